What follows belongs to an exercise in optimizing a design on an open flow for small area; a production flow would make more cautious choices.
In this exercise RTL edits were held to simulation tests only and were not proved equivalent to the original.
The runs stand in the order in which they began. Some may have run side by side, so a run need not build on the results above it, and the first need not be the original design.
The series may have gaps, and a smaller design here may also do less where the tests do not look.
Power figures rest on the tool's default switching activity, not on a simulated workload.

==> flow/design.v <==
package pifo_pkg;
    localparam int RANK_W     = 16;
    localparam int LEN_W      = 8;
    localparam int CNT_W      = 8;
    localparam int MAX_LEVELS = 8;   
    typedef logic [RANK_W-1:0]     rank_t;        
    typedef logic [LEN_W-1:0]      pkt_len_t;
    typedef logic [CNT_W-1:0]      cnt_t;         
    typedef logic [MAX_LEVELS-2:0] node_addr_t;   
    typedef struct packed {
        pkt_len_t len;
        rank_t    rank;
    } pifo_entry_t;
    typedef struct packed {
        cnt_t        cnt;
        pifo_entry_t entry;
    } node_slot_t;
    typedef struct packed {
        node_slot_t slot1;
        node_slot_t slot0;
    } node_word_t;
    localparam rank_t       RANK_EMPTY  = '1;
    localparam pifo_entry_t ENTRY_EMPTY = '1;
    localparam node_slot_t  SLOT_EMPTY  = {CNT_W'(0), ENTRY_EMPTY};
    localparam node_word_t  WORD_EMPTY  = {SLOT_EMPTY, SLOT_EMPTY};
    localparam int WORD_W = 2 * (CNT_W + LEN_W + RANK_W);   
    typedef struct packed {
        logic        push;
        logic        pop;
        node_addr_t  addr;
        pifo_entry_t entry;
    } level_cmd_t;
    typedef enum logic [1:0] {
        ST_IDLE,
        ST_PUSH,
        ST_POP,
        ST_WB
    } level_state_e;
    typedef logic [3:0]  apb_addr_t;
    typedef logic [31:0] apb_data_t;
    localparam apb_addr_t APB_ADDR_PUSH   = 4'h0;
    localparam apb_addr_t APB_ADDR_POP    = 4'h4;
    localparam apb_addr_t APB_ADDR_STATUS = 4'h8;
endpackage
module pifo_node_mem #(
    parameter int DEPTH = 1
) (
    input  logic                 i_clk,
    input  logic                 i_arst_n,
    input  logic                 i_rd_en,
    input  pifo_pkg::node_addr_t i_rd_addr,
    output pifo_pkg::node_word_t o_rd_data,
    input  logic                 i_wr_en,
    input  pifo_pkg::node_addr_t i_wr_addr,
    input  pifo_pkg::node_word_t i_wr_data
);
    logic [pifo_pkg::WORD_W-1:0] mem_q [DEPTH];
    pifo_pkg::node_word_t rd_word;
    always_comb begin
        rd_word = mem_q[0];
        for (int i = 1; i < DEPTH; i++) begin
            if (i_rd_addr == pifo_pkg::node_addr_t'(i)) begin
                rd_word = mem_q[i];
            end
        end
    end
    always_ff @(posedge i_clk or negedge i_arst_n) begin
        if (!i_arst_n) begin
            for (int i = 0; i < DEPTH; i++) begin
                mem_q[i] <= pifo_pkg::WORD_EMPTY;   
            end
            o_rd_data <= pifo_pkg::WORD_EMPTY;
        end else begin
            for (int i = 0; i < DEPTH; i++) begin
                if (i_wr_en && i_wr_addr == pifo_pkg::node_addr_t'(i)) begin
                    mem_q[i] <= i_wr_data;
                end
            end
            if (i_rd_en) begin
                o_rd_data <= rd_word;   
            end
        end
    end
endmodule
module pifo_level #(
    parameter int LEVELS    = 4,
    parameter int LEVEL_IDX = 0
) (
    input  logic                  i_clk,
    input  logic                  i_arst_n,
    input  pifo_pkg::level_cmd_t  i_cmd,
    output pifo_pkg::pifo_entry_t o_pop_entry,
    output pifo_pkg::level_cmd_t  o_child_cmd,
    input  pifo_pkg::pifo_entry_t i_child_pop_entry,
    output logic                  o_mem_rd_en,
    output pifo_pkg::node_addr_t  o_mem_rd_addr,
    input  pifo_pkg::node_word_t  i_mem_rd_data,
    output logic                  o_mem_wr_en,
    output pifo_pkg::node_addr_t  o_mem_wr_addr,
    output pifo_pkg::node_word_t  o_mem_wr_data
);
    localparam bit IS_LEAF = (LEVEL_IDX == LEVELS - 1);
    pifo_pkg::level_state_e state_q;
    pifo_pkg::node_addr_t   addr_q;
    pifo_pkg::pifo_entry_t  entry_q;
    logic                   accept;
    logic                   cmd_valid;
    logic                   push_sel;
    logic                   pop_sel;
    logic                   sel;
    pifo_pkg::node_slot_t   cur_slot;
    pifo_pkg::node_slot_t   new_slot;
    pifo_pkg::pifo_entry_t  down_entry;
    pifo_pkg::pifo_entry_t  refill_entry;
    pifo_pkg::pifo_entry_t  pop_entry;
    pifo_pkg::node_word_t   wr_word;
    logic                   child_push;
    logic                   child_pop;
    logic                   wr_en;
    assign accept        = (state_q != pifo_pkg::ST_POP);   
    assign cmd_valid     = i_cmd.push | i_cmd.pop;
    assign o_mem_rd_en   = accept & cmd_valid;
    assign o_mem_rd_addr = i_cmd.addr;
    always_ff @(posedge i_clk or negedge i_arst_n) begin
        if (!i_arst_n) begin
            state_q <= pifo_pkg::ST_IDLE;
        end else begin
            case (state_q)
                pifo_pkg::ST_POP: begin
                    state_q <= pifo_pkg::ST_WB;   
                end
                default: begin
                    if (i_cmd.push) begin
                        state_q <= pifo_pkg::ST_PUSH;
                    end else if (i_cmd.pop) begin
                        state_q <= pifo_pkg::ST_POP;
                    end else begin
                        state_q <= pifo_pkg::ST_IDLE;
                    end
                end
            endcase
        end
    end
    always_ff @(posedge i_clk) begin
        if (o_mem_rd_en) begin
            addr_q  <= i_cmd.addr;
            entry_q <= i_cmd.entry;
        end
    end
    assign push_sel = (i_mem_rd_data.slot1.cnt < i_mem_rd_data.slot0.cnt);
    assign pop_sel  = (i_mem_rd_data.slot1.entry.rank < i_mem_rd_data.slot0.entry.rank);
    assign sel      = (state_q == pifo_pkg::ST_PUSH) ? push_sel : pop_sel;
    assign cur_slot = sel ? i_mem_rd_data.slot1 : i_mem_rd_data.slot0;
    assign refill_entry = IS_LEAF ? pifo_pkg::ENTRY_EMPTY : i_child_pop_entry;
    always_comb begin
        new_slot   = cur_slot;
        down_entry = entry_q;
        pop_entry  = pifo_pkg::ENTRY_EMPTY;
        child_push = 1'b0;
        child_pop  = 1'b0;
        wr_en      = 1'b0;
        case (state_q)
            pifo_pkg::ST_PUSH: begin
                wr_en        = 1'b1;
                new_slot.cnt = cur_slot.cnt + pifo_pkg::cnt_t'(1);
                if (cur_slot.entry.rank == pifo_pkg::RANK_EMPTY) begin
                    new_slot.entry = entry_q;   
                end else begin
                    child_push = 1'b1;
                    if (entry_q.rank < cur_slot.entry.rank) begin
                        new_slot.entry = entry_q;
                        down_entry     = cur_slot.entry;
                    end
                end
            end
            pifo_pkg::ST_POP: begin
                pop_entry = cur_slot.entry;
                child_pop = 1'b1;
            end
            pifo_pkg::ST_WB: begin
                wr_en = 1'b1;
                if (cur_slot.cnt != '0) begin
                    new_slot.cnt   = cur_slot.cnt - pifo_pkg::cnt_t'(1);
                    new_slot.entry = refill_entry;   
                end
            end
            default: begin
            end
        endcase
    end
    always_comb begin
        wr_word = i_mem_rd_data;
        if (sel) begin
            wr_word.slot1 = new_slot;
        end else begin
            wr_word.slot0 = new_slot;
        end
    end
    assign o_mem_wr_en   = wr_en;
    assign o_mem_wr_addr = addr_q;
    assign o_mem_wr_data = wr_word;
    assign o_pop_entry   = pop_entry;
    assign o_child_cmd.push  = child_push & ~IS_LEAF;
    assign o_child_cmd.pop   = child_pop & ~IS_LEAF;
    assign o_child_cmd.addr  = {addr_q[pifo_pkg::MAX_LEVELS-3:0], sel};
    assign o_child_cmd.entry = down_entry;
endmodule
module pifo_apb_port #(
    parameter int LEVELS = 4
) (
    input  logic                  i_clk,
    input  logic                  i_arst_n,
    input  logic                  i_psel,
    input  logic                  i_penable,
    input  logic                  i_pwrite,
    input  pifo_pkg::apb_addr_t   i_paddr,
    input  pifo_pkg::apb_data_t   i_pwdata,
    output pifo_pkg::apb_data_t   o_prdata,
    output logic                  o_pready,
    output logic                  o_pslverr,
    output pifo_pkg::level_cmd_t  o_root_cmd,
    input  pifo_pkg::pifo_entry_t i_root_pop_entry
);
    localparam int CAPACITY = 2 * ((1 << LEVELS) - 1);
    localparam int OCC_W    = $clog2(CAPACITY + 1);
    localparam int ENTRY_W  = pifo_pkg::RANK_W + pifo_pkg::LEN_W;
    logic [OCC_W-1:0] occ_q;
    logic             full;
    logic             empty;
    logic             access;
    logic             first_acc;
    logic             rd_wait_q;
    logic             wr_push;
    logic             rd_pop;
    logic             rd_status;
    logic             do_push;
    logic             do_pop;
    logic             pop_q;
    logic             status_q;
    logic             rd_err_q;
    assign access    = i_psel & i_penable;
    assign first_acc = access & ~rd_wait_q;
    assign full      = (occ_q == OCC_W'(CAPACITY));
    assign empty     = (occ_q == '0);
    assign wr_push   = i_pwrite & (i_paddr == pifo_pkg::APB_ADDR_PUSH);
    assign rd_pop    = ~i_pwrite & (i_paddr == pifo_pkg::APB_ADDR_POP);
    assign rd_status = ~i_pwrite & (i_paddr == pifo_pkg::APB_ADDR_STATUS);
    assign do_push = first_acc & wr_push & ~full;
    assign do_pop  = first_acc & rd_pop & ~empty;
    assign o_root_cmd.push  = do_push;
    assign o_root_cmd.pop   = do_pop;
    assign o_root_cmd.addr  = '0;
    assign o_root_cmd.entry = i_pwdata[ENTRY_W-1:0];
    always_ff @(posedge i_clk or negedge i_arst_n) begin
        if (!i_arst_n) begin
            occ_q <= '0;
        end else if (do_push) begin
            occ_q <= occ_q + OCC_W'(1);
        end else if (do_pop) begin
            occ_q <= occ_q - OCC_W'(1);
        end
    end
    always_ff @(posedge i_clk or negedge i_arst_n) begin
        if (!i_arst_n) begin
            rd_wait_q <= 1'b0;
            pop_q     <= 1'b0;
            status_q  <= 1'b0;
            rd_err_q  <= 1'b0;
        end else begin
            rd_wait_q <= first_acc & ~i_pwrite;
            if (first_acc && !i_pwrite) begin
                pop_q    <= do_pop;
                status_q <= rd_status;
                rd_err_q <= ~(do_pop | rd_status);   
            end
        end
    end
    assign o_pready = access & (i_pwrite | rd_wait_q);
    always_comb begin
        o_prdata  = '0;
        o_pslverr = 1'b0;
        if (access && i_pwrite) begin
            o_pslverr = ~wr_push | full;
        end else if (access && rd_wait_q) begin
            o_pslverr = rd_err_q;
            if (pop_q) begin
                o_prdata = pifo_pkg::apb_data_t'(i_root_pop_entry);
            end else if (status_q) begin
                o_prdata = pifo_pkg::apb_data_t'(occ_q);
            end else begin
                o_prdata = '1;
            end
        end
    end
endmodule
module pifo_top #(
    parameter int LEVELS = 4
) (
    input  logic                i_clk,
    input  logic                i_arst_n,
    input  logic                i_psel,
    input  logic                i_penable,
    input  logic                i_pwrite,
    input  pifo_pkg::apb_addr_t i_paddr,
    input  pifo_pkg::apb_data_t i_pwdata,
    output pifo_pkg::apb_data_t o_prdata,
    output logic                o_pready,
    output logic                o_pslverr
);
    localparam int CMD_W   = 2 + (pifo_pkg::MAX_LEVELS - 1) + pifo_pkg::RANK_W + pifo_pkg::LEN_W;
    localparam int ENTRY_W = pifo_pkg::RANK_W + pifo_pkg::LEN_W;
    logic [(LEVELS+1)*CMD_W-1:0]   cmd;
    logic [(LEVELS+1)*ENTRY_W-1:0] pop_entry;
    assign pop_entry[LEVELS*ENTRY_W +: ENTRY_W] = pifo_pkg::ENTRY_EMPTY;   
    pifo_apb_port #(
        .LEVELS (LEVELS)
    ) apb_port_i (
        .i_clk            (i_clk),
        .i_arst_n         (i_arst_n),
        .i_psel           (i_psel),
        .i_penable        (i_penable),
        .i_pwrite         (i_pwrite),
        .i_paddr          (i_paddr),
        .i_pwdata         (i_pwdata),
        .o_prdata         (o_prdata),
        .o_pready         (o_pready),
        .o_pslverr        (o_pslverr),
        .o_root_cmd       (cmd[0 +: CMD_W]),
        .i_root_pop_entry (pop_entry[0 +: ENTRY_W])
    );
    for (genvar k = 0; k < LEVELS; k++) begin : g_level
        logic                 mem_rd_en;
        pifo_pkg::node_addr_t mem_rd_addr;
        pifo_pkg::node_word_t mem_rd_data;
        logic                 mem_wr_en;
        pifo_pkg::node_addr_t mem_wr_addr;
        pifo_pkg::node_word_t mem_wr_data;
        pifo_level #(
            .LEVELS    (LEVELS),
            .LEVEL_IDX (k)
        ) level_i (
            .i_clk             (i_clk),
            .i_arst_n          (i_arst_n),
            .i_cmd             (cmd[k*CMD_W +: CMD_W]),
            .o_pop_entry       (pop_entry[k*ENTRY_W +: ENTRY_W]),
            .o_child_cmd       (cmd[(k+1)*CMD_W +: CMD_W]),
            .i_child_pop_entry (pop_entry[(k+1)*ENTRY_W +: ENTRY_W]),
            .o_mem_rd_en       (mem_rd_en),
            .o_mem_rd_addr     (mem_rd_addr),
            .i_mem_rd_data     (mem_rd_data),
            .o_mem_wr_en       (mem_wr_en),
            .o_mem_wr_addr     (mem_wr_addr),
            .o_mem_wr_data     (mem_wr_data)
        );
        pifo_node_mem #(
            .DEPTH (1 << k)   
        ) mem_i (
            .i_clk     (i_clk),
            .i_arst_n  (i_arst_n),
            .i_rd_en   (mem_rd_en),
            .i_rd_addr (mem_rd_addr),
            .o_rd_data (mem_rd_data),
            .i_wr_en   (mem_wr_en),
            .i_wr_addr (mem_wr_addr),
            .i_wr_data (mem_wr_data)
        );
    end
endmodule
==> flow/run.sh <==
#!/bin/bash
# synth_recipe.tcl (not shown) runs the flow's synth.tcl, then flattens the netlist and writes it again
# the make line also repeats each setting of config.mk as NAME=value (left out here)
make -C /OpenROAD-flow-scripts/flow DESIGN_CONFIG=/design/flow/config.mk WORK_HOME=/design/flow/orfs CLKGATE_MAP_FILE= SYNTH_SCRIPT=/design/flow/synth_recipe.tcl finish
==> flow/config.mk <==
export PLATFORM = sky130hd
export DESIGN_NAME = pifo_top
export DESIGN_NICKNAME = pifo_top
export VERILOG_FILES = /design/flow/design.v
export SDC_FILE = /design/flow/constraint.sdc
export NUM_CORES = 4
export LEC_CHECK = 0
export CAP_MARGIN = 20
export CORE_MARGIN = 2
export CORE_UTILIZATION = 40
export SLEW_MARGIN = 20
==> flow/constraint.sdc <==
create_clock -name core_clock -period 10.0 [get_ports {i_clk}]
set_input_delay 2.0000 -clock core_clock [delete_from_list [all_inputs] [get_ports {i_clk}]]
set_output_delay 2.0000 -clock core_clock [all_outputs]
set_load 0.01 [all_outputs]
==> results of run 1 <==
-- cells by family (layout without fill, tap and decap cells) --
| kind of cell | Yosys count | after routing |
|---|---|---|
| AND/OR/NAND/NOR | 2273 | 2273 |
| XOR/XNOR | 17 | 17 |
| adder cells (fa/ha/maj) | 158 | 158 |
| buffers and inverters | 717 | 664 |
| other | 0 | 1 |
| flip-flops | 1335 | 1335 |
| multiplexers | 357 | 357 |
| AO/OA/AOI/OAI | 2024 | 2024 |
-- area by class of cell --
cell class / count / share of cell area [%]
multi-input combinational: 4829 / 41.0
sequential: 1335 / 45.6
clock buffer: 226 / 5.68
timing repair buffer: 191 / 2.19
antenna: 1 / 0.00326
clock inverter: 51 / 0.798
tap: 2310 / 3.76
inverter: 196 / 0.981
-- layout by cell type, fill, tap and decap left out, types with 49 or more instances in the layout --
master | netlist | layout
nand2_1 | 1212 | 1209
dfstp_2 | 912 | 912
o21ai_0 | 732 | 730
nor2_1 | 565 | 553
dfrtp_1 | 321 | 320
a21oi_1 | 281 | 278
inv_1 | 173 | 173
mux4_2 | 155 | 155
ha_1 | 155 | 155
clkbuf_16 | 0 | 155
o31ai_1 | 147 | 147
a31oi_1 | 146 | 145
a221o_1 | 136 | 136
buf_4 | 13 | 117
a221oi_1 | 117 | 116
mux2_2 | 114 | 114
edfxtp_1 | 102 | 102
mux2i_1 | 86 | 86
nand3_1 | 92 | 86
clkdlybuf4s50_1 | 0 | 65
and3_1 | 60 | 60
nand4_1 | 60 | 60
a211oi_1 | 57 | 57
clkbuf_1 | 388 | 49
-- layer usage --
metal	up-vias	wire length, µm
met4	2	7770
met5	-	13
met3	434	13500
met2	1842	90700
met1	26753	91300
li1	24682	-
-- final timing paths --
| path | from | endpoint | cells past startpoint |
|---|---|---|---|
| max reg2reg | g_level[0].level_i.state_q[0] | g_level[1].level_i.entry_q[1] | 20 |
| min | g_level[0].mem_i.mem_q[0][17] | g_level[0].mem_i.o_rd_data[17] | 2 |
| max | g_level[0].level_i.state_q[0] | o_prdata[0] | 12 |
| min reg2reg | g_level[0].mem_i.mem_q[0][17] | g_level[0].mem_i.o_rd_data[17] | 2 |
| max in group asynchronous | i_arst_n | g_level[0].mem_i.o_rd_data[63] | 3 |
| min in group asynchronous | i_arst_n | g_level[3].mem_i.mem_q[6][31] | 1 |
-- metrics by stage --
step                cells  utilization (%)  setup slack [ns]  hold slack (ns)  cell area [µm²]
floorplan            6881                -              4.10            0.424            69200
global route         9138             44.8              2.33            0.461            76900
CTS                  9138             44.8              2.59            0.440            76900
finish               9139             44.8              2.59            0.440            76900
detailed placement   8861             41.9              2.89            0.442            71900
global placement     8859             41.8              2.94            0.440            71800
-- sequential cells by signal (all words and copies together), names as in the netlist --
register / count
apb_port_i.occ_q: 5
g_level.level_i.addr_q: 6
g_level.level_i.state_q: 8
g_level.mem_i.mem_q: 960
g_level.mem_i.o_rd_data: 256
apb_port_i.status_q: 1
apb_port_i.rd_err_q: 1
apb_port_i.rd_wait_q: 1
g_level.level_i.entry_q: 96
apb_port_i.pop_q: 1
-- worst reg2reg max path, cell delays in order (launching register included) --
cell and delay [ns]:
dfrtp_2 0.38, buf_4 0.38, nor2b_1 0.34, a211oi_2 0.42, nand4_1 0.21, a41oi_2 0.47
nor2_4 0.09, inv_4 0.55, buf_4 0.54, nor2_1 0.07, a21oi_1 0.34, ha_1 0.33
a21o_1 0.16, a21oi_1 0.23, o21ai_0 0.27, a31oi_1 0.34, nand4_1 0.16, a31oi_1 0.27
nand3_1 0.60, buf_4 0.48, mux2_2 0.35
-- synthesized netlist by cell type, types with 86 or more instances --
| cell | number | share of area, % |
|---|---|---|
| nand3_1 | 92 | 0.67 |
| mux4_2 | 155 | 5.0 |
| mux2_2 | 114 | 1.9 |
| ha_1 | 155 | 2.8 |
| clkbuf_1 | 388 | 2.1 |
| a221oi_1 | 117 | 1.5 |
| o31ai_1 | 147 | 1.6 |
| a31oi_1 | 146 | 1.3 |
| a21oi_1 | 281 | 2.0 |
| dfrtp_1 | 321 | 12 |
| dfstp_2 | 912 | 35 |
| edfxtp_1 | 102 | 4.4 |
| mux2i_1 | 86 | 1.2 |
| buf_2 | 91 | 0.66 |
| nand2_1 | 1212 | 6.6 |
| o21ai_0 | 732 | 5.3 |
| a221o_1 | 136 | 2.0 |
| inv_1 | 173 | 0.94 |
| nor2_1 | 565 | 3.1 |
==> impl_metrics.yaml, run 1 <==
status:
  status: "finished clean"
finish:
  multi_input_area_um2: 31500
  regArea_um2: 35100
  layout-drive-gt1-share_pct: 24.7
  syn_to_final_growth_pct: 11.2
  nets: 6902
  nFillCells: 16027
placement:
  portBuffers: 66
  place.gp.congestion: 0.927
  dpl.hpwl_um: 127000
synth:
  synth_fa_ha_area_share_pct: 2.86
  synthSimpleGateAreaFrac_pct: 14.2
  synth_mux_area_share_pct: 8.20
  seq_area_frac_synth_pct: 50.7
  syn_avg_cell_area_um2: 10.0
  yosysUniqueCellTypes: 112
  synth_comb_area_leader: "compound AO/OA/AOI/OAI gates"
  synth-compound-area-share_pct: 19.7
  synth_edf_count: 102
  ys_seq_elements: 1335
  syn_area_um2: 69200
  synth_xor_area_share_pct: 0.215
  synthFlopType: "dfstp_2"
  synthArstFlopShare_pct: 92.4
  synth_cells: 6881
  yosys_warnings: 13
die:
  rows: 152
  die_y_um: 420
  dieWidth_um: 420
  io-pin-count: 75
  die_area_um2: 176000
  start_util_pct: 40.3
  core_region_area_um2: 172000
timing:
  slew_headroom_pct: 21.6
  clock.fmax_mhz: 135
  period_minus_slack_ns: 7.41
  setup_violations: 0
  skew_ns: 0.0510
  fin_setup_tns_ns: 0
  hold_viol_final: 0
  post-route-period-util_pct: 74.1
  worst_pin_slew_ns: 1.17
  finalMaxSlewViolations: 0
  rsz0062_at_grt: "no"
clock_network:
  clk_path_buf_depth: 3
  clkSinkCount: 1335
  cts_hold_repair.buffers: 0
  cts-root-buf: "clkbuf_16"
  cts_resized: 0
  cts_tree: "built"
  insertion_delay_ns: 0.82
  cts_setup_buffers: 0
  cts_buffers: 152
  htreeDepth: 4
  path_clk_slew_ns: 0.06
global_route:
  gr-max-usage-layer: "met2"
  use_met3_pct: 3.99
  grt_first_pass_wirelength_um: 319000
  met1_usage_pct: 32.5
  grt_usage_pct: 23.1
  met2_usage_pct: 35.4
  grt_overflow: 0
  first_global_vias: 53030
  grt_max_degree: 167
  antenna_found_initial: 1
worst_setup_path:
  r2r_slack_ns: 2.79
  crit_required_ns: 8.00
  worst_setup_path_end_kind: "output port"
  crit_family: "buffers and inverters"
  cp_slowest_cell: "inv_4"
  start_kind: "register"
  arrival_ns: 5.41
  critPathKind: "register to output port"
  path_common_cell: "buf_4"
  cp_max_fo: 80
  max_stage_delay_ns: 0.55
  critPathBufInv: 4
  cp_cell_sequence: "buf_4, nor2b_1, a211oi_2, nand4_1, a41oi_2, nor2_4, inv_4, buf_4, o21ai_0, nor3_1, a21oi_1, clkdlybuf4s50_1"
route:
  drtIter0Drc: 4919
  drt_pre_antenna_iters: 6
  via_per_inst: 5.88
  drcViolationCount: 0
  ant_nets: 0
  wl_per_cell_um: 22.2
  drt-total-wl_um: 203000
  routed-via-count: 53713
worst_hold_path:
  hp-class: "register to register"
flow_run:
  drv_cap: 0
Power of run 1 is not shown: the default activity estimate is doubtful for this run.
==> inputs of run 2 (changes only) <==
==> flow/design.v (replaced) <==
package pifo_pkg;
    localparam int RANK_W   = 16;
    localparam int LEN_W    = 8;
    localparam int ENTRY_W  = RANK_W + LEN_W;   
    localparam int CAPACITY = 30;
    localparam int OCC_W    = 5;
    typedef logic [3:0]  apb_addr_t;
    typedef logic [31:0] apb_data_t;
    localparam apb_addr_t APB_ADDR_PUSH   = 4'h0;
    localparam apb_addr_t APB_ADDR_POP    = 4'h4;
    localparam apb_addr_t APB_ADDR_STATUS = 4'h8;
endpackage
module pifo_top (
    input  logic                i_clk,
    input  logic                i_arst_n,
    input  logic                i_psel,
    input  logic                i_penable,
    input  logic                i_pwrite,
    input  pifo_pkg::apb_addr_t i_paddr,
    input  pifo_pkg::apb_data_t i_pwdata,
    output pifo_pkg::apb_data_t o_prdata,
    output logic                o_pready,
    output logic                o_pslverr
);
    localparam int N     = pifo_pkg::CAPACITY;
    localparam int EW    = pifo_pkg::ENTRY_W;
    localparam int RW    = pifo_pkg::RANK_W;
    localparam int LW    = pifo_pkg::LEN_W;
    localparam int OW    = pifo_pkg::OCC_W;
    localparam int SPLIT = 8;   
    localparam int NI    = N / 2;   
    logic [N*EW-1:0] ent_q;
    logic [N-1:0]    vld_q;
    logic [OW-1:0] occ_q;
    logic          rd_wait_q;
    logic          ins_done_q;
    wire setup     = i_psel & ~i_penable;
    wire access    = i_psel & i_penable;
    wire a_push    = (i_paddr == pifo_pkg::APB_ADDR_PUSH);
    wire a_pop     = (i_paddr == pifo_pkg::APB_ADDR_POP);
    wire a_stat    = (i_paddr == pifo_pkg::APB_ADDR_STATUS);
    wire full      = (occ_q == OW'(N));
    wire empty     = (occ_q == '0);
    wire rd_first  = access & ~i_pwrite & ~rd_wait_q;
    wire rd_last   = access & ~i_pwrite & rd_wait_q;
    wire push_ok   = i_pwrite & a_push & ~full;
    wire occ_inc   = access & push_ok;
    wire occ_dec   = rd_last & a_pop & ~empty;
    wire pop_clr   = rd_first & a_pop;
    always_ff @(posedge i_clk or negedge i_arst_n) begin
        if (!i_arst_n) begin
            occ_q     <= '0;
            rd_wait_q <= 1'b0;
        end else begin
            rd_wait_q <= rd_first;
            if (occ_inc) begin
                occ_q <= occ_q + OW'(1);
            end else if (occ_dec) begin
                occ_q <= occ_q - OW'(1);
            end
        end
    end
    logic [NI-1:0] free_src;
    logic [NI-1:0] ins_sel;
    logic          ins_try;
    logic          ins_any;
    always_comb begin
        for (int j = 0; j < NI; j++) begin
            free_src[j] = ~vld_q[(2*j + N - 1) % N];
        end
    end
    always_comb begin
        logic seen;
        seen = 1'b0;
        for (int j = 0; j < NI; j++) begin
            ins_sel[j] = free_src[j] & ~seen;
            seen       = seen | free_src[j];
        end
    end
    assign ins_try = i_psel & push_ok & ~(i_penable & ins_done_q);
    assign ins_any = ins_try & (|free_src);
    always_ff @(posedge i_clk) begin
        ins_done_q <= setup & ins_any;
    end
    logic [N-1:0]     cand1;
    logic [RW-1:SPLIT] hi_min;
    logic [N-1:0]     m1_q;
    logic [RW-1:SPLIT] hi_q;
    always_comb begin
        logic [N-1:0] c;
        logic [N-1:0] z;
        c = vld_q;
        for (int b = RW - 1; b >= SPLIT; b--) begin
            for (int i = 0; i < N; i++) begin
                z[i] = c[i] & ~ent_q[i*EW + b];
            end
            hi_min[b] = ~(|z);
            if (|z) begin
                c = z;
            end
        end
        cand1 = c;
    end
    always_ff @(posedge i_clk) begin
        m1_q <= {cand1[N-2:0], cand1[N-1]};   
        hi_q <= hi_min;
    end
    logic [N-1:0]     win;
    logic [SPLIT-1:0] lo_min;
    logic [LW-1:0]    len_min;
    logic [SPLIT-1:0] lo_q;
    logic [LW-1:0]    len_q;
    always_comb begin
        logic [N-1:0] c;
        logic [N-1:0] z;
        logic         seen;
        c = m1_q;
        for (int b = SPLIT - 1; b >= 0; b--) begin
            for (int i = 0; i < N; i++) begin
                z[i] = c[i] & ~ent_q[i*EW + b];
            end
            lo_min[b] = ~(|z);
            if (|z) begin
                c = z;
            end
        end
        seen = 1'b0;
        for (int i = 0; i < N; i++) begin
            win[i] = c[i] & ~seen;
            seen   = seen | c[i];
        end
        len_min = '0;
        for (int i = 0; i < N; i++) begin
            len_min = len_min | (ent_q[i*EW + RW +: LW] & {LW{win[i]}});
        end
    end
    always_ff @(posedge i_clk) begin
        lo_q  <= lo_min;
        len_q <= len_min;
    end
    always_ff @(posedge i_clk) begin
        for (int i = 0; i < N; i++) begin
            if ((i % 2) == 0 && ins_any && ins_sel[i/2]) begin
                ent_q[i*EW +: EW] <= i_pwdata[EW-1:0];
            end else begin
                ent_q[i*EW +: EW] <= ent_q[((i + N - 1) % N)*EW +: EW];
            end
        end
    end
    always_ff @(posedge i_clk or negedge i_arst_n) begin
        if (!i_arst_n) begin
            vld_q <= '0;
        end else begin
            for (int i = 0; i < N; i++) begin
                vld_q[i] <= (vld_q[(i + N - 1) % N] & ~(pop_clr & win[(i + N - 1) % N]))
                          | ((i % 2) == 0 && ins_any && ins_sel[i/2]);
            end
        end
    end
    assign o_pready = access & (i_pwrite | rd_wait_q);
    always_comb begin
        if (i_pwrite) begin
            o_pslverr = ~a_push | full;
            o_prdata  = '1;
        end else if (a_pop) begin
            o_pslverr = empty;
            o_prdata  = empty ? '1 : {8'h00, len_q, hi_q, lo_q};
        end else if (a_stat) begin
            o_pslverr = 1'b0;
            o_prdata  = {{(32-OW){1'b0}}, occ_q};
        end else begin
            o_pslverr = 1'b1;
            o_prdata  = '1;
        end
    end
endmodule
==> run 2 against run 1 <==
The layout now fails its checks (setup timing). Fmax down 32%. Largest cell class unchanged. Cell count down 46%. Cell area down 42%. Sequential share of layout area down 8.7 points. Flip-flop and latch count down 524. Critical endpoint is now len_q[5]. Via count down 46%.
==> impl_metrics.yaml, run 2 <==
synth:
  yosysUniqueCellTypes: 86
  synthTopCellsByCount: "dfxtp_1 (775), mux2_2 (311), inv_1 (199)"
  synthArstFlopShare_pct: 4.44
  synth_edf_count: 0
  synthMostInstantiatedCell: "dfxtp_1"
  seq_area_frac_synth_pct: 51.3
  ys_seq_elements: 811
  synth_top_area_share_pct: 48.5
  yosys_warnings: 1
  synthFlopType: "dfxtp_1"
  synth.area.top_cells: "dfxtp_1 (48%), mux2_2 (11%), dfrtp_1 (2.8%)"
  syn_area_um2: 32000
  syn_avg_cell_area_um2: 10.2
  synth_cells: 3126
  synth_area_leader_cell: "dfxtp_1"
placement:
  dpl.hpwl_um: 84700
  place.gp.congestion: 0.962
  portBuffers: 66
  place_area_um2: 38100
timing:
  clock.fmax_mhz: 91.6
  fin_setup_tns_ns: -23.50
  setup_violations: 39
  finalWorstSetupSlack_ns: -0.920
  finalMaxSlewViolations: 0
  rsz0062_at_grt: "yes"
  worst_pin_slew_ns: 1.03
  skew_ns: 0.0281
  slew_headroom_pct: 31.5
  hold_viol_final: 0
  period_minus_slack_ns: 10.92
  post-route-period-util_pct: 109
global_route:
  grt_first_pass_wirelength_um: 171000
  use_met3_pct: 5.74
  grt_overflow: 0
  grt_max_degree: 38
  grt_usage_pct: 27.5
  gr-max-usage-layer: "met2"
  antenna_found_initial: 1
  first_global_vias: 27194
  met1_usage_pct: 38.5
  met2_usage_pct: 42.7
clock_network:
  insertion_delay_ns: 0.66
  cts_hold_repair.buffers: 0
  cts_tree: "built"
  clk_path_buf_depth: 3
  path_clk_slew_ns: 0.06
  htreeDepth: 3
  cts_buffers: 86
  cts-root-buf: "clkbuf_16"
  clkSinkCount: 811
power_and_ir_drop:
  ir_drop_v: 0.000132
  p_leak_nw: 18.6
  power.density_nw_per_um2: 163
  total_power_mw: 7.23
die:
  rows: 103
  dieWidth_um: 287
  die_y_um: 287
  core_region_area_um2: 79100
  die_area_um2: 82300
  io-pin-count: 75
  start_util_pct: 40.4
worst_setup_path:
  crit_family: "simple AND/OR/NAND/NOR gates"
  critPathBufInv: 15
  worst_setup_path_end_kind: "register"
  arrival_ns: 11.39
  cp_slowest_cell: "or4_4"
  cp_max_fo: 21
  crit_required_ns: 10.47
  start_kind: "register"
  max_stage_delay_ns: 0.59
  critPathKind: "register to register"
  path_common_cell: "buf_4"
route:
  drtIter0Drc: 2942
  wl_per_cell_um: 24.3
  drt-total-wl_um: 120000
  drt_pre_antenna_iters: 6
  drcViolationCount: 0
  routed-via-count: 28858
  via_per_inst: 5.83
  ant_nets: 0
finish:
  nets: 3873
  fin_util_pct: 56.2
  largest_reg_flops: 720
  mostFrequentLayoutCells: "dfxtp_1 (770), buf_4 (632), mux2_2 (311), nand2_1 (195), inv_1 (192)"
  layout-drive-gt1-share_pct: 38.8
  syn_to_final_growth_pct: 38.9
  reg.largest.list: "ent_q x720, m1_q x30, vld_q x30"
  regMostFlops: "ent_q"
  final_area_um2: 44500
  final_common_cell: "dfxtp_1"
flow_run:
  drv_cap: 0
status:
  violations: "setup timing"
  status: "failed layout checks"
worst_hold_path:
  hp-class: "register to register"
==> run 2: cell count changes after synthesis, moves of 102 or more <==
| cell | delta |
|---|---|
| edfxtp_1 | -102 |
| clkbuf_1 | -258 |
| mux2_2 | +197 |
| dfxtp_1 | +775 |
| mux4_2 | -155 |
| nor2_1 | -473 |
| dfstp_2 | -912 |
| o21ai_0 | -602 |
| dfrtp_1 | -285 |
| a21oi_1 | -159 |
| nand2_1 | -1016 |
| o31ai_1 | -117 |
| ha_1 | -152 |
| a31oi_1 | -135 |
==> run 2: per-stage QoR <==
| stage | hold WS [ns] | instances | worst slack [ns] |
|---|---|---|---|
| final | 0.339 | 4951 | -0.920 |
| after global routing | 0.347 | 4950 | -1.33 |
| after CTS | 0.337 | 4871 | -0.775 |
| after detailed placement | 0.329 | 4682 | -1.43 |
| after global placement | 0.326 | 4682 | -1.52 |
| after floorplan | 0.323 | 3126 | 0.125 |
==> run 2: report_power, final <==
group,switching (mW),internal [mW]
logic,0.274,0.230
clock network,1.38,2.03
registers,0.0405,3.28
==> run 2: layer usage <==
metal	up-vias	wire length, µm
met5	-	0
met4	0	3210
met3	218	9880
met2	1316	53800
met1	14195	53500
li1	13129	-
==> run 2: cells by family after synthesis <==
group,Yosys count,share of synthesized area [%]
compound gates,996,22.6
flops,811,51.3
simple gates,614,9.94
buf+inv,385,4.95
mux,312,11.0
xor+xnor,4,0.109
fa+ha+maj,4,0.180
==> run 2: final timing paths <==
| path | from | end | slack (ns) | depth (start not counted) |
|---|---|---|---|---|
| setup / recovery | m1_q[11] | len_q[5] | -0.92 | 50 |
| hold / removal | ent_q[357] | ent_q[381] | 0.34 | 0 |
| setup reg to reg | m1_q[11] | len_q[5] | -0.92 | 50 |
| hold reg to reg | ent_q[357] | ent_q[381] | 0.34 | 0 |
| max in group asynchronous | i_arst_n | vld_q[11] | 7.89 | 1 |
| min in group asynchronous | i_arst_n | occ_q[0] | 1.47 | 1 |
==> run 2: layout make-up <==
cell class / instances / area (µm²)
antenna: 1 / 2.50
clock buffer: 126 / 2530
clock inverter: 34 / 494
fill: 6852 / 34700
inverter: 202 / 764
multi-input combinational: 1932 / 16100
sequential: 811 / 16400
tap: 1050 / 1310
timing repair buffer: 795 / 6840
==> run 2: repair_timing <==
item | 4_1_cts | 5_1_grt
endpoints found under the setup margin | 67 | 69
pin swaps | 30 | 111
resized for setup | 110 | 361
gates cloned | 5 | 22
setup buffers | 24 | 62
==> inputs of run 3 (changes only) <==
==> flow/design.v (replaced) <==
package pifo_pkg;
    localparam int RANK_W   = 16;
    localparam int LEN_W    = 8;
    localparam int ENTRY_W  = RANK_W + LEN_W;   
    localparam int CAPACITY = 30;
    localparam int OCC_W    = 5;
    typedef logic [3:0]  apb_addr_t;
    typedef logic [31:0] apb_data_t;
    localparam apb_addr_t APB_ADDR_PUSH   = 4'h0;
    localparam apb_addr_t APB_ADDR_POP    = 4'h4;
    localparam apb_addr_t APB_ADDR_STATUS = 4'h8;
endpackage
module pifo_ins_bit (
    input  logic i_sel,
    input  logic i_sel_n,
    input  logic i_new,
    input  logic i_prev,
    output logic o_d
);
    assign o_d = (i_sel & i_new) | (i_sel_n & i_prev);
endmodule
module pifo_elim_a (
    input  logic i_nc,
    input  logic i_r,
    input  logic i_any0,
    output logic o_nz,
    output logic o_c
);
    assign o_nz = i_nc | i_r;
    assign o_c = ~(i_nc | (i_r & i_any0));
endmodule
module pifo_elim_b (
    input  logic i_c,
    input  logic i_rn,
    input  logic i_nany0,
    output logic o_nz,
    output logic o_nc
);
    assign o_nz = ~(i_c & i_rn);
    assign o_nc = ~(i_c & (i_rn | i_nany0));
endmodule
module pifo_pick_a (
    input  logic i_seen,
    input  logic i_c,
    output logic o_win_n,
    output logic o_seen_n
);
    assign o_win_n  = ~i_c | i_seen;
    assign o_seen_n = ~(i_seen | i_c);
endmodule
module pifo_pick_b (
    input  logic i_seen_n,
    input  logic i_c,
    output logic o_win_n,
    output logic o_seen
);
    assign o_win_n = ~(i_c & i_seen_n);
    assign o_seen  = ~i_seen_n | i_c;
endmodule
module pifo_read2 (
    input  logic i_win0_n,
    input  logic i_win1_n,
    input  logic i_len0_n,
    input  logic i_len1_n,
    output logic o_len
);
    assign o_len = ~((i_win0_n | i_len0_n) & (i_win1_n | i_len1_n));
endmodule
module pifo_top (
    input  logic                i_clk,
    input  logic                i_arst_n,
    input  logic                i_psel,
    input  logic                i_penable,
    input  logic                i_pwrite,
    input  pifo_pkg::apb_addr_t i_paddr,
    input  pifo_pkg::apb_data_t i_pwdata,
    output pifo_pkg::apb_data_t o_prdata,
    output logic                o_pready,
    output logic                o_pslverr
);
    localparam int N     = pifo_pkg::CAPACITY;
    localparam int EW    = pifo_pkg::ENTRY_W;
    localparam int RW    = pifo_pkg::RANK_W;
    localparam int LW    = pifo_pkg::LEN_W;
    localparam int OW    = pifo_pkg::OCC_W;
    localparam int SPLIT = 8;       
    localparam int NI    = N / 2;   
    localparam logic [EW-1:0] INV = EW'(24'hFFAAAA);
    logic [N*EW-1:0] ent_q;
    logic [N-1:0]    vld_q;
    logic [OW-1:0] occ_q;
    logic          rd_wait_q;
    logic          ins_done_q;
    wire setup     = i_psel & ~i_penable;
    wire access    = i_psel & i_penable;
    wire a_push    = (i_paddr == pifo_pkg::APB_ADDR_PUSH);
    wire a_pop     = (i_paddr == pifo_pkg::APB_ADDR_POP);
    wire a_stat    = (i_paddr == pifo_pkg::APB_ADDR_STATUS);
    wire full      = (occ_q == OW'(N));
    wire empty     = (occ_q == '0);
    wire rd_first  = access & ~i_pwrite & ~rd_wait_q;
    wire rd_last   = access & ~i_pwrite & rd_wait_q;
    wire push_ok   = i_pwrite & a_push & ~full;
    wire occ_inc   = access & push_ok;
    wire pop_last  = rd_last & a_pop;
    wire occ_dec   = rd_last & a_pop & ~empty;
    always_ff @(posedge i_clk or negedge i_arst_n) begin
        if (!i_arst_n) begin
            occ_q     <= '0;
            rd_wait_q <= 1'b0;
        end else begin
            rd_wait_q <= rd_first;
            if (occ_inc) begin
                occ_q <= occ_q + OW'(1);
            end else if (occ_dec) begin
                occ_q <= occ_q - OW'(1);
            end
        end
    end
    logic [NI-1:0] free_src;
    logic [NI-1:0] ins_sel;
    logic          ins_try;
    logic          ins_any;
    logic [EW-1:0] ins_data;
    always_comb begin
        for (int j = 0; j < NI; j++) begin
            free_src[j] = ~vld_q[(2*j + N - 1) % N];
        end
    end
    always_comb begin
        logic seen;
        seen = 1'b0;
        for (int j = 0; j < NI; j++) begin
            ins_sel[j] = free_src[j] & ~seen;
            seen       = seen | free_src[j];
        end
    end
    assign ins_try  = i_psel & push_ok & ~(i_penable & ins_done_q);
    assign ins_any  = ins_try & (|free_src);
    assign ins_data = i_pwdata[EW-1:0] ^ INV;
    always_ff @(posedge i_clk) begin
        ins_done_q <= setup & ins_any;
    end
    logic [N-1:0]      cand [RW+1];
    logic [N-1:0]      zero_n [RW];   
    logic [RW-1:0]     any0;
    logic [N-1:0]      m1_q;
    logic [N-1:0]      m2_q;
    logic [SPLIT-1:0]  lo_q;
    logic [RW-1:SPLIT] hi_q;
    for (genvar b = RW - 1; b >= 0; b--) begin : g_bit
        localparam bit FORM_B = ((RW - 1 - b) % 2) == 0;
        logic [N-1:0] c_in;
        if (b == SPLIT - 1) begin : g_s2
            assign c_in = m1_q;
        end else if (b == RW - 1) begin : g_s1
            assign c_in = vld_q;
        end else begin : g_mid
            assign c_in = cand[b+1];
        end
        assign any0[b] = ~(&zero_n[b]);
        if (FORM_B) begin : g_b
            for (genvar i = 0; i < N; i++) begin : g_e
                pifo_elim_b cell_i (
                    .i_c     (c_in[i]),
                    .i_rn    (ent_q[i*EW + b]),
                    .i_nany0 (~any0[b]),
                    .o_nz    (zero_n[b][i]),
                    .o_nc    (cand[b][i])
                );
            end
        end else begin : g_a
            for (genvar i = 0; i < N; i++) begin : g_e
                pifo_elim_a cell_i (
                    .i_nc   (c_in[i]),
                    .i_r    (ent_q[i*EW + b]),
                    .i_any0 (any0[b]),
                    .o_nz   (zero_n[b][i]),
                    .o_c    (cand[b][i])
                );
            end
        end
    end
    always_ff @(posedge i_clk) begin
        m1_q <= {cand[SPLIT][N-2:0], cand[SPLIT][N-1]};   
        hi_q <= ~any0[RW-1:SPLIT];
        m2_q <= {cand[0][N-2:0], cand[0][N-1]};
        lo_q <= ~any0[SPLIT-1:0];
    end
    logic [N-1:0]  win_n;
    logic [N:0]    seen;      
    logic [LW-1:0] len_min;
    assign seen[0] = 1'b0;
    for (genvar i = 0; i < N; i++) begin : g_pick
        if ((i % 2) == 0) begin : g_a
            pifo_pick_a pick_i (
                .i_seen   (seen[i]),
                .i_c      (m2_q[i]),
                .o_win_n  (win_n[i]),
                .o_seen_n (seen[i+1])
            );
        end else begin : g_b
            pifo_pick_b pick_i (
                .i_seen_n (seen[i]),
                .i_c      (m2_q[i]),
                .o_win_n  (win_n[i]),
                .o_seen   (seen[i+1])
            );
        end
    end
    for (genvar k = 0; k < LW; k++) begin : g_len
        logic [N/2-1:0] part;
        for (genvar j = 0; j < N / 2; j++) begin : g_pair
            pifo_read2 read_i (
                .i_win0_n (win_n[2*j]),
                .i_win1_n (win_n[2*j+1]),
                .i_len0_n (ent_q[(2*j)*EW + RW + k]),
                .i_len1_n (ent_q[(2*j+1)*EW + RW + k]),
                .o_len    (part[j])
            );
        end
        assign len_min[k] = |part;
    end
    logic [N*EW-1:0] ent_d;
    logic [NI-1:0]   ins_at;
    assign ins_at = ins_sel & {NI{ins_any}};
    for (genvar i = 0; i < N; i++) begin : g_pos
        localparam int P = (i + N - 1) % N;
        if ((i % 2) == 0) begin : g_ins
            wire sel   = ins_at[i/2];
            wire sel_n = ~ins_at[i/2];
            for (genvar k = 0; k < EW; k++) begin : g_k
                pifo_ins_bit bit_i (
                    .i_sel   (sel),
                    .i_sel_n (sel_n),
                    .i_new   (ins_data[k]),
                    .i_prev  (ent_q[P*EW + k]),
                    .o_d     (ent_d[i*EW + k])
                );
            end
        end else begin : g_pass
            assign ent_d[i*EW +: EW] = ent_q[P*EW +: EW];
        end
    end
    always_ff @(posedge i_clk) begin
        ent_q <= ent_d;
    end
    always_ff @(posedge i_clk or negedge i_arst_n) begin
        if (!i_arst_n) begin
            vld_q <= '0;
        end else begin
            for (int i = 0; i < N; i++) begin
                vld_q[i] <= (vld_q[(i + N - 1) % N] & ~(pop_last & ~win_n[(i + N - 1) % N]))
                          | ((i % 2) == 0 && ins_at[i/2]);
            end
        end
    end
    assign o_pready = access & (i_pwrite | rd_wait_q);
    always_comb begin
        if (i_pwrite) begin
            o_pslverr = ~a_push | full;
            o_prdata  = '1;
        end else if (a_pop) begin
            o_pslverr = empty;
            o_prdata  = empty ? '1 : {8'h00, len_min, hi_q, lo_q};
        end else if (a_stat) begin
            o_pslverr = 1'b0;
            o_prdata  = {{(32 - OW){1'b0}}, occ_q};
        end else begin
            o_pslverr = 1'b1;
            o_prdata  = '1;
        end
    end
endmodule
--- a/flow/config.mk
+++ b/flow/config.mk
@@ -9,3 +9,9 @@
 export CORE_MARGIN = 2
 export CORE_UTILIZATION = 40
+export CTS_BUF_LIST = sky130_fd_sc_hd__clkbuf_16
+export CTS_CLUSTER_DIAMETER = 100
+export CTS_CLUSTER_SIZE = 25
+export GPL_TIMING_DRIVEN = 0
 export SLEW_MARGIN = 20
+export SYNTH_HIERARCHICAL = 1
+export SYNTH_MINIMUM_KEEP_SIZE = 0
==> run 3 against run 2 <==
Power is 21% lower. Synthesized cell count is 11% lower. First-iteration DRC count is 25% lower. Critical endpoint is now m1_q[25]. Now clean on timing, DRC and antenna.
==> impl_metrics.yaml, run 3 <==
clock_network:
  clk_path_buf_depth: 3
  cts_buffers: 39
  cts-root-buf: "clkbuf_16"
  path_clk_slew_ns: 0.10
  cts_hold_repair.buffers: 0
  insertion_delay_ns: 0.63
  cts_tree: "built"
  htreeDepth: 2
  clkSinkCount: 833
synth:
  syn_avg_cell_area_um2: 10.2
  syn_area_um2: 28500
  yosys_warnings: 9
  synth_cells: 2782
worst_setup_path:
  arrival_ns: 10.27
  ff2ff_path_depth: 54
  start_kind: "register"
  worst_setup_path_end_kind: "register"
  critPathKind: "register to register"
  cp_max_fo: 8
  max_stage_delay_ns: 0.57
  r2r-end: "m1_q[25]"
  r2r-start: "vld_q[19]"
  critPathBufInv: 14
  crit_family: "simple AND/OR/NAND/NOR gates"
  crit_required_ns: 10.49
  cp_slowest_cell: "or4_4"
  r2r_slack_ns: 0.22
route:
  drt-total-wl_um: 98900
  drtIter0Drc: 2201
  drcViolationCount: 0
  routed-via-count: 23638
  via_per_inst: 5.94
  ant_nets: 0
  drt_pre_antenna_iters: 5
  wl_per_cell_um: 24.9
die:
  io-pin-count: 75
  start_util_pct: 40.6
  core_region_area_um2: 70300
  rows: 97
  dieWidth_um: 271
  die_y_um: 271
  die_area_um2: 73400
power_and_ir_drop:
  clockPowerShare_pct: 31.5
  p_leak_nw: 12.9
  p_seq_share_pct: 60.0
  total_power_mw: 5.68
  power.density_nw_per_um2: 166
  netSwitchingFraction_pct: 24.8
  power.internal_mw: 4.27
  comb_power_share_pct: 8.5
  p_switching_mw: 1.41
  ir_drop_v: 0.000116
finish:
  regArea_um2: 16900
  layout-drive-gt1-share_pct: 13.1
  fin_util_pct: 48.6
  multi_input_area_um2: 12700
  final_common_cell: "dfxtp_1"
  regMostFlops: "ent_q"
  finalNonFillerCells: 3979
  largest_reg_flops: 720
  nFillCells: 6398
  syn_to_final_growth_pct: 19.7
  nets: 3076
  antennaDiodeCount: 0
  mostFrequentLayoutCells: "dfxtp_1 (797), a22o_1 (360), nand2_1 (318), o21ai_1 (255), or2_1 (241)"
worst_hold_path:
  hp-class: "register to register"
  min_from: "ent_q[162]"
  whs_path_depth: 0
  min_delay_worst_endpoint: "ent_q[186]"
global_route:
  antenna_found_initial: 0
  grt_usage_pct: 25.6
  grt_first_pass_wirelength_um: 143000
  first_global_vias: 22825
  grt_overflow: 0
  grt_max_degree: 33
flow_run:
  drv_cap: 0
status:
  status: "finished clean"
placement:
  portBuffers: 66
  dp_worst_setup_slack_ns: -1.25
  dpl.hpwl_um: 68000
  placed_cells: 3845
  place.gp.congestion: 0.883
timing:
  rsz0062_at_grt: "yes"
  slew_headroom_pct: 32.6
  period_minus_slack_ns: 9.78
  post-route-period-util_pct: 97.8
  finalMaxSlewViolations: 0
  clock.fmax_mhz: 102
  setup_violations: 0
  finalWorstSetupSlack_ns: 0.218
  skew_ns: 0.0363
  hold_viol_final: 0
  worst_pin_slew_ns: 1.01
==> run 3: how the worst max path moves through the flow <==
stage,end,startpoint,slack (ns),cells past startpoint
6_report,m1_q[25],vld_q[19],0.22,54
5_1_grt,m1_q[24],vld_q[29],-0.11,54
4_1_cts,m1_q[12],vld_q[19],0.04,44
3_5_place_dp,m1_q[12],vld_q[19],-1.25,44
3_3_place_gp,m2_q[0],m1_q[19],-3.38,40
2_1_floorplan,m1_q[11],vld_q[19],-0.29,40
==> run 3: power groups by stage <==
stage | sequential [mW] | combinational (mW) | clock [mW]
floorplan | 3.47 | 0.231 | 0
finish | 3.41 | 0.483 | 1.79
detailed placement | 3.48 | 0.354 | 0
global placement | 3.48 | 0.347 | 0
CTS | 3.41 | 0.380 | 1.82
global route | 3.41 | 0.515 | 1.93
==> run 3: what timing repair did <==
action                                  4_1_cts  5_1_grt
hold endpoints to repair                      0        0
pin swaps                                    10       40
gates resized for setup                      10       88
cloned                                        5       17
endpoints found under the setup margin       62       62
setup buffers                                 9       55
==> run 3: layout make-up <==
type,count,area share (%)
Timing Repair Buffer,192,6.32
Tap cell,940,3.45
Sequential cell,833,49.4
Multi-Input combinational cell,1922,37.1
Buffer,18,0.290
Clock inverter,10,0.268
Inverter,25,0.275
Clock buffer,39,2.86
==> run 3: worst reg2reg max path: cells and delay by family, from the launching register on <==
kind,cells,cell delay [ns]
AOI/OAI and AO/OA,8,0.61
and+or+nand+nor,32,6.45
DFF,1,0.47
buffers and inverters,14,2.16
==> run 3: routing by layer <==
| layer | vias to the layer above | wire [µm] | GRT usage [%] |
|---|---|---|---|
| met5 | - | 0 | 0 |
| met4 | 0 | 3540 | 9.07 |
| met3 | 214 | 7450 | 4.42 |
| met2 | 907 | 44300 | 40.2 |
| met1 | 11638 | 43600 | 35.5 |
| li1 | 10879 | - | - |
==> run 3: metrics by stage <==
stage / hold WS (ns) / setup TNS, ns / cell area (µm²)
floorplan: 0.331 / -13.23 / 29100
detailed placement: 0.336 / -69.93 / 31900
global route: 0.347 / -3.55 / 34100
global placement: 0.332 / -203.85 / 31000
CTS: 0.332 / 0 / 33200
finish: 0.333 / 0 / 34100
==> inputs of run 4 (changes only) <==
--- a/flow/design.v
+++ b/flow/design.v
@@ -84,5 +84,7 @@
     localparam int LW    = pifo_pkg::LEN_W;
     localparam int OW    = pifo_pkg::OCC_W;
-    localparam int SPLIT = 8;       
+    localparam int S1    = 9;       
+    localparam int S2    = 2;       
+    localparam int GS    = 6;       
     localparam int NI    = N / 2;   
     localparam logic [EW-1:0] INV = EW'(24'hFFAAAA);
@@ -147,11 +149,13 @@
     logic [N-1:0]      m1_q;
     logic [N-1:0]      m2_q;
-    logic [SPLIT-1:0]  lo_q;
-    logic [RW-1:SPLIT] hi_q;
+    logic [RW-1:S1]    hi_q;
+    logic [S1-1:S2]    mid_q;
     for (genvar b = RW - 1; b >= 0; b--) begin : g_bit
         localparam bit FORM_B = ((RW - 1 - b) % 2) == 0;
         logic [N-1:0] c_in;
-        if (b == SPLIT - 1) begin : g_s2
+        if (b == S1 - 1) begin : g_s2
             assign c_in = m1_q;
+        end else if (b == S2 - 1) begin : g_s3
+            assign c_in = m2_q;
         end else if (b == RW - 1) begin : g_s1
             assign c_in = vld_q;
@@ -183,18 +187,35 @@
     end
     always_ff @(posedge i_clk) begin
-        m1_q <= {cand[SPLIT][N-2:0], cand[SPLIT][N-1]};   
-        hi_q <= ~any0[RW-1:SPLIT];
-        m2_q <= {cand[0][N-2:0], cand[0][N-1]};
-        lo_q <= ~any0[SPLIT-1:0];
-    end
+        m1_q  <= {cand[S1][N-2:0], cand[S1][N-1]};   
+        hi_q  <= ~any0[RW-1:S1];
+        m2_q  <= {cand[S2][N-2:0], cand[S2][N-1]};
+        mid_q <= ~any0[S1-1:S2];
+    end
+    localparam int NG = N / GS;
     logic [N-1:0]  win_n;
     logic [N:0]    seen;      
+    logic [NG-1:0] grp_any;
+    logic [NG-1:0] grp_seen;
     logic [LW-1:0] len_min;
-    assign seen[0] = 1'b0;
+    always_comb begin
+        for (int g = 0; g < NG; g++) begin
+            grp_any[g] = |cand[0][g*GS +: GS];
+        end
+        grp_seen[0] = 1'b0;
+        for (int g = 1; g < NG; g++) begin
+            grp_seen[g] = grp_seen[g-1] | grp_any[g-1];
+        end
+    end
     for (genvar i = 0; i < N; i++) begin : g_pick
+        logic s_in;
+        if ((i % GS) == 0) begin : g_first
+            assign s_in = grp_seen[i/GS];
+        end else begin : g_next
+            assign s_in = seen[i];
+        end
         if ((i % 2) == 0) begin : g_a
             pifo_pick_a pick_i (
-                .i_seen   (seen[i]),
-                .i_c      (m2_q[i]),
+                .i_seen   (s_in),
+                .i_c      (cand[0][i]),
                 .o_win_n  (win_n[i]),
                 .o_seen_n (seen[i+1])
@@ -202,6 +223,6 @@
         end else begin : g_b
             pifo_pick_b pick_i (
-                .i_seen_n (seen[i]),
-                .i_c      (m2_q[i]),
+                .i_seen_n (s_in),
+                .i_c      (cand[0][i]),
                 .o_win_n  (win_n[i]),
                 .o_seen   (seen[i+1])
@@ -263,5 +284,5 @@
         end else if (a_pop) begin
             o_pslverr = empty;
-            o_prdata  = empty ? '1 : {8'h00, len_min, hi_q, lo_q};
+            o_prdata  = empty ? '1 : {8'h00, len_min, hi_q, mid_q, ~any0[S2-1:0]};
         end else if (a_stat) begin
             o_pslverr = 1'b0;
==> run 4 against run 3 <==
Critical path depth fell by 29. Sequential share of layout area up 2.8 points. Critical path type is now register to output port. Largest cell class unchanged. Worst setup slack improved by 0.17 ns. Synthesized area shrank 0.51%. Worst hold slack improved by 0.011 ns. Non-clock buffer count fell by 70. Clock skew is 0.0056 ns higher.
==> impl_metrics.yaml, run 4 <==
placement:
  dpl.hpwl_um: 65400
  place_area_um2: 31000
  dp_worst_setup_slack_ns: -2.33
  portBuffers: 66
  place.gp.congestion: 0.865
global_route:
  grt_usage_pct: 25.1
  use_met3_pct: 3.93
  first_global_vias: 22349
  antenna_found_initial: 1
  grt_first_pass_wirelength_um: 140000
  gr-max-usage-layer: "met2"
  met1_usage_pct: 34.3
  met2_usage_pct: 40.7
  grt_max_degree: 32
  grt_overflow: 0
synth:
  syn_avg_cell_area_um2: 10.2
  syn_area_um2: 28400
  synth_cells: 2777
  yosys_warnings: 9
worst_setup_path:
  critPathKind: "register to output port"
  critPathBufInv: 1
  ff2ff_path_depth: 43
  r2r-start: "vld_q[17]"
  r2r_slack_ns: 0.41
  crit_end: "o_prdata[23]"
  startpoint: "ent_q[433]"
  cp.depth: 25
  arrival_ns: 7.61
  crit_family: "simple AND/OR/NAND/NOR gates"
  cp_max_fo: 31
  max_stage_delay_ns: 0.56
  crit_required_ns: 8.00
  r2r-end: "m1_q[0]"
  worst_setup_path_end_kind: "output port"
  start_kind: "register"
  cp_slowest_cell: "or4_1"
timing:
  rsz0062_at_grt: "no"
  hold_viol_final: 0
  hold_ws_ns: 0.344
  period_minus_slack_ns: 9.61
  finalWorstSetupSlack_ns: 0.389
  skew_ns: 0.0419
  clock.fmax_mhz: 104
  setup_violations: 0
  finalMaxSlewViolations: 0
  slew_headroom_pct: 21.9
  post-route-period-util_pct: 96.1
  worst_pin_slew_ns: 1.17
route:
  drcViolationCount: 0
  via_per_inst: 5.87
  routed-via-count: 22850
  wl_per_cell_um: 24.3
  drt_pre_antenna_iters: 6
  drt-total-wl_um: 94800
  drtIter0Drc: 2160
  ant_nets: 0
flow_run:
  drv_cap: 0
worst_hold_path:
  whs_path_depth: 0
  hp-class: "register to register"
power_and_ir_drop:
  total_power_mw: 5.57
  p_leak_nw: 12.5
  ir_drop_v: 0.000113
  power.density_nw_per_um2: 173
finish:
  syn_to_final_growth_pct: 13.6
  final_area_um2: 32200
  largest_reg_flops: 720
  layout-drive-gt1-share_pct: 5.79
  nets: 2991
  regMostFlops: "ent_q"
  final_common_cell: "dfxtp_1"
  mostFrequentLayoutCells: "dfxtp_1 (795), a22o_1 (360), nand2_1 (335), a21oi_1 (244)"
clock_network:
  cts-root-buf: "clkbuf_16"
  clk_path_buf_depth: 3
  htreeDepth: 2
  path_clk_slew_ns: 0.10
  cts_buffers: 39
  insertion_delay_ns: 0.61
  cts_tree: "built"
  clkSinkCount: 831
die:
  io-pin-count: 75
  die_y_um: 270
  dieWidth_um: 270
  die_area_um2: 73100
  start_util_pct: 40.4
  rows: 97
  core_region_area_um2: 70100
status:
  status: "finished clean"
[run 4: repair_timing]
action	CTS	global route
gates resized for setup	9	11
hold buffers	0	0
cloned	2	1
pin swaps	3	2
endpoints found under the setup margin	71	70
setup buffers	4	8
[run 4: cell type report]
type                       instances  area [µm²]
fill                            6649       37900
sequential                       831       16800
multi-input combinational       1896       11600
timing repair buffer             124        1390
tap                              940        1180
clock buffer                      39         976
inverter                          38         143
buffer                            16        87.6
clock inverter                    10        68.8
antenna                            1        2.50
[run 4: worst register-to-register path, delay by kind of cell, from the launching register on]
kind / cells / cell delay (ns)
and+or+nand+nor: 28 / 6.41
DFF: 1 / 0.52
AOI/OAI and AO/OA: 7 / 0.90
buffers and inverters: 8 / 1.62
[run 4: worst min-delay path by stage]
stage          startpoint         end  slack, ns
6_report       ent_q[350]  ent_q[374]       0.34
5_1_grt        ent_q[350]  ent_q[374]       0.34
4_1_cts        ent_q[350]  ent_q[374]       0.34
3_5_place_dp   ent_q[260]  ent_q[284]       0.34
3_3_place_gp    ent_q[64]   ent_q[88]       0.33
2_1_floorplan  ent_q[112]  ent_q[136]       0.33
[run 4: stage by stage]
step	util (%)	instances	TNS, ns
CTS	45.8	3885	0
finish	45.9	3895	0
detailed placement	44.2	3830	-111.35
global placement	43.2	3784	-208.62
floorplan	-	2778	0
global route	45.9	3894	0
[run 4: power by group]
part	total, mW	switching, mW	internal [mW]
Combinational	0.400	0.261	0.139
Clock	1.77	1.05	0.718
Sequential	3.41	0.0416	3.36
[run 4: metal layers]
metal / vias to the layer above / wire, µm
met4: 2 / 3190
met5: - / 14
li1: 10650 / -
met3: 159 / 7060
met1: 11164 / 41200
met2: 875 / 43300
==> inputs of run 5 (changes only) <==
--- a/flow/config.mk
+++ b/flow/config.mk
@@ -6,5 +6,5 @@
 export NUM_CORES = 4
 export LEC_CHECK = 0
-export CAP_MARGIN = 20
+export CAP_MARGIN = 10
 export CORE_MARGIN = 2
 export CORE_UTILIZATION = 40
@@ -13,5 +13,5 @@
 export CTS_CLUSTER_SIZE = 25
 export GPL_TIMING_DRIVEN = 0
-export SLEW_MARGIN = 20
+export SLEW_MARGIN = 10
 export SYNTH_HIERARCHICAL = 1
 export SYNTH_MINIMUM_KEEP_SIZE = 0
==> run 5 against run 4 <==
Die area stayed put. Flip-flop and latch count did not move. Largest cell class unchanged. Highest routed layer unchanged. Still clean on timing, DRC and antenna. Cell count down 0.44%. Worst hold slack improved by 0.0093 ns. Core utilization decreased by 0.30 points. Critical endpoint is now o_prdata[17]. First-iteration DRC count decreased by 5.0%. Non-clock buffer count decreased by 16.
==> impl_metrics.yaml, run 5 <==
global_route:
  first_global_vias: 22388
  antenna_found_initial: 1
  grt_max_degree: 37
  grt_usage_pct: 25.2
  grt_first_pass_wirelength_um: 140000
  grt_overflow: 0
synth:
  syn_avg_cell_area_um2: 10.2
  syn_area_um2: 28400
  yosys_warnings: 9
  synth_cells: 2777
power_and_ir_drop:
  clockPowerShare_pct: 31.9
  p_leak_nw: 12.3
  p_seq_share_pct: 61.2
  ir_drop_v: 0.000121
  comb_power_share_pct: 6.9
  netSwitchingFraction_pct: 24.4
  power.density_nw_per_um2: 174
  power.internal_mw: 4.21
  p_switching_mw: 1.36
timing:
  worst_pin_slew_ns: 1.17
  period_minus_slack_ns: 9.62
  slew_headroom_pct: 21.8
  fin_setup_tns_ns: 0
  post-route-period-util_pct: 96.2
  skew_ns: 0.0291
  finalWorstSetupSlack_ns: 0.383
  hold_viol_final: 0
  clock.fmax_mhz: 104
  setup_violations: 0
  rsz0062_at_grt: "no"
  finalMaxSlewViolations: 0
route:
  routed-via-count: 23075
  wl_per_cell_um: 24.6
  drt_pre_antenna_iters: 5
  drtIter0Drc: 2051
  via_per_inst: 5.95
  ant_nets: 0
  drcViolationCount: 0
  drt-total-wl_um: 95300
worst_setup_path:
  critPathKind: "register to output port"
  cp_max_fo: 31
  start_kind: "register"
  worst_setup_path_end_kind: "output port"
  max_stage_delay_ns: 0.57
  critPathBufInv: 1
  arrival_ns: 7.62
  cp_slowest_cell: "or4_1"
  crit_family: "simple AND/OR/NAND/NOR gates"
  crit_required_ns: 8.00
clock_network:
  cts-root-buf: "clkbuf_16"
  clk_path_buf_depth: 3
  path_clk_slew_ns: 0.10
  cts_tree: "built"
  insertion_delay_ns: 0.62
  clkSinkCount: 831
  htreeDepth: 2
  cts_buffers: 39
die:
  core_region_area_um2: 70100
  io-pin-count: 75
  die_area_um2: 73100
  rows: 97
  dieWidth_um: 270
  start_util_pct: 40.4
  die_y_um: 270
finish:
  regMostFlops: "ent_q"
  layout-drive-gt1-share_pct: 5.21
  fin_util_pct: 45.6
  nets: 2974
  largest_reg_flops: 720
  syn_to_final_growth_pct: 12.9
  finalNonFillerCells: 3878
  mostFrequentLayoutCells: "dfxtp_1 (795), a22o_1 (360), nand2_1 (335), a21oi_1 (244)"
  antennaDiodeCount: 0
  final_common_cell: "dfxtp_1"
placement:
  portBuffers: 66
  place.gp.congestion: 0.865
  placed_cells: 3818
  dp_worst_setup_slack_ns: -2.29
  dpl.hpwl_um: 64700
status:
  status: "finished clean"
worst_hold_path:
  hp-class: "register to register"
flow_run:
  drv_cap: 0
-- run 5: power groups by stage --
| stage | Clock (mW) | Sequential [mW] | Combinational [mW] |
|---|---|---|---|
| finish | 1.78 | 3.41 | 0.385 |
| global route | 1.92 | 3.41 | 0.418 |
| CTS | 1.81 | 3.40 | 0.372 |
| detailed placement | 0 | 3.48 | 0.365 |
| global placement | 0 | 3.48 | 0.358 |
| floorplan | 0 | 3.47 | 0.233 |
-- run 5: what timing repair did --
action	4_1_cts	5_1_grt
resized for setup	8	9
hold buffers	0	0
hold endpoints to repair	0	0
endpoints found under the setup margin	71	70
cloned	0	2
pin swaps	6	1
setup buffers	8	0
-- run 5: layout make-up --
| type | instances | area, µm² |
|---|---|---|
| fillers | 6695 | 38100 |
| flip-flops and latches | 831 | 16800 |
| multi-input cells | 1895 | 11600 |
| repair buffers | 108 | 1190 |
| well taps | 940 | 1180 |
| clock buffers | 39 | 976 |
| inverters | 38 | 143 |
| plain buffers | 16 | 87.6 |
| clock inverters | 11 | 73.8 |
-- run 5: worst paths after layout --
kind / from / depth (start not counted) / slack [ns] / endpoint
worst max register to register: vld_q[17] / 41 / 0.64 / m1_q[3]
min in group asynchronous: i_arst_n / 1 / 1.48 / vld_q[24]
max in group asynchronous: i_arst_n / 1 / 7.99 / vld_q[10]
worst min-delay path: ent_q[22] / 0 / 0.35 / ent_q[46]
worst min register to register: ent_q[22] / 0 / 0.35 / ent_q[46]
worst max-delay path: ent_q[625] / 25 / 0.38 / o_prdata[17]
-- run 5: metrics by stage --
stage                     area, µm²  power, mW  hold WS (ns)
after CTS                     32000       5.58         0.355
after floorplan               28500       3.70         0.331
after global routing          32000       5.75         0.356
after detailed placement      30800       3.85         0.336
final                         32000       5.57         0.353
after global placement        30300       3.84         0.333
-- run 5: layer usage --
metal | wire length [µm] | vias to the layer above | GRT usage (%)
met5 | 17 | - | 0
met4 | 3270 | 2 | 8.75
met3 | 6780 | 193 | 3.49
met2 | 43800 | 923 | 40.9
met1 | 41400 | 11328 | 34.3
li1 | - | 10629 | -
-- run 5: worst register-to-register path: cells and delay by family, from the launching register on --
kind	cells	cell delay, ns
flip-flops	1	0.51
buffers and inverters	6	1.24
AND/OR/NAND/NOR	28	6.44
AO/OA/AOI/OAI	7	1.04
==> inputs of run 6 (changes only) <==
--- a/flow/design.v
+++ b/flow/design.v
@@ -21,22 +21,30 @@
 endmodule
 module pifo_elim_a (
-    input  logic i_nc,
-    input  logic i_r,
+    input  logic i_nc0,
+    input  logic i_nc1,
+    input  logic i_r0,
+    input  logic i_r1,
     input  logic i_any0,
-    output logic o_nz,
-    output logic o_c
-);
-    assign o_nz = i_nc | i_r;
-    assign o_c = ~(i_nc | (i_r & i_any0));
+    output logic o_z,
+    output logic o_c0,
+    output logic o_c1
+);
+    assign o_z  = ~((i_nc0 | i_r0) & (i_nc1 | i_r1));
+    assign o_c0 = ~(i_nc0 | (i_r0 & i_any0));
+    assign o_c1 = ~(i_nc1 | (i_r1 & i_any0));
 endmodule
 module pifo_elim_b (
-    input  logic i_c,
-    input  logic i_rn,
+    input  logic i_c0,
+    input  logic i_c1,
+    input  logic i_rn0,
+    input  logic i_rn1,
     input  logic i_nany0,
-    output logic o_nz,
-    output logic o_nc
-);
-    assign o_nz = ~(i_c & i_rn);
-    assign o_nc = ~(i_c & (i_rn | i_nany0));
+    output logic o_z,
+    output logic o_nc0,
+    output logic o_nc1
+);
+    assign o_z   = (i_c0 & i_rn0) | (i_c1 & i_rn1);
+    assign o_nc0 = ~(i_c0 & (i_rn0 | i_nany0));
+    assign o_nc1 = ~(i_c1 & (i_rn1 | i_nany0));
 endmodule
 module pifo_pick_a (
@@ -145,5 +153,4 @@
     end
     logic [N-1:0]      cand [RW+1];
-    logic [N-1:0]      zero_n [RW];   
     logic [RW-1:0]     any0;
     logic [N-1:0]      m1_q;
@@ -153,5 +160,6 @@
     for (genvar b = RW - 1; b >= 0; b--) begin : g_bit
         localparam bit FORM_B = ((RW - 1 - b) % 2) == 0;
-        logic [N-1:0] c_in;
+        logic [N-1:0]   c_in;
+        logic [N/2-1:0] zero;   
         if (b == S1 - 1) begin : g_s2
             assign c_in = m1_q;
@@ -163,23 +171,27 @@
             assign c_in = cand[b+1];
         end
-        assign any0[b] = ~(&zero_n[b]);
-        if (FORM_B) begin : g_b
-            for (genvar i = 0; i < N; i++) begin : g_e
+        assign any0[b] = |zero;
+        for (genvar j = 0; j < N / 2; j++) begin : g_e
+            if (FORM_B) begin : g_b
                 pifo_elim_b cell_i (
-                    .i_c     (c_in[i]),
-                    .i_rn    (ent_q[i*EW + b]),
+                    .i_c0    (c_in[2*j]),
+                    .i_c1    (c_in[2*j+1]),
+                    .i_rn0   (ent_q[(2*j)*EW + b]),
+                    .i_rn1   (ent_q[(2*j+1)*EW + b]),
                     .i_nany0 (~any0[b]),
-                    .o_nz    (zero_n[b][i]),
-                    .o_nc    (cand[b][i])
+                    .o_z     (zero[j]),
+                    .o_nc0   (cand[b][2*j]),
+                    .o_nc1   (cand[b][2*j+1])
                 );
-            end
-        end else begin : g_a
-            for (genvar i = 0; i < N; i++) begin : g_e
+            end else begin : g_a
                 pifo_elim_a cell_i (
-                    .i_nc   (c_in[i]),
-                    .i_r    (ent_q[i*EW + b]),
+                    .i_nc0  (c_in[2*j]),
+                    .i_nc1  (c_in[2*j+1]),
+                    .i_r0   (ent_q[(2*j)*EW + b]),
+                    .i_r1   (ent_q[(2*j+1)*EW + b]),
                     .i_any0 (any0[b]),
-                    .o_nz   (zero_n[b][i]),
-                    .o_c    (cand[b][i])
+                    .o_z    (zero[j]),
+                    .o_c0   (cand[b][2*j]),
+                    .o_c1   (cand[b][2*j+1])
                 );
             end
==> run 6 against run 5 <==
Fmax grew 1.7%. Sequential share of layout area grew 1.5 points. Cell area shrank 2.9%. Synthesized area shrank 3.6%. Routed wire length shrank 6.2%. Worst setup slack gained 0.16 ns. Clock power is essentially flat. Non-clock buffer count grew 23. Cell count shrank 9.4%. Core utilization grew 0.50 points. Critical endpoint is now o_prdata[20]. Highest routed layer is now met4.
==> impl_metrics.yaml, run 6 <==
status:
  status: "finished clean"
power_and_ir_drop:
  ir_drop_v: 0.000120
  comb_power_share_pct: 6.8
  p_seq_share_pct: 61.1
  power.density_nw_per_um2: 179
  p_switching_mw: 1.31
  power.internal_mw: 4.25
  p_leak_nw: 11.9
  total_power_mw: 5.55
  netSwitchingFraction_pct: 23.6
  clockPowerShare_pct: 32.1
synth:
  syn_area_um2: 27400
  synth_cells: 2456
  syn_avg_cell_area_um2: 11.1
  yosys_warnings: 8
route:
  drt_pre_antenna_iters: 5
  drt-total-wl_um: 89300
  wl_per_cell_um: 25.4
  drtIter0Drc: 1990
  routed-via-count: 22209
  drcViolationCount: 0
  ant_nets: 0
  via_per_inst: 6.32
clock_network:
  htreeDepth: 2
  cts_buffers: 39
  cts_hold_repair.buffers: 0
  insertion_delay_ns: 0.61
  clk_path_buf_depth: 3
  cts_tree: "built"
  cts-root-buf: "clkbuf_16"
  path_clk_slew_ns: 0.10
  clkSinkCount: 831
die:
  dieWidth_um: 266
  start_util_pct: 40.6
  die_area_um2: 70500
  die_y_um: 266
  io-pin-count: 75
  rows: 95
  core_region_area_um2: 67400
placement:
  dp_worst_setup_slack_ns: -2.55
  dpl.hpwl_um: 62500
  place.gp.congestion: 0.849
  portBuffers: 66
timing:
  skew_ns: 0.0306
  rsz0062_at_grt: "no"
  period_minus_slack_ns: 9.45
  slew_headroom_pct: 15.5
  post-route-period-util_pct: 94.5
  hold_viol_final: 0
  clock.fmax_mhz: 106
  worst_pin_slew_ns: 1.27
  finalWorstSetupSlack_ns: 0.548
  setup_violations: 0
  finalMaxSlewViolations: 0
worst_setup_path:
  cp_slowest_cell: "clkdlybuf4s50_1"
  start_kind: "register"
  max_stage_delay_ns: 0.55
  arrival_ns: 7.45
  cp_max_fo: 31
  critPathKind: "register to output port"
  worst_setup_path_end_kind: "output port"
  crit_required_ns: 8.00
  cp_cell_sequence: "a22o_1, nor4_1, and4_4, o21ai_0, o22ai_1, nor4_1, nand4_1, buf_6, a21oi_1, nor4_2, nand4_1, or4_4, or4_4, nor2_1, nand2b_1, nor2_1, nand2b_1, nand2b_1, o22ai_1, nor4_1, nand4_1, nand2_1, nand2_1, clkdlybuf4s50_1"
finish:
  final_common_cell: "dfxtp_1"
  nets: 2677
  regMostFlops: "ent_q"
  mostFrequentLayoutCells: "dfxtp_1 (795), a22o_1 (480), o21ai_0 (263), a21oi_1 (243), o22ai_1 (240)"
  largest_reg_flops: 720
  layout-drive-gt1-share_pct: 6.18
  antennaDiodeCount: 0
  syn_to_final_growth_pct: 13.7
worst_hold_path:
  hp-class: "register to register"
global_route:
  grt_usage_pct: 24.7
  antenna_found_initial: 2
  grt_max_degree: 32
  first_global_vias: 21169
  grt_overflow: 0
  grt_first_pass_wirelength_um: 133000
flow_run:
  drv_cap: 0
==> run 6: cell count changes in the layout (fill, tap and decap cells not counted), moves of 16 or more <==
cell,change
a22o_1,+120
buf_4,+19
nand2_1,-265
nand4_1,-81
nor3_1,+16
nor4_1,+29
o21ai_0,+248
o21ai_1,-238
o22ai_1,+120
or2_1,-240
==> run 6: what timing repair did <==
item,4_1_cts,5_1_grt
setup endpoints to repair,64,70
setup buffers,18,5
resized for setup,5,9
gates cloned,5,0
pin swaps,11,4
==> run 6: power groups by stage <==
stage	clock (mW)	combinational, mW	sequential [mW]
after CTS	1.82	0.367	3.39
final	1.78	0.380	3.39
after global placement	0	0.313	3.47
after detailed placement	0	0.328	3.47
after global routing	1.92	0.412	3.40
after floorplan	0	0.202	3.46
==> run 6: critical path, delay by kind of cell (launching register included) <==
kind	cells	cell delay, ns
compound gates	5	1.19
buf+inv	2	0.82
flops	1	0.33
simple gates	17	4.46
==> run 6: layout make-up <==
type / count / area (µm²)
fillers: 6249 / 36300
repair buffers: 129 / 1420
clock inverters: 7 / 43.8
well taps: 873 / 1090
plain buffers: 18 / 96.3
inverters: 24 / 90.1
flip-flops and latches: 831 / 16800
multi-input cells: 1589 / 10500
clock buffers: 41 / 1030
==> run 6: per-stage QoR <==
stage / std cells / cell area (µm²) / utilization [%] / hold slack, ns / TNS (ns)
floorplan: 2457 / 27400 / - / 0.331 / 0
global placement: 3396 / 29100 / 43.2 / 0.334 / -175.11
detailed placement: 3436 / 29800 / 44.2 / 0.336 / -139.90
CTS: 3507 / 31000 / 46.1 / 0.347 / 0
global route: 3512 / 31100 / 46.1 / 0.350 / 0
finish: 3512 / 31100 / 46.1 / 0.342 / 0
==> run 6: worst paths after layout <==
kind                             from            to  slack [ns]  cells past startpoint
setup / recovery              m2_q[3]  o_prdata[20]        0.55                     24
hold / removal             ent_q[643]    ent_q[667]        0.34                      0
setup reg to reg             vld_q[7]      m1_q[23]        0.59                     31
hold reg to reg            ent_q[643]    ent_q[667]        0.34                      0
max in group asynchronous    i_arst_n     vld_q[13]        8.31                      2
min in group asynchronous    i_arst_n      occ_q[1]        1.25                      1
==> run 6: layer usage <==
| metal | wire, µm | up-vias | track usage (%) |
|---|---|---|---|
| met5 | 0 | - | 0 |
| met4 | 3850 | 0 | 9.71 |
| met3 | 6240 | 194 | 2.65 |
| met2 | 38800 | 957 | 38.1 |
| met1 | 40500 | 10954 | 35.3 |
| li1 | - | 10104 | - |
==> inputs of run 7 (changes only) <==
--- a/flow/design.v
+++ b/flow/design.v
@@ -37,14 +37,18 @@
     input  logic i_c0,
     input  logic i_c1,
+    input  logic i_c2,
     input  logic i_rn0,
     input  logic i_rn1,
+    input  logic i_rn2,
     input  logic i_nany0,
-    output logic o_z,
+    output logic o_nz,
     output logic o_nc0,
-    output logic o_nc1
+    output logic o_nc1,
+    output logic o_nc2
 );
-    assign o_z   = (i_c0 & i_rn0) | (i_c1 & i_rn1);
+    assign o_nz  = ~((i_c0 & i_rn0) | (i_c1 & i_rn1) | (i_c2 & i_rn2));
     assign o_nc0 = ~(i_c0 & (i_rn0 | i_nany0));
     assign o_nc1 = ~(i_c1 & (i_rn1 | i_nany0));
+    assign o_nc2 = ~(i_c2 & (i_rn2 | i_nany0));
 endmodule
 module pifo_pick_a (
@@ -161,5 +165,4 @@
         localparam bit FORM_B = ((RW - 1 - b) % 2) == 0;
         logic [N-1:0]   c_in;
-        logic [N/2-1:0] zero;   
         if (b == S1 - 1) begin : g_s2
             assign c_in = m1_q;
@@ -171,18 +174,26 @@
             assign c_in = cand[b+1];
         end
-        assign any0[b] = |zero;
-        for (genvar j = 0; j < N / 2; j++) begin : g_e
-            if (FORM_B) begin : g_b
+        if (FORM_B) begin : g_b
+            logic [N/3-1:0] zero_n;   
+            assign any0[b] = ~(&zero_n);
+            for (genvar j = 0; j < N / 3; j++) begin : g_e
                 pifo_elim_b cell_i (
-                    .i_c0    (c_in[2*j]),
-                    .i_c1    (c_in[2*j+1]),
-                    .i_rn0   (ent_q[(2*j)*EW + b]),
-                    .i_rn1   (ent_q[(2*j+1)*EW + b]),
+                    .i_c0    (c_in[3*j]),
+                    .i_c1    (c_in[3*j+1]),
+                    .i_c2    (c_in[3*j+2]),
+                    .i_rn0   (ent_q[(3*j)*EW + b]),
+                    .i_rn1   (ent_q[(3*j+1)*EW + b]),
+                    .i_rn2   (ent_q[(3*j+2)*EW + b]),
                     .i_nany0 (~any0[b]),
-                    .o_z     (zero[j]),
-                    .o_nc0   (cand[b][2*j]),
-                    .o_nc1   (cand[b][2*j+1])
+                    .o_nz    (zero_n[j]),
+                    .o_nc0   (cand[b][3*j]),
+                    .o_nc1   (cand[b][3*j+1]),
+                    .o_nc2   (cand[b][3*j+2])
                 );
-            end else begin : g_a
+            end
+        end else begin : g_a
+            logic [N/2-1:0] zero;   
+            assign any0[b] = |zero;
+            for (genvar j = 0; j < N / 2; j++) begin : g_e
                 pifo_elim_a cell_i (
                     .i_nc0  (c_in[2*j]),
==> run 7 against run 6 <==
Routed wire length grew 0.41%. Critical path type is now register to register. Synthesized area shrank 1.2%. Highest routed layer unchanged. Critical path depth grew 11. Still clean. Largest power group unchanged. Synthesized cell count shrank 2.0%.
==> impl_metrics.yaml, run 7 <==
timing:
  finalMaxSlewViolations: 0
  hold_viol_final: 0
  rsz0062_at_grt: "no"
  hold_ws_ns: 0.346
  skew_ns: 0.0251
  slew_headroom_pct: 23.8
  clock.fmax_mhz: 105
  post-route-period-util_pct: 94.8
  worst_pin_slew_ns: 1.14
  setup_violations: 0
  period_minus_slack_ns: 9.48
finish:
  nets: 2637
  final_common_cell: "dfxtp_1"
  mostFrequentLayoutCells: "dfxtp_1 (795), a22o_1 (360), o21ai_0 (264), a21oi_1 (243), o22ai_1 (240)"
  fin_util_pct: 46.1
  nFillCells: 6262
  syn_to_final_growth_pct: 14.4
  layout-drive-gt1-share_pct: 6.58
  largest_reg_flops: 720
  finalNonFillerCells: 3474
  regMostFlops: "ent_q"
worst_setup_path:
  arrival_ns: 9.91
  path_common_cell: "nand4_1"
  cp_slowest_cell: "nor3_4"
  crit_required_ns: 10.43
  crit_end: "m1_q[20]"
  cp_max_fo: 21
  max_stage_delay_ns: 0.59
  ff2ff_path_depth: 35
  startpoint: "vld_q[21]"
  r2r_slack_ns: 0.52
  start_kind: "register"
  critPathKind: "register to register"
  r2r-end: "m1_q[20]"
  worst_setup_path_end_kind: "register"
  r2r-start: "vld_q[21]"
synth:
  syn_avg_cell_area_um2: 11.2
  syn_area_um2: 27000
  yosys_warnings: 8
  synth_cells: 2408
global_route:
  grt_overflow: 0
  grt_first_pass_wirelength_um: 134000
  grt_max_degree: 37
  grt_usage_pct: 24.8
  antenna_found_initial: 0
  first_global_vias: 21691
clock_network:
  htreeDepth: 2
  clkSinkCount: 831
  cts_buffers: 39
  cts_tree: "built"
  cts_hold_repair.buffers: 0
  path_clk_slew_ns: 0.10
  cts-root-buf: "clkbuf_16"
  insertion_delay_ns: 0.60
  clk_path_buf_depth: 3
placement:
  placed_cells: 3388
  place.gp.congestion: 0.844
  dpl.hpwl_um: 61900
  portBuffers: 66
die:
  dieWidth_um: 264
  io-pin-count: 75
  core_region_area_um2: 67000
  start_util_pct: 40.3
  rows: 95
  die_area_um2: 69600
  die_y_um: 264
route:
  wl_per_cell_um: 25.8
  routed-via-count: 22332
  ant_nets: 0
  drt_pre_antenna_iters: 6
  drcViolationCount: 0
  drtIter0Drc: 2846
  via_per_inst: 6.43
  drt-total-wl_um: 89700
worst_hold_path:
  hp-class: "register to register"
  whs_path_depth: 0
flow_run:
  drv_cap: 0
power_and_ir_drop:
  total_power_mw: 5.56
  p_leak_nw: 11.8
  power.density_nw_per_um2: 180
  ir_drop_v: 0.000119
status:
  status: "finished clean"
-- run 7: changes by cell type in the layout (fill, tap and decap cells not counted), moves of 3 or more --
| cell | change |
|---|---|
| nor4_1 | -22 |
| a222oi_1 | +80 |
| buf_4 | +4 |
| nor3_1 | -8 |
| nand4_1 | +16 |
| nand2_1 | +8 |
| and4_4 | -4 |
| a22o_1 | -120 |
| and4_2 | -3 |
| nor3_4 | +11 |
-- run 7: metal layers --
metal	GRT usage [%]	vias up	wire length [µm]
met5	0	-	0
met4	10.7	0	3960
met3	3.21	208	6250
met2	39.5	1044	40600
met1	33.7	11039	38900
li1	-	10041	-
-- run 7: metrics by stage --
step	setup WS (ns)	TNS (ns)	cell area, µm²
floorplan	0.480	0	27000
global placement	-4.29	-256.72	28800
detailed placement	-1.67	-89.59	29500
CTS	0.0550	0	30800
global route	0.0935	0	30900
finish	0.521	0	30900
-- run 7: worst max-delay path, delay by kind of cell (launching register included) --
kind | cells | cell delay (ns)
compound gates | 14 | 3.52
flops | 1 | 0.51
simple gates | 14 | 3.92
buf+inv | 7 | 1.33
-- run 7: how the worst min path moves through the flow --
stage               slack (ns)  startpoint    endpoint
finish                    0.35  ent_q[683]  ent_q[707]
CTS                       0.34  ent_q[683]  ent_q[707]
floorplan                 0.33  ent_q[112]  ent_q[136]
global placement          0.33  ent_q[646]  ent_q[670]
global route              0.34  ent_q[683]  ent_q[707]
detailed placement        0.34  ent_q[497]  ent_q[521]
-- run 7: report_power, final --
group	total [mW]	switching (mW)	internal [mW]
combinational	0.378	0.236	0.142
clock	1.78	1.04	0.744
sequential	3.39	0.0371	3.36
total	5.56	1.31	4.24
-- run 7: timing repair --
action,in CTS,in global routing
resized for setup,3,2
setup buffers,16,11
cloned,8,1
setup endpoints to repair,62,70
pin swaps,9,9
hold endpoints to repair,0,0
-- run 7: layout make-up --
| cell class | instances | area [µm²] | area share (%) |
|---|---|---|---|
| diodes | 1 | 2.50 | 0.00810 |
| well taps | 873 | 1090 | 3.53 |
| clock inverters | 8 | 43.8 | 0.142 |
| repair buffers | 133 | 1440 | 4.64 |
| plain buffers | 18 | 97.6 | 0.316 |
| multi-input cells | 1544 | 10300 | 33.3 |
| flip-flops and latches | 831 | 16800 | 54.4 |
| clock buffers | 41 | 1030 | 3.32 |
| inverters | 25 | 93.8 | 0.304 |
==> inputs of run 8 (changes only) <==
--- a/flow/design.v
+++ b/flow/design.v
@@ -158,6 +158,5 @@
     logic [N-1:0]      cand [RW+1];
     logic [RW-1:0]     any0;
-    logic [N-1:0]      m1_q;
-    logic [N-1:0]      m2_q;
+    logic [N-1:0]      m_q;    
     logic [RW-1:S1]    hi_q;
     logic [S1-1:S2]    mid_q;
@@ -165,8 +164,6 @@
         localparam bit FORM_B = ((RW - 1 - b) % 2) == 0;
         logic [N-1:0]   c_in;
-        if (b == S1 - 1) begin : g_s2
-            assign c_in = m1_q;
-        end else if (b == S2 - 1) begin : g_s3
-            assign c_in = m2_q;
+        if (b == S1 - 1 || b == S2 - 1) begin : g_s23
+            assign c_in = m_q;
         end else if (b == RW - 1) begin : g_s1
             assign c_in = vld_q;
@@ -210,7 +207,10 @@
     end
     always_ff @(posedge i_clk) begin
-        m1_q  <= {cand[S1][N-2:0], cand[S1][N-1]};   
+        if (rd_first) begin
+            m_q <= {cand[S2][N-2:0], cand[S2][N-1]};
+        end else begin
+            m_q <= {cand[S1][N-2:0], cand[S1][N-1]};
+        end
         hi_q  <= ~any0[RW-1:S1];
-        m2_q  <= {cand[S2][N-2:0], cand[S2][N-1]};
         mid_q <= ~any0[S1-1:S2];
     end
==> run 8 against run 7 <==
Still clean on timing, DRC and antenna. Via count increased by 0.82%. Clock power barely moved. Sequential share of layout area decreased by 1.1 points. Global-route usage is 2.1 points higher. Largest power group unchanged.
==> impl_metrics.yaml, run 8 <==
status:
  status: "finished clean"
synth:
  syn_avg_cell_area_um2: 11.1
  yosys_warnings: 8
  synth_cells: 2404
  syn_area_um2: 26600
global_route:
  first_global_vias: 21868
  antenna_found_initial: 0
  grt_first_pass_wirelength_um: 139000
  grt_overflow: 0
  grt_usage_pct: 26.9
  grt_max_degree: 35
finish:
  layout-drive-gt1-share_pct: 7.54
  fin_util_pct: 46.2
  reg.largest.list: "ent_q x720, m_q x30, vld_q x30"
  nets: 2633
  regMostFlops: "ent_q"
  largest_reg_flops: 720
  syn_to_final_growth_pct: 14.2
  final_common_cell: "dfxtp_1"
  antennaDiodeCount: 0
  mostFrequentLayoutCells: "dfxtp_1 (765), a22o_1 (360), o21ai_0 (256), a21oi_1 (245), o22ai_1 (240)"
power_and_ir_drop:
  p_leak_nw: 11.6
  total_power_mw: 5.46
  ir_drop_v: 0.000114
  power.density_nw_per_um2: 179
timing:
  slew_headroom_pct: 10.7
  finalWorstSetupSlack_ns: 0.431
  setup_violations: 0
  post-route-period-util_pct: 95.7
  hold_viol_final: 0
  worst_pin_slew_ns: 1.34
  clock.fmax_mhz: 105
  skew_ns: 0.0379
  finalMaxSlewViolations: 0
  period_minus_slack_ns: 9.57
worst_setup_path:
  critPathKind: "register to output port"
  r2r-start: "vld_q[23]"
  cp_max_fo: 16
  crit_required_ns: 8.00
  max_stage_delay_ns: 0.55
  r2r-end: "m_q[0]"
  worst_setup_path_end_kind: "output port"
  cp_slowest_cell: "clkdlybuf4s50_1"
  arrival_ns: 7.57
  r2r_slack_ns: 0.60
  ff2ff_path_depth: 36
  start_kind: "register"
route:
  wl_per_cell_um: 27.1
  drcViolationCount: 0
  ant_nets: 0
  drt-total-wl_um: 93900
  routed-via-count: 22516
  via_per_inst: 6.50
  drtIter0Drc: 2813
  drt_pre_antenna_iters: 8
worst_hold_path:
  whs_path_depth: 0
  min_from: "ent_q[545]"
  min_delay_worst_endpoint: "ent_q[569]"
  hp-class: "register to register"
clock_network:
  cts-root-buf: "clkbuf_16"
  clk_path_buf_depth: 3
  cts_tree: "built"
  htreeDepth: 2
  clkSinkCount: 801
  cts_buffers: 38
  insertion_delay_ns: 0.62
  path_clk_slew_ns: 0.10
die:
  rows: 94
  core_region_area_um2: 65900
  io-pin-count: 75
  die_y_um: 262
  die_area_um2: 68700
  start_util_pct: 40.4
  dieWidth_um: 262
placement:
  dp_worst_setup_slack_ns: -2.77
  portBuffers: 66
  place.gp.congestion: 0.880
  dpl.hpwl_um: 64300
flow_run:
  drv_cap: 0
==> run 8: what timing repair did <==
action | in CTS | in global routing
gates resized for setup | 8 | 0
hold endpoints to repair | 0 | 0
gates cloned | 8 | 0
setup buffers | 25 | 21
setup endpoints to repair | 41 | 39
pin swaps | 14 | 8
hold buffers | 0 | 0
==> run 8: critical path: cells and delay by family (launching register included) <==
kind | cells | cell delay [ns]
buffers and inverters | 3 | 0.89
AO/OA/AOI/OAI | 5 | 1.39
AND/OR/NAND/NOR | 18 | 4.24
flip-flops | 1 | 0.45
==> run 8: worst max-delay path by stage <==
stage | startpoint | to | cells past startpoint
floorplan | m_q[12] | m_q[29] | 29
global placement | m_q[20] | m_q[27] | 29
detailed placement | vld_q[23] | m_q[29] | 31
CTS | vld_q[23] | m_q[27] | 33
global route | vld_q[23] | m_q[27] | 36
finish | m_q[18] | o_prdata[20] | 26
==> run 8: power breakdown <==
| group | internal [mW] | leakage [nW] | switching [mW] |
|---|---|---|---|
| logic | 0.158 | 4.35 | 0.265 |
| registers | 3.24 | 6.67 | 0.0509 |
| clock network | 0.718 | 0.547 | 1.03 |
==> run 8: final cells by class <==
class | instances | area, µm²
Buffer | 17 | 90.1
Clock buffer | 39 | 976
Clock inverter | 12 | 90.1
Fill cell | 6035 | 35400
Inverter | 38 | 143
Multi-Input combinational cell | 1557 | 10400
Sequential cell | 801 | 16200
Tap cell | 864 | 1080
Timing Repair Buffer | 135 | 1420
==> run 8: per-stage QoR <==
stage                     cells  cell area [µm²]  hold slack [ns]  setup TNS [ns]
final                      3463            30400            0.326               0
after global routing       3463            30400            0.329        -0.00332
after CTS                  3442            30300            0.330               0
after detailed placement   3358            28900            0.336          -83.10
after global placement     3335            28400            0.333         -173.69
after floorplan            2405            26700            0.331               0
==> run 8: routing by layer <==
metal	wire length [µm]	track usage (%)	part of all wire [%]	vias to the layer above
met4	3510	9.57	3.7	0
met2	41700	42.4	44	1119
met5	0	0	0	-
li1	-	-	-	9983
met1	40400	37.2	43	11226
met3	8310	4.64	8.8	188

==> static timing again, ports no longer ideal <==
The flow's constraints put no driver on any port. The routed layouts listed below were extracted and timed again, unchanged, in two steps. Step 1 sets driving cells, clkbuf_16 on the clock port and buf_2 on the other inputs (assumed; they add their load-dependent delay and slew). Step 2 times the ports against the registers' clock, not the clock port: input delays grow and output delays shrink by t, the midpoint of the rising clock arrivals with the driver on. Slacks: no drivers / after step 1 / after step 2; pairs: no drivers / after step 1.
run | t, ns | setup WS [ns] | worst hold slack (ns) | worst data-port slew with drivers (ns)
run 1 | 0.878 | 2.588 / 2.509 / 2.793 | 0.440 / 0.440 / 0.440 | 0.09
run 2 | 0.706 | -0.920 / -0.920 / -0.920 | 0.339 / 0.339 / 0.339 | 0.07
run 3 | 0.670 | 0.218 / 0.218 / 0.218 | 0.333 / 0.333 / 0.333 | 0.04
run 4 | 0.655 | 0.389 / 0.326 / 0.408 | 0.344 / 0.344 / 0.344 | 0.04
run 5 | 0.665 | 0.383 / 0.324 / 0.637 | 0.353 / 0.353 / 0.353 | 0.04
run 6 | 0.657 | 0.548 / 0.484 / 0.585 | 0.342 / 0.342 / 0.342 | 0.04
run 7 | 0.651 | 0.521 / 0.521 / 0.521 | 0.346 / 0.346 / 0.346 | 0.04
run 8 | 0.655 | 0.431 / 0.374 / 0.600 | 0.326 / 0.326 / 0.326 | 0.04
